This design comes from an exercise in tuning for small area and a short achievable clock period on the open sky130 flow, not from production work. At most, simulation tests tie the RTL to the original design; equivalence was not proved. The runs stand in the order in which they began. Some may have run side by side, so a run need not build on the results above it, and the first need not be the original design. Some runs may be left out. An edit can pass the tests and still lose a function that they never use. The RTL of runs 2 to 10 and 13 was laid out without a check of its function. No activity file was given, so power comes from the tool's default toggle rates.

===== design/flow/run.sh =====
#!/bin/bash
# synth_recipe.tcl (not shown) runs the flow's synth.tcl, then flattens the netlist and writes it again
# the make line also repeats each setting of config.mk as NAME=value (left out here)
make -C /OpenROAD-flow-scripts/flow DESIGN_CONFIG=/design/flow/config.mk WORK_HOME=/design/flow/orfs CLKGATE_MAP_FILE= SYNTH_SCRIPT=/design/flow/synth_recipe.tcl finish

===== design/flow/config.mk =====
export PLATFORM = sky130hd
export DESIGN_NAME = fc8_system
export DESIGN_NICKNAME = fc8_system
export VERILOG_FILES = /design/flow/design.v
export SDC_FILE = /design/flow/constraint.sdc
export NUM_CORES = 4
export LEC_CHECK = 0
export CAP_MARGIN = 20
export CORE_MARGIN = 2
export CORE_UTILIZATION = 40
export SLEW_MARGIN = 20

===== design/flow/constraint.sdc =====
create_clock -name core_clock -period 4.0 [get_ports {master_clk}]
set_input_delay 0.8000 -clock core_clock [delete_from_list [all_inputs] [get_ports {master_clk}]]
set_output_delay 0.8000 -clock core_clock [all_outputs]
set_load 0.01 [all_outputs]

===== design/flow/design.v =====
`timescale 1ns/100ps
`default_nettype none
package fc8_pkg;
    localparam logic [15:0] RAM_BASE  = 16'h0000;
    localparam logic [15:0] RAM_LIMIT = 16'h7FFF;
    localparam logic [15:0] SFR_BASE  = 16'h8000;
    localparam logic [15:0] SFR_LIMIT = 16'h80FF;
    localparam logic [7:0] OPEN_BUS_VALUE = 8'hFF;    
    localparam logic [7:0] SFR_INT_ENABLE     = 8'h00;
    localparam logic [7:0] SFR_INT_STATUS     = 8'h01;
    localparam logic [7:0] SFR_TIMER_CTRL     = 8'h02;
    localparam logic [7:0] SFR_GAMEPAD1       = 8'h03;
    localparam logic [7:0] SFR_GAMEPAD2       = 8'h04;
    localparam logic [7:0] SFR_GAMEPAD_STATUS = 8'h05;
    localparam logic [7:0] SFR_FRAME_COUNT    = 8'h06;
    localparam int INT_BIT_VBLANK = 0;
    localparam int INT_BIT_TIMER  = 1;
    localparam int TIMER_ENABLE_BIT = 7;
    localparam int PRESCALE_BASE = 4;
endpackage
`default_nettype wire
`timescale 1ns/100ps
`default_nettype none
module fc8_frame_timer #(
    parameter int FRAME_CYCLES = 1000
) (
    input  wire   master_clk,
    input  wire   master_rst_n,
    output logic  new_frame
);
    localparam int CNT_W = (FRAME_CYCLES > 1) ? $clog2(FRAME_CYCLES) : 1;
    logic [CNT_W-1:0] frame_cnt;
    logic             frame_end;
    assign frame_end = (frame_cnt == CNT_W'(FRAME_CYCLES - 1));
    always_ff @(posedge master_clk or negedge master_rst_n) begin
        if (!master_rst_n) begin
            frame_cnt <= '0;
            new_frame <= 1'b0;
        end else begin
            new_frame <= frame_end;      
            if (frame_end) begin
                frame_cnt <= '0;
            end else begin
                frame_cnt <= frame_cnt + 1'b1;
            end
        end
    end
endmodule
`default_nettype wire
`timescale 1ns/100ps
`default_nettype none
import fc8_pkg::*;
module fc8_interrupt_controller (
    input  wire         master_clk,
    input  wire         master_rst_n,
    input  wire         new_frame,
    input  wire [1:0]   int_enable,
    input  wire         timer_enable,
    input  logic [3:0]  timer_prescale,
    input  wire [1:0]   clear_pending,
    output logic [1:0]  pending,
    output logic        nmi_req,
    output logic        irq_req
);
    localparam int TIMER_W = PRESCALE_BASE + 2 ** $bits(timer_prescale) - 1;
    logic [TIMER_W-1:0] timer_cnt;
    logic [TIMER_W-1:0] period_last;
    logic [3:0]         prescale_q;      
    logic               timer_tick;
    logic [1:0]         event_set;
    assign period_last = (TIMER_W'(1) << (PRESCALE_BASE + timer_prescale)) - TIMER_W'(1);
    assign timer_tick  = timer_enable && (timer_prescale == prescale_q) &&
                         (timer_cnt == period_last);
    always_ff @(posedge master_clk or negedge master_rst_n) begin
        if (!master_rst_n) begin
            timer_cnt  <= '0;
            prescale_q <= '0;
        end else begin
            prescale_q <= timer_prescale;
            if (!timer_enable || timer_prescale != prescale_q || timer_tick) begin
                timer_cnt <= '0;     
            end else begin
                timer_cnt <= timer_cnt + 1'b1;
            end
        end
    end
    always_comb begin
        event_set                 = '0;
        event_set[INT_BIT_VBLANK] = new_frame;
        event_set[INT_BIT_TIMER]  = timer_tick;
    end
    always_ff @(posedge master_clk or negedge master_rst_n) begin
        if (!master_rst_n) begin
            pending <= '0;
        end else begin
            pending <= event_set | (pending & ~clear_pending);
        end
    end
    assign nmi_req = pending[INT_BIT_VBLANK] & int_enable[INT_BIT_VBLANK];
    assign irq_req = pending[INT_BIT_TIMER]  & int_enable[INT_BIT_TIMER];
endmodule
`default_nettype wire
`timescale 1ns/100ps
`default_nettype none
import fc8_pkg::*;
module fc8_sfr_block (
    input  wire          master_clk,
    input  wire          master_rst_n,
    input  logic [7:0]   sfr_offset,
    input  logic [7:0]   sfr_wdata,
    input  wire          sfr_wr,
    output logic [7:0]   sfr_value,      
    input  logic [7:0]   gamepad1_data,
    input  logic [7:0]   gamepad2_data,
    input  wire          gamepad1_connected,
    input  wire          gamepad2_connected,
    input  wire [1:0]    pending,
    input  wire          new_frame,
    output logic [1:0]   int_enable,
    output logic         timer_enable,
    output logic [3:0]   timer_prescale,
    output logic [1:0]   clear_pending
);
    logic [7:0] frame_count;
    always_comb begin
        clear_pending = '0;
        if (sfr_wr && sfr_offset == SFR_INT_STATUS) begin
            clear_pending[INT_BIT_VBLANK] = sfr_wdata[INT_BIT_VBLANK];
            clear_pending[INT_BIT_TIMER]  = sfr_wdata[INT_BIT_TIMER];
        end
    end
    always_ff @(posedge master_clk or negedge master_rst_n) begin
        if (!master_rst_n) begin
            int_enable     <= '0;
            timer_enable   <= 1'b0;
            timer_prescale <= '0;
        end else if (sfr_wr) begin
            case (sfr_offset)
                SFR_INT_ENABLE: begin
                    int_enable[INT_BIT_VBLANK] <= sfr_wdata[INT_BIT_VBLANK];
                    int_enable[INT_BIT_TIMER]  <= sfr_wdata[INT_BIT_TIMER];
                end
                SFR_TIMER_CTRL: begin
                    timer_enable   <= sfr_wdata[TIMER_ENABLE_BIT];
                    timer_prescale <= sfr_wdata[$bits(timer_prescale)-1:0];
                end
                default: ;   
            endcase
        end
    end
    always_ff @(posedge master_clk or negedge master_rst_n) begin
        if (!master_rst_n) begin
            frame_count <= '0;
        end else if (new_frame) begin
            frame_count <= frame_count + 1'b1;
        end
    end
    always_comb begin
        sfr_value = '0;
        case (sfr_offset)
            SFR_INT_ENABLE:     sfr_value[1:0] = int_enable;
            SFR_INT_STATUS:     sfr_value[1:0] = pending;
            SFR_TIMER_CTRL: begin
                sfr_value[TIMER_ENABLE_BIT]          = timer_enable;
                sfr_value[$bits(timer_prescale)-1:0] = timer_prescale;
            end
            SFR_GAMEPAD1:       sfr_value = gamepad1_connected ? gamepad1_data : '0;
            SFR_GAMEPAD2:       sfr_value = gamepad2_connected ? gamepad2_data : '0;
            SFR_GAMEPAD_STATUS: sfr_value[1:0] = {gamepad2_connected, gamepad1_connected};
            SFR_FRAME_COUNT:    sfr_value = frame_count;
            default:            sfr_value = '0;
        endcase
    end
endmodule
`default_nettype wire
`timescale 1ns/100ps
`default_nettype none
module fc8_ram (
    input  wire          master_clk,
    input  logic [15:0]  lo_q,
    input  logic [15:0]  hi_q,
    input  logic [7:0]   d_q,
    input  wire          wr_q,
    output logic [7:0]   ram_rdata
);
    logic [7:0] grp [16];    
    for (genvar h = 0; h < 16; h++) begin : g_row
        logic [7:0] col_or [17];
        assign col_or[0] = '0;
        for (genvar l = 0; l < 16; l++) begin : g_col
            logic [7:0] mem;
            always_ff @(posedge master_clk) begin
                if (wr_q & hi_q[h] & lo_q[l]) mem <= d_q;
            end
            assign col_or[l+1] = col_or[l] | (mem & {8{lo_q[l]}});
        end
        assign grp[h] = col_or[16];
    end
    always_comb begin
        ram_rdata = '0;
        for (int h = 0; h < 16; h++) ram_rdata = ram_rdata | (grp[h] & {8{hi_q[h]}});
    end
endmodule
`default_nettype wire
`timescale 1ns/100ps
`default_nettype none
import fc8_pkg::*;
module fc8_mmu (
    input  wire          master_clk,
    input  wire          master_rst_n,
    input  logic [15:0]  addr,
    input  logic [7:0]   wdata,
    input  wire          rd_en,
    input  wire          wr_en,
    output logic [7:0]   rdata,
    output logic [7:0]   sfr_offset,
    output logic         sfr_wr,
    input  logic [7:0]   sfr_value,
    output logic [15:0]  lo_q,           
    output logic [15:0]  hi_q,           
    output logic [7:0]   d_q,            
    output logic         wr_q,           
    input  logic [7:0]   ram_rdata       
);
    logic in_ram;
    logic in_sfr;
    logic rd_q;          
    logic ram_src_q;     
    assign in_ram     = ~addr[15];
    assign in_sfr     = (addr[15:8] == 8'h80);
    assign sfr_offset = addr[7:0];
    assign sfr_wr     = wr_en & in_sfr;
    always_ff @(posedge master_clk) begin
        lo_q      <= 16'd1 << addr[3:0];
        hi_q      <= 16'd1 << addr[7:4];
        wr_q      <= wr_en & in_ram;
        ram_src_q <= in_ram;
        d_q       <= wr_en ? wdata : (in_sfr ? sfr_value : OPEN_BUS_VALUE);
    end
    always_ff @(posedge master_clk or negedge master_rst_n) begin
        if (!master_rst_n) begin
            rd_q  <= 1'b0;
            rdata <= '0;
        end else begin
            rd_q <= rd_en;
            if (rd_q) rdata <= ram_src_q ? ram_rdata : d_q;
        end
    end
endmodule
`default_nettype wire
`timescale 1ns/100ps
`default_nettype none
import fc8_pkg::*;
module fc8_system #(
    parameter int FRAME_CYCLES = 1000
) (
    input  wire    master_clk,
    input  wire    master_rst_n,
    input  logic [15:0]  addr,
    input  logic [7:0]  wdata,
    input  wire    rd_en,
    input  wire    wr_en,
    output logic [7:0]  rdata,
    input  logic [7:0]  gamepad1_data,
    input  logic [7:0]  gamepad2_data,
    input  wire    gamepad1_connected,
    input  wire    gamepad2_connected,
    output logic   nmi_req,
    output logic   irq_req
);
    logic [15:0]           lo_q;
    logic [15:0]           hi_q;
    logic [7:0]            d_q;
    logic                  wr_q;
    logic [7:0]            ram_rdata;
    logic [7:0]            sfr_offset;
    logic [7:0]            sfr_value;
    logic                  sfr_wr;
    logic [1:0]            int_enable;
    logic                  timer_enable;
    logic [3:0]            timer_prescale;
    logic [1:0]            clear_pending;
    logic [1:0]            pending;
    logic                  new_frame;
    fc8_mmu u_mmu (
        .master_clk, .master_rst_n,
        .addr, .wdata, .rd_en, .wr_en, .rdata,
        .sfr_offset, .sfr_wr, .sfr_value,
        .lo_q, .hi_q, .d_q, .wr_q, .ram_rdata
    );
    fc8_ram u_ram (
        .master_clk,
        .lo_q, .hi_q, .d_q, .wr_q, .ram_rdata
    );
    fc8_sfr_block u_sfr_block (
        .master_clk, .master_rst_n,
        .sfr_offset, .sfr_wdata(wdata), .sfr_wr, .sfr_value,
        .gamepad1_data, .gamepad2_data, .gamepad1_connected, .gamepad2_connected,
        .pending, .new_frame,
        .int_enable, .timer_enable, .timer_prescale, .clear_pending
    );
    fc8_interrupt_controller u_interrupt_controller (
        .master_clk, .master_rst_n,
        .new_frame, .int_enable, .timer_enable, .timer_prescale, .clear_pending,
        .pending, .nmi_req, .irq_req
    );
    fc8_frame_timer #(.FRAME_CYCLES(FRAME_CYCLES)) u_frame_timer (
        .master_clk, .master_rst_n,
        .new_frame
    );
endmodule
`default_nettype wire

==> results.json, run 1 <==
{
  "yosys-top-cells-area": "edfxtp_1 (77%), a221oi_1 (5.4%), a22o_1 (5.4%), and3_1 (2.0%), dfrtp_1 (1.9%)",
  "synth_top_area_frac": 0.7742,
  "start_util": 0.4024,
  "worstPathMaxFanout": 19,
  "synth-seq-area-share": 0.8037,
  "finalSetupViolations": 0,
  "die_y_microns": 449.6,
  "switching_share": 0.2141,
  "dr.pass1.iters": 7,
  "cp_common_cell": "ha_1",
  "grtUsageTotal": 0.2211,
  "drt-initial-drc-count": 6480,
  "synth-main-ff-cell": "edfxtp_1",
  "avgRoutedWirePerCell_microns": 31.25,
  "required_ps": 4700,
  "fin_crit_ps": 3821,
  "powerDensity_nw_per_um2": 502.4,
  "endpoint_kind": "register",
  "dieArea_sq_um": 202200,
  "clk_latency_ps": 870,
  "dpl.hpwl_mm": 136.9,
  "fin_crit_sh": 0.9553,
  "syn-num-nets": 4429,
  "overflow": 0,
  "crit_chain": "ha_1 -> or4b_4 -> or2_1 -> ha_1 -> nor3_1 -> a22oi_1 -> o22ai_1 -> xor2_1 -> or4_4 -> o41ai_4 -> buf_12 -> nor2_1",
  "clkPwrFrac": 0.426,
  "synth_compound_area_frac": 0.1247,
  "route.detailed.drc": 0,
  "cpMaxStageDelayCell": "or4b_4",
  "final.setup.tns_ps": 0,
  "synthXorXnorAreaFrac": 0.004851,
  "yosysMostFrequentCell": "edfxtp_1",
  "relSlewSlack": 0.2015,
  "synth-simple-area-share": 0.04621,
  "synth_mux_area_frac": 0.002646,
  "holdBufCountCts": 0,
  "cts_num_sinks": 2150,
  "drive_above_1_share": 0.1145,
  "ys_warn_count": 22,
  "synthToLayoutAreaGrowth_pct": 14.40,
  "max_stage_delay_ps": 530,
  "r2r.worst_path.cells": 12,
  "path_clk_slew_ps": 60,
  "post-route-cell-area_sq_um": 90880,
  "synth_comb_area_leader": "compound AO/OA/AOI/OAI gates",
  "async_reset_ff_frac": 0.02791,
  "hold_slack_ps": 104.9,
  "cts_buffers": 209,
  "max_freq_ghz": 0.2617,
  "htree_levels": 4,
  "dieWidth_microns": 449.6,
  "p_int_mw": 35.89,
  "synth_top_area_cell": "edfxtp_1",
  "post-cts-setup-buffer-count": 0,
  "fin_util": 0.4603,
  "place.gp.congestion": 0.8468,
  "final-hold-violation-count": 0,
  "netSwitchingPower_mw": 9.774,
  "core_sq_um": 197400,
  "worst_pin_slew_ps": 1196,
  "io-pin-count": 56,
  "drtAntennaViolNets": 0,
  "syn-mean-instance-area_sq_um": 18.14,
  "fillers": 16660,
  "p_leak_nw": 31.96,
  "routed_wl_mm": 228.3,
  "hold_path.class": "in2async",
  "grt_pass1_vias": 44500,
  "dp_slack_ps": 228.8,
  "finish.net_count": 4537,
  "syn-cell-area_sq_um": 79440,
  "grt_setup_unrepaired": "false",
  "cap_violations": 0,
  "num_vias": 45670,
  "clock_path_buffers": 3,
  "combPwrFrac": 0.027,
  "rows": 163,
  "post_cts_resized": 0,
  "via_per_inst": 6.249,
  "clock-root-buffer": "clkbuf_16",
  "grt_pass1_wl_mm": 328.8,
  "peakVddDrop_uv": 461.8,
  "cp_data_arrival_time_ps": 4530,
  "critPathKind": "reg2reg",
  "synth_edf_count": 2048,
  "port_buffers": 55,
  "synth_common_cells": "edfxtp_1 (2048), a221oi_1 (490), a22o_1 (490)",
  "cts_tree": "done",
  "grt_max_degree": 104,
  "synth_cell_type_count": 56,
  "status": "finished clean",
  "drv_slew": 0,
  "place_area_sq_um": 84090,
  "antenna_found_initial": 9,
  "final.setup_skew_ps": 58.65,
  "synth-seq-cells": 2150,
  "synth_cells": 4378,
  "worst_setup_path_start_kind": "register",
  "seq_power_share": 0.546,
  "synthAdderAreaFrac": 0.0007876,
  "setup_ws_ps": 178.7
}
-- kinds of logic after synthesis --
group / count (synthesis)
buffers and inverters: 355
xor gates and xnor gates: 44
DFF: 2150
and+or+nand+nor: 638
AOI/OAI and AO/OA: 1167
muxes: 19
adders and majority gates: 5
-- sequential cells by signal, indices dropped and copies added, names as in the netlist --
name                               cells
u_interrupt_controller.prescale_q      4
u_frame_timer.frame_cnt               10
u_sfr_block.timer_enable               1
u_interrupt_controller.timer_cnt      19
u_frame_timer.new_frame                1
u_mmu.d_q                              8
u_mmu.hi_q                            16
u_sfr_block.frame_count                8
u_sfr_block.int_enable                 2
u_sfr_block.timer_prescale             4
u_interrupt_controller.pending         2
u_mmu.rd_q                             1
u_mmu.wr_q                             1
u_mmu.rdata                            8
u_mmu.lo_q                            16
u_ram.g_row.g_col.mem               2048
u_mmu.ram_src_q                        1
-- routing by layer --
layer  global-route usage  vias to the layer above  wire length, microns
met5                    0                        -                    10
met4              0.06633                        2                  6422
met2               0.3463                     2514                106900
li1                     -                    18880                     -
met1               0.3161                    23940                 94730
met3              0.03892                      331                 20300
-- cell usage in the layout (no fill, tap or decap), types with 49 or more instances in the layout --
| cell type | instances |
|---|---|
| buf_12 | 49 |
| buf_4 | 140 |
| a221oi_1 | 490 |
| clkdlybuf4s50_1 | 54 |
| nor2_1 | 74 |
| dfrtp_1 | 60 |
| edfxtp_1 | 2048 |
| a22o_1 | 490 |
| clkbuf_16 | 211 |
| a22oi_1 | 100 |
| nand4_1 | 156 |
| and3_1 | 260 |
-- critical path: cells and delay by family, from the launching register on --
kind | cells | cell delay [ps]
adder cells (fa/ha/maj) | 2 | 640
flip-flops | 1 | 380
buffers and inverters | 1 | 190
XOR/XNOR | 1 | 90
AND/OR/NAND/NOR | 5 | 1660
AO/OA/AOI/OAI | 3 | 710
-- worst paths after layout --
check / endpoint / start / slack, ps
max reg2reg: u_interrupt_controller.timer_cnt[12]$_DFF_PN0_ / u_sfr_block.timer_prescale[2]$_DFFE_PN0P_ / 180
min: u_interrupt_controller.timer_cnt[14]$_DFF_PN0_ / master_rst_n / 100
max in group asynchronous: u_mmu.rdata[3]$_DFFE_PN0P_ / master_rst_n / 3240
min in group core_clock: u_frame_timer.frame_cnt[0]$_DFF_PN0_ / u_frame_timer.frame_cnt[0]$_DFF_PN0_ / 470
max: u_interrupt_controller.timer_cnt[12]$_DFF_PN0_ / u_sfr_block.timer_prescale[2]$_DFFE_PN0P_ / 180
min reg2reg: u_frame_timer.frame_cnt[0]$_DFF_PN0_ / u_frame_timer.frame_cnt[0]$_DFF_PN0_ / 470
-- stage by stage --
step | std cells | power (mW)
finish | 7307 | 45.66
global route | 7305 | 46.70
CTS | 7305 | 45.83
detailed placement | 6915 | 26.66
global placement | 6914 | 26.63
floorplan | 4378 | 25.85
-- power by group through the flow --
| stage | logic [mW] | clock network [mW] | registers (mW) |
|---|---|---|---|
| 5_1_grt | 1.30 | 20.5 | 24.9 |
| 3_5_place_dp | 1.24 | 0 | 25.4 |
| 2_1_floorplan | 0.458 | 0 | 25.4 |
| 3_3_place_gp | 1.21 | 0 | 25.4 |
| 4_1_cts | 1.24 | 19.6 | 24.9 |
| 6_report | 1.24 | 19.5 | 24.9 |
-- final cells by class --
| cell class | count | area (sq um) | share of cell area |
|---|---|---|---|
| clock buffer | 264 | 5549 | 0.06106 |
| inverter | 8 | 30.03 | 0.0003304 |
| timing repair buffer | 244 | 2577 | 0.02836 |
| antenna | 2 | 5.005 | 0.00005507 |
| tap | 2640 | 3303 | 0.03635 |
| clock inverter | 126 | 1235 | 0.01359 |
| multi-input combinational | 1873 | 14240 | 0.1567 |
| sequential | 2150 | 63940 | 0.7036 |
==> run 2, diff against run 1 <==
--- a/design/flow/design.v
+++ b/design/flow/design.v
@@ -55,8 +55,10 @@
     input  wire         master_rst_n,
     input  wire         new_frame,
     input  wire [1:0]   int_enable,
+    input  wire [1:0]   int_enable_nxt,   
     input  wire         timer_enable,
     input  logic [3:0]  timer_prescale,
+    input  wire         prescale_chg,    
     input  wire [1:0]   clear_pending,
     output logic [1:0]  pending,
     output logic        nmi_req,
@@ -64,20 +66,17 @@
 );
     localparam int TIMER_W = PRESCALE_BASE + 2 ** $bits(timer_prescale) - 1;
     logic [TIMER_W-1:0] timer_cnt;
-    logic [TIMER_W-1:0] period_last;
-    logic [3:0]         prescale_q;      
+    logic [TIMER_W-1:0] low_mask;        
     logic               timer_tick;
     logic [1:0]         event_set;
-    assign period_last = (TIMER_W'(1) << (PRESCALE_BASE + timer_prescale)) - TIMER_W'(1);
-    assign timer_tick  = timer_enable && (timer_prescale == prescale_q) &&
-                         (timer_cnt == period_last);
+    logic [1:0]         pending_nxt;
+    assign low_mask   = ~({TIMER_W{1'b1}} << (PRESCALE_BASE + timer_prescale));
+    assign timer_tick = timer_enable && !prescale_chg && (&(timer_cnt | ~low_mask));
     always_ff @(posedge master_clk or negedge master_rst_n) begin
         if (!master_rst_n) begin
-            timer_cnt  <= '0;
-            prescale_q <= '0;
+            timer_cnt <= '0;
         end else begin
-            prescale_q <= timer_prescale;
-            if (!timer_enable || timer_prescale != prescale_q || timer_tick) begin
+            if (!timer_enable || prescale_chg || timer_tick) begin
                 timer_cnt <= '0;     
             end else begin
                 timer_cnt <= timer_cnt + 1'b1;
@@ -89,15 +88,18 @@
         event_set[INT_BIT_VBLANK] = new_frame;
         event_set[INT_BIT_TIMER]  = timer_tick;
     end
+    assign pending_nxt = event_set | (pending & ~clear_pending);
     always_ff @(posedge master_clk or negedge master_rst_n) begin
         if (!master_rst_n) begin
             pending <= '0;
+            nmi_req <= 1'b0;
+            irq_req <= 1'b0;
         end else begin
-            pending <= event_set | (pending & ~clear_pending);
+            pending <= pending_nxt;
+            nmi_req <= pending_nxt[INT_BIT_VBLANK] & int_enable_nxt[INT_BIT_VBLANK];
+            irq_req <= pending_nxt[INT_BIT_TIMER]  & int_enable_nxt[INT_BIT_TIMER];
         end
     end
-    assign nmi_req = pending[INT_BIT_VBLANK] & int_enable[INT_BIT_VBLANK];
-    assign irq_req = pending[INT_BIT_TIMER]  & int_enable[INT_BIT_TIMER];
 endmodule
 `default_nettype wire
 `timescale 1ns/100ps
@@ -117,7 +119,9 @@
     input  wire [1:0]    pending,
     input  wire          new_frame,
     output logic [1:0]   int_enable,
+    output logic [1:0]   int_enable_nxt,
     output logic         timer_enable,
+    output logic         prescale_chg,
     output logic [3:0]   timer_prescale,
     output logic [1:0]   clear_pending
 );
@@ -129,6 +133,24 @@
             clear_pending[INT_BIT_TIMER]  = sfr_wdata[INT_BIT_TIMER];
         end
     end
+    logic ie_wr;
+    logic tc_wr;
+    assign ie_wr = sfr_wr && sfr_offset == SFR_INT_ENABLE;
+    assign tc_wr = sfr_wr && sfr_offset == SFR_TIMER_CTRL;
+    always_comb begin
+        int_enable_nxt = int_enable;
+        if (ie_wr) begin
+            int_enable_nxt[INT_BIT_VBLANK] = sfr_wdata[INT_BIT_VBLANK];
+            int_enable_nxt[INT_BIT_TIMER]  = sfr_wdata[INT_BIT_TIMER];
+        end
+    end
+    always_ff @(posedge master_clk or negedge master_rst_n) begin
+        if (!master_rst_n) begin
+            prescale_chg <= 1'b0;
+        end else begin
+            prescale_chg <= tc_wr && (sfr_wdata[$bits(timer_prescale)-1:0] != timer_prescale);
+        end
+    end
     always_ff @(posedge master_clk or negedge master_rst_n) begin
         if (!master_rst_n) begin
             int_enable     <= '0;
@@ -277,6 +299,8 @@
     logic [7:0]            sfr_value;
     logic                  sfr_wr;
     logic [1:0]            int_enable;
+    logic [1:0]            int_enable_nxt;
+    logic                  prescale_chg;
     logic                  timer_enable;
     logic [3:0]            timer_prescale;
     logic [1:0]            clear_pending;
@@ -297,11 +321,13 @@
         .sfr_offset, .sfr_wdata(wdata), .sfr_wr, .sfr_value,
         .gamepad1_data, .gamepad2_data, .gamepad1_connected, .gamepad2_connected,
         .pending, .new_frame,
-        .int_enable, .timer_enable, .timer_prescale, .clear_pending
+        .int_enable, .int_enable_nxt, .timer_enable, .prescale_chg, .timer_prescale,
+        .clear_pending
     );
     fc8_interrupt_controller u_interrupt_controller (
         .master_clk, .master_rst_n,
-        .new_frame, .int_enable, .timer_enable, .timer_prescale, .clear_pending,
+        .new_frame, .int_enable, .int_enable_nxt, .timer_enable, .timer_prescale,
+        .prescale_chg, .clear_pending,
         .pending, .nmi_req, .irq_req
     );
     fc8_frame_timer #(.FRAME_CYCLES(FRAME_CYCLES)) u_frame_timer (
==> results.json, run 2 <==
{
  "grt_max_degree": 129,
  "dieArea_sq_um": 202000,
  "critPathTopFamily": "compound AO/OA/AOI/OAI gates",
  "r2r_slack_ps": 390,
  "r2r.worst_path.cells": 9,
  "synth_top_area_cell": "edfxtp_1",
  "route.detailed.drc": 0,
  "rows": 163,
  "place.gp.congestion": 0.8433,
  "drv_slew": 0,
  "overflow": 0,
  "final.setup.tns_ps": 0,
  "avgRoutedWirePerCell_microns": 30.62,
  "drive_above_1_share": 0.1171,
  "met1_length_mm": 89.82,
  "holdBufCountCts": 0,
  "start_util": 0.4025,
  "p_leak_nw": 31.88,
  "syn-mean-instance-area_sq_um": 18.34,
  "yosysMostFrequentCell": "edfxtp_1",
  "routed_wl_mm": 223.2,
  "grt_setup_unrepaired": "false",
  "synth-main-ff-cell": "edfxtp_1",
  "cp.depth": 9,
  "reg_top3": "u_ram.g_row.g_col.mem x2048, u_interrupt_controller.timer_cnt x19",
  "num_vias": 44960,
  "cap_violations": 0,
  "via_per_inst": 6.169,
  "fin_cells": 7287,
  "post_cts_resized": 0,
  "final-hold-violation-count": 0,
  "drtAntennaViolNets": 0,
  "final.setup_skew_ps": 58.72,
  "dr.pass1.iters": 8,
  "dieWidth_microns": 449.5,
  "top_register": "u_ram.g_row.g_col.mem",
  "dpl.cell_count": 6893,
  "clk_latency_ps": 860,
  "syn-num-nets": 4379,
  "r2r-end": "u_mmu.rdata[5]$_DFFE_PN0P_",
  "antenna_found_initial": 3,
  "largest_reg_flops": 2048,
  "hold_path.class": "in2async",
  "syn-cell-area_sq_um": 79380,
  "fillers": 16510,
  "die_y_microns": 449.5,
  "drt-initial-drc-count": 5639,
  "path_clk_slew_ps": 60,
  "worst_setup_path_start_kind": "register",
  "r2r_start": "u_mmu.lo_q[2]$_SDFF_PP0_",
  "yosys-top-cells-area": "edfxtp_1 (77%), a22o_1 (5.0%), a221oi_1 (4.9%), and3_1 (2.1%), dfrtp_1 (1.9%)",
  "clock_path_buffers": 3,
  "relSlewSlack": 0.1818,
  "post-cts-setup-buffer-count": 0,
  "htree_levels": 4,
  "crit_end": "u_mmu.rdata[5]$_DFFE_PN0P_",
  "max_freq_ghz": 0.2773,
  "cts_buffers": 211,
  "synth_common_cells": "edfxtp_1 (2048), a22o_1 (449), a221oi_1 (448)",
  "grt_pass1_vias": 43450,
  "required_ps": 4700,
  "synth_cell_type_count": 53,
  "cpMaxStageDelayCell": "a22oi_1",
  "grt_pass1_wl_mm": 319.1,
  "cp_data_arrival_time_ps": 4310,
  "status": "finished clean",
  "synth_top_area_frac": 0.7748,
  "highest-signal-layer": "met4",
  "crit_chain": "buf_4 -> a22o_1 -> a221oi_1 -> nand4_1 -> a22oi_1 -> nand4_1 -> a2111oi_0 -> buf_4 -> a21oi_1",
  "finish.net_count": 4518,
  "powerDensity_nw_per_um2": 505.5,
  "worstPathMaxFanout": 22,
  "cts_tree": "done",
  "port_buffers": 55,
  "core_sq_um": 197200,
  "wl_met3_mm": 18.72,
  "finalSetupViolations": 0,
  "cts_num_sinks": 2149,
  "fin_crit_sh": 0.9016,
  "final_common_cell": "edfxtp_1",
  "worst_pin_slew_ps": 1227,
  "clock-root-buffer": "clkbuf_16",
  "synth-seq-area-share": 0.8040,
  "cp-startpoint": "u_mmu.lo_q[2]$_SDFF_PP0_",
  "io-pin-count": 56,
  "ys_warn_count": 22,
  "dpl.hpwl_mm": 134.7,
  "synth_cells": 4327,
  "final_cell_mix": "edfxtp_1 (2048), a22o_1 (449), a221oi_1 (448)",
  "endpoint_kind": "register",
  "synth_edf_count": 2048,
  "peakVddDrop_uv": 477.2,
  "fin_crit_ps": 3606,
  "async_reset_ff_frac": 0.02745,
  "synthToLayoutAreaGrowth_pct": 13.96,
  "wl_met2_mm": 107.2,
  "critPathKind": "reg2reg",
  "max_stage_delay_ps": 540,
  "path_buf_inv": 2,
  "synth-seq-cells": 2149,
  "grtUsageTotal": 0.2147
}
run 2: area by class of cell:
class,count,area [sq um],area share
clock buffer,277,5764,0.06373
inverter,10,37.54,0.0004150
sequential,2149,63910,0.7065
clock inverter,114,1054,0.01165
antenna,3,7.507,0.00008299
timing repair buffer,260,2547,0.02816
tap,2640,3303,0.03652
multi-input combinational,1834,13830,0.1529
run 2: per-stage QoR:
step	setup slack, ps	hold slack (ps)	cell area, sq um	util	total power, mW
floorplan	-253.3	436.5	79380	-	25.86
global placement	437.0	452.9	83630	0.4240	26.61
detailed placement	480.8	462.3	83630	0.4240	26.63
CTS	466.3	41.28	90450	0.4586	45.90
global route	420.6	121.0	90450	0.4586	46.79
finish	393.7	88.10	90450	0.4587	45.72
run 2: worst min-delay path by stage:
stage	to	depth (start not counted)
after floorplan	u_frame_timer.frame_cnt[9]$_DFF_PN0_	1
after global placement	u_frame_timer.frame_cnt[9]$_DFF_PN0_	1
after detailed placement	u_frame_timer.frame_cnt[9]$_DFF_PN0_	1
after CTS	u_sfr_block.frame_count[4]$_DFFE_PN0P_	1
after global routing	u_sfr_block.frame_count[4]$_DFFE_PN0P_	1
final	u_sfr_block.frame_count[4]$_DFFE_PN0P_	1
run 2: per-layer routing:
metal,vias to the layer above,track usage
met5,-,0
met4,0,0.07397
met3,361,0.03128
met2,2413,0.3479
met1,23500,0.2969
li1,18690,-
run 2: cells by family (layout without fill, tap and decap cells):
logic type	Yosys count	after routing	synth area share
AOI/OAI and AO/OA	1153	1153	0.1220
xor gates and xnor gates	35	35	0.003862
adders and majority gates	6	6	0.0009458
buffers and inverters	344	661	0.02185
DFF	2149	2149	0.8040
muxes	15	15	0.002112
other	0	3	0
and+or+nand+nor	625	625	0.04522
run 2: power breakdown:
group	internal [mW]	total [mW]	leakage [nW]	switching, mW
clock network	11.1	19.6	3.34	8.46
logic	0.352	1.24	6.30	0.892
registers	24.7	24.9	22.2	0.245
total	36.1	45.7	31.9	9.60
run 2: worst reg2reg max path, stage by stage (launching register included):
cell and delay, ps:
dfxtp_4 490, buf_4 300, a22o_1 240, a221oi_1 480, nand4_1 310, a22oi_1 540, nand4_1 360, a2111oi_0 490
buf_4 190, a21oi_1 60
==> run 3, diff against run 2 <==
--- a/design/flow/config.mk
+++ b/design/flow/config.mk
@@ -7,5 +7,5 @@
 export LEC_CHECK = 0
 export CAP_MARGIN = 20
 export CORE_MARGIN = 2
-export CORE_UTILIZATION = 40
+export CORE_UTILIZATION = 65
 export SLEW_MARGIN = 20
==> results.json, run 3 <==
{
  "finish.net_count": 4465,
  "fin_crit_ps": 3628,
  "clock-root-buffer": "clkbuf_16",
  "endpoint_kind": "register",
  "syn-mean-instance-area_sq_um": 18.34,
  "relSlewSlack": 0.2440,
  "synth_cells": 4327,
  "cts_tree": "done",
  "critPathKind": "reg2reg",
  "final_cell_mix": "edfxtp_1 (2048), a22o_1 (449), a221oi_1 (448)",
  "fin_crit_sh": 0.9071,
  "drv_slew": 0,
  "p_int_mw": 36.20,
  "synth_cell_type_count": 53,
  "yosys-top-cells-area": "edfxtp_1 (77%), a22o_1 (5.0%), a221oi_1 (4.9%), and3_1 (2.1%), dfrtp_1 (1.9%)",
  "async_reset_ff_frac": 0.02745,
  "htree_levels": 4,
  "place.gp.congestion": 0.8685,
  "via_per_inst": 7.212,
  "grtUsageTotal": 0.3389,
  "grt_pass1_vias": 43270,
  "drtAntennaViolNets": 0,
  "io-pin-count": 56,
  "overflow": 0,
  "max_freq_ghz": 0.2756,
  "synth-main-ff-cell": "edfxtp_1",
  "powerDensity_nw_per_um2": 511.2,
  "cts_num_sinks": 2149,
  "cp_data_arrival_time_ps": 4320,
  "r2r_slack_ps": 370,
  "seq_power_share": 0.549,
  "worst_setup_path_start_kind": "register",
  "peakVddDrop_uv": 501.5,
  "drt-initial-drc-count": 6627,
  "ys_warn_count": 22,
  "synth-seq-area-share": 0.8040,
  "finalPower_mw": 45.39,
  "rows": 128,
  "synth_common_cells": "edfxtp_1 (2048), a22o_1 (449), a221oi_1 (448)",
  "final_common_cell": "edfxtp_1",
  "cap_violations": 0,
  "syn-num-nets": 4379,
  "required_ps": 4690,
  "port_buffers": 55,
  "clkPwrFrac": 0.425,
  "dieWidth_microns": 353.5,
  "post_cts_resized": 0,
  "reg_top3": "u_ram.g_row.g_col.mem x2048, u_interrupt_controller.timer_cnt x19",
  "netSwitchingPower_mw": 9.197,
  "dieArea_sq_um": 124900,
  "crit_chain": "a22o_1 -> a221oi_1 -> nand4_1 -> a22oi_1 -> nand4_1 -> a2111oi_0 -> buf_4 -> a21oi_1",
  "synth_edf_count": 2048,
  "dr.pass1.iters": 8,
  "die_y_microns": 353.5,
  "max_stage_delay_ps": 670,
  "grt_setup_unrepaired": "false",
  "post-cts-setup-buffer-count": 0,
  "dpl.hpwl_mm": 125.3,
  "p_leak_nw": 31.60,
  "routed_wl_mm": 211.3,
  "finalSetupViolations": 0,
  "holdBufCountCts": 0,
  "core_sq_um": 121600,
  "cpMaxStageDelayCell": "a2111oi_0",
  "cts_buffers": 203,
  "start_util": 0.6530,
  "cp_common_cell": "nand4_1",
  "route.detailed.drc": 0,
  "status": "finished clean",
  "fin_cells": 6214,
  "dpl.cell_count": 5833,
  "clk_latency_ps": 840,
  "synth_top_area_cell": "edfxtp_1",
  "final.setup_skew_ps": 27.12,
  "grt_pass1_wl_mm": 305.6,
  "switching_share": 0.2026,
  "largest_reg_flops": 2048,
  "clock_path_buffers": 3,
  "antenna_found_initial": 1,
  "num_antenna_cells": 0,
  "worst_pin_slew_ps": 1132,
  "yosysMostFrequentCell": "edfxtp_1",
  "synthToLayoutAreaGrowth_pct": 11.87,
  "syn-cell-area_sq_um": 79380,
  "synth_top_area_frac": 0.7748,
  "final-hold-violation-count": 0,
  "grt_max_degree": 89,
  "drive_above_1_share": 0.1070,
  "top_register": "u_ram.g_row.g_col.mem",
  "path_clk_slew_ps": 60,
  "num_vias": 44810,
  "combPwrFrac": 0.026,
  "avgRoutedWirePerCell_microns": 34.01,
  "worstPathMaxFanout": 46,
  "synth-seq-cells": 2149,
  "hold_path.class": "in2async"
}
## run 3: routing by layer
metal | wire length [microns] | up-vias | GRT usage
li1 | - | 18570 | -
met1 | 83600 | 23180 | 0.5011
met2 | 99730 | 2719 | 0.5214
met3 | 21990 | 344 | 0.06866
met4 | 5985 | 2 | 0.1014
met5 | 13 | - | 0
## run 3: layout make-up
type                    count  area [sq um]
fillers                  7292         32760
well taps                1625          2033
flip-flops and latches   2149         63910
repair buffers            215          2312
inverters                  10         37.54
clock inverters           102          1041
multi-input cells        1834         13830
clock buffers             279          5638
## run 3: path summary, 6_finish.rpt
kind / start / end / cells after the start
setup / recovery: u_mmu.lo_q[0]$_SDFF_PP0_ / u_mmu.rdata[4]$_DFFE_PN0P_ / 8
hold / removal: master_rst_n / u_interrupt_controller.nmi_req$_DFF_PN0_ / 1
setup reg to reg: u_mmu.lo_q[0]$_SDFF_PP0_ / u_mmu.rdata[4]$_DFFE_PN0P_ / 8
hold reg to reg: u_sfr_block.frame_count[7]$_DFFE_PN0P_ / u_sfr_block.frame_count[7]$_DFFE_PN0P_ / 1
max in group asynchronous: master_rst_n / u_mmu.rdata[0]$_DFFE_PN0P_ / 1
min in group core_clock: u_sfr_block.frame_count[7]$_DFFE_PN0P_ / u_sfr_block.frame_count[7]$_DFFE_PN0P_ / 1
## run 3: cell families after synthesis
group,synth area share
muxes,0.002112
buffers and inverters,0.02185
AOI/OAI and AO/OA,0.1220
DFF,0.8040
xor gates and xnor gates,0.003862
and+or+nand+nor,0.04522
adders and majority gates,0.0009458
## run 3: per-stage QoR
step / utilization / setup slack [ps] / area [sq um] / TNS (ps) / hold slack, ps
final: 0.7305 / 371.5 / 88800 / 0 / 87.29
after floorplan: - / -253.3 / 79380 / -64850 / 436.5
after detailed placement: 0.6756 / 541.5 / 82120 / 0 / 467.8
after global placement: 0.6756 / 565.3 / 82120 / 0 / 456.8
after global routing: 0.7305 / 325.6 / 88800 / 0 / 133.8
after CTS: 0.7305 / 519.6 / 88800 / 0 / 86.72
## run 3: power by group through the flow
stage,Sequential (mW),Combinational [mW],Clock (mW)
final,24.9,1.18,19.3
after global routing,24.9,1.23,20.2
after CTS,24.9,1.16,19.4
after detailed placement,25.4,1.16,0
after global placement,25.4,1.15,0
after floorplan,25.4,0.478,0
## run 3: critical path, delay by kind of cell (launching register included)
kind | cells | cell delay, ps
simple gates | 2 | 620
flops | 1 | 610
compound gates | 5 | 1980
buf+inv | 1 | 220
==> run 4, diff against run 3 <==
--- a/design/flow/config.mk
+++ b/design/flow/config.mk
@@ -5,6 +5,7 @@
 export SDC_FILE = /design/flow/constraint.sdc
 export NUM_CORES = 4
 export LEC_CHECK = 0
+export ABC_CLOCK_PERIOD_IN_PS = 1800
 export CAP_MARGIN = 20
 export CORE_MARGIN = 2
 export CORE_UTILIZATION = 65
==> results.json, run 4 <==
{
  "fin_crit_sh": 0.9071,
  "syn-num-nets": 4379,
  "synth_top_area_cell": "edfxtp_1",
  "clk_latency_ps": 840,
  "synth_cells": 4327,
  "worst_pin_slew_ps": 1132,
  "fin_util": 0.7305,
  "post-route-cell-area_sq_um": 88800,
  "cts_num_sinks": 2149,
  "top_register": "u_ram.g_row.g_col.mem",
  "final.setup_skew_ps": 27.12,
  "cp_data_arrival_time_ps": 4320,
  "reg_top3": "u_ram.g_row.g_col.mem x2048, u_interrupt_controller.timer_cnt x19",
  "fin_cells": 6214,
  "finalSetupViolations": 0,
  "overflow": 0,
  "cts_buffers": 203,
  "dpl.hpwl_mm": 125.3,
  "dieWidth_microns": 353.5,
  "antenna_found_initial": 1,
  "finish.net_count": 4465,
  "die_y_microns": 353.5,
  "dp_slack_ps": 541.5,
  "route.detailed.drc": 0,
  "place.gp.congestion": 0.8685,
  "port_buffers": 55,
  "synthToLayoutAreaGrowth_pct": 11.87,
  "relSlewSlack": 0.2440,
  "dpl.cell_count": 5833,
  "ys_warn_count": 22,
  "drive_above_1_share": 0.1070,
  "drv_slew": 0,
  "grt_max_degree": 89,
  "io-pin-count": 56,
  "grt_setup_unrepaired": "false",
  "worst_setup_path_start_kind": "register",
  "synth_top_area_frac": 0.7748,
  "start_util": 0.6530,
  "syn-cell-area_sq_um": 79380,
  "avgRoutedWirePerCell_microns": 34.01,
  "seqCellArea_sq_um": 63910,
  "critPathKind": "reg2reg",
  "largest_reg_flops": 2048,
  "rows": 128,
  "synth_cell_type_count": 53,
  "path_clk_slew_ps": 60,
  "required_ps": 4690,
  "final_cell_mix": "edfxtp_1 (2048), a22o_1 (449), a221oi_1 (448)",
  "p_leak_nw": 31.60,
  "hold_slack_ps": 87.29,
  "fin_crit_ps": 3628,
  "via_per_inst": 7.212,
  "final_common_cell": "edfxtp_1",
  "clock-root-buffer": "clkbuf_16",
  "async_reset_ff_frac": 0.02745,
  "yosys-top-cells-area": "edfxtp_1 (77%), a22o_1 (5.0%), a221oi_1 (4.9%), and3_1 (2.1%), dfrtp_1 (1.9%)",
  "yosysMostFrequentCell": "edfxtp_1",
  "multi_input_comb_area_sq_um": 13830,
  "core_sq_um": 121600,
  "status": "finished clean",
  "dieArea_sq_um": 124900,
  "fillers": 7292,
  "hold_path.class": "in2async",
  "cts_tree": "done",
  "worstPathMaxFanout": 46,
  "final-hold-violation-count": 0,
  "synth_common_cells": "edfxtp_1 (2048), a22o_1 (449), a221oi_1 (448)",
  "final.setup.tns_ps": 0,
  "r2r.worst_path.cells": 8,
  "max_freq_ghz": 0.2756,
  "powerDensity_nw_per_um2": 511.2,
  "drt-initial-drc-count": 6627,
  "dr.pass1.iters": 8,
  "routed_wl_mm": 211.3,
  "place_area_sq_um": 82120,
  "grtUsageTotal": 0.3389,
  "synth-seq-area-share": 0.8040,
  "peakVddDrop_uv": 501.5,
  "drtAntennaViolNets": 0,
  "grt_pass1_vias": 43270,
  "endpoint_kind": "register",
  "holdBufCountCts": 0,
  "synth-main-ff-cell": "edfxtp_1",
  "finalPower_mw": 45.39,
  "num_vias": 44810,
  "num_antenna_cells": 0,
  "r2r_slack_ps": 370,
  "cap_violations": 0,
  "synth-seq-cells": 2149,
  "synth_edf_count": 2048,
  "syn-mean-instance-area_sq_um": 18.34,
  "setup_ws_ps": 371.5,
  "post_cts_resized": 0,
  "post-cts-setup-buffer-count": 0,
  "clock_path_buffers": 3,
  "htree_levels": 4,
  "grt_pass1_wl_mm": 305.6
}
[run 4: report_power, final]
| group | internal, mW | switching [mW] |
|---|---|---|
| logic | 0.343 | 0.839 |
| registers | 24.7 | 0.263 |
| clock network | 11.2 | 8.09 |
[run 4: layout make-up]
cell class | instances | area share
Clock inverter | 102 | 0.01172
Multi-Input combinational cell | 1834 | 0.1557
Timing Repair Buffer | 215 | 0.02604
Inverter | 10 | 0.0004227
Sequential cell | 2149 | 0.7197
Tap cell | 1625 | 0.02290
Clock buffer | 279 | 0.06349
[run 4: cell families (layout without fill, tap and decap cells)]
| kind of cell | Yosys count | count (layout) | synth area share |
|---|---|---|---|
| flops | 2149 | 2149 | 0.8040 |
| buf+inv | 344 | 606 | 0.02185 |
| compound gates | 1153 | 1153 | 0.1220 |
| mux | 15 | 15 | 0.002112 |
| simple gates | 625 | 625 | 0.04522 |
| fa+ha+maj | 6 | 6 | 0.0009458 |
| xor+xnor | 35 | 35 | 0.003862 |
[run 4: routing by layer]
layer	global-route usage	wire length, microns
met5	0	13
met4	0.1014	5985
met3	0.06866	21990
met1	0.5011	83600
met2	0.5214	99730
[run 4: final timing paths]
| path | startpoint | end |
|---|---|---|
| worst min register to register | u_sfr_block.frame_count[7]$_DFFE_PN0P_ | u_sfr_block.frame_count[7]$_DFFE_PN0P_ |
| worst max-delay path | u_mmu.lo_q[0]$_SDFF_PP0_ | u_mmu.rdata[4]$_DFFE_PN0P_ |
| min in group core_clock | u_sfr_block.frame_count[7]$_DFFE_PN0P_ | u_sfr_block.frame_count[7]$_DFFE_PN0P_ |
| worst min-delay path | master_rst_n | u_interrupt_controller.nmi_req$_DFF_PN0_ |
| worst max register to register | u_mmu.lo_q[0]$_SDFF_PP0_ | u_mmu.rdata[4]$_DFFE_PN0P_ |
| max in group asynchronous | master_rst_n | u_mmu.rdata[0]$_DFFE_PN0P_ |
[run 4: critical path: stages, from the launching register on]
cell and delay [ps]:
dfxtp_4 610, a22o_1 340, a221oi_1 430, nand4_1 300, a22oi_1 480, nand4_1 320, a2111oi_0 670, buf_4 220
a21oi_1 60
==> run 5, diff against run 4 <==
--- a/design/flow/config.mk
+++ b/design/flow/config.mk
@@ -5,8 +5,8 @@
 export SDC_FILE = /design/flow/constraint.sdc
 export NUM_CORES = 4
 export LEC_CHECK = 0
-export ABC_CLOCK_PERIOD_IN_PS = 1800
 export CAP_MARGIN = 20
 export CORE_MARGIN = 2
 export CORE_UTILIZATION = 65
+export SETUP_SLACK_MARGIN = 2.2
 export SLEW_MARGIN = 20
==> results.json, run 5 <==
{
  "status": "finished clean",
  "cap_violations": 0,
  "post-route-cell-area_sq_um": 92840,
  "seq_power_share": 0.552,
  "synth_top_area_cell": "edfxtp_1",
  "drv_slew": 0,
  "final-hold-violation-count": 0,
  "synth_top_area_frac": 0.7748,
  "combPwrFrac": 0.035,
  "p_leak_nw": 32.95,
  "relSlewSlack": 0.07872,
  "dr.pass1.iters": 6,
  "hold_path.class": "in2async",
  "reg_top3": "u_ram.g_row.g_col.mem x2048, u_interrupt_controller.timer_cnt x19",
  "synth-seq-cells": 2149,
  "port_buffers": 55,
  "dieArea_sq_um": 124900,
  "cts_num_sinks": 2149,
  "synth_cells": 4327,
  "peakVddDrop_uv": 444.6,
  "cts_tree": "done",
  "synthToLayoutAreaGrowth_pct": 16.96,
  "core_sq_um": 121600,
  "max_freq_ghz": 0.3405,
  "route.detailed.drc": 0,
  "final_common_cell": "edfxtp_1",
  "r2r_slack_ps": 1060,
  "final.setup_skew_ps": 35.35,
  "grtUsageTotal": 0.3771,
  "num_vias": 47350,
  "clock_path_buffers": 3,
  "clock-root-buffer": "clkbuf_16",
  "drive_above_1_share": 0.2241,
  "critPathKind": "reg2reg",
  "drt-initial-drc-count": 7859,
  "final.setup.tns_ps": 0,
  "place.gp.congestion": 0.8740,
  "synth_cell_type_count": 53,
  "finalSetupViolations": 0,
  "antenna_found_initial": 11,
  "drtAntennaViolNets": 0,
  "r2r_start": "u_mmu.lo_q[12]$_SDFF_PN0_",
  "yosysMostFrequentCell": "edfxtp_1",
  "synth-seq-area-share": 0.8040,
  "grt_pass1_vias": 44480,
  "worst_pin_slew_ps": 1371,
  "overflow": 0,
  "worstPathMaxFanout": 12,
  "grt_pass1_wl_mm": 333.3,
  "htree_levels": 4,
  "setup_ws_ps": 1064,
  "clk_latency_ps": 840,
  "cp_data_arrival_time_ps": 3610,
  "rows": 128,
  "fin_crit_sh": 0.7341,
  "io-pin-count": 56,
  "ys_warn_count": 22,
  "place_area_sq_um": 81960,
  "routed_wl_mm": 240.0,
  "synth-main-ff-cell": "edfxtp_1",
  "fillers": 6701,
  "netSwitchingPower_mw": 9.451,
  "syn-num-nets": 4379,
  "finalPower_mw": 45.04,
  "fin_crit_ps": 2936,
  "dp_slack_ps": 534.6,
  "grt_setup_unrepaired": "true",
  "r2r-end": "u_mmu.rdata[6]$_DFFE_PN0P_",
  "die_y_microns": 353.5,
  "top_register": "u_ram.g_row.g_col.mem",
  "grt_max_degree": 102,
  "syn-cell-area_sq_um": 79380,
  "avgRoutedWirePerCell_microns": 37.59,
  "required_ps": 4670,
  "cts_buffers": 203,
  "yosys-top-cells-area": "edfxtp_1 (77%), a22o_1 (5.0%), a221oi_1 (4.9%), and3_1 (2.1%), dfrtp_1 (1.9%)",
  "via_per_inst": 7.417,
  "synth_common_cells": "edfxtp_1 (2048), a22o_1 (449), a221oi_1 (448)",
  "switching_share": 0.2098,
  "path_clk_slew_ps": 70,
  "worst_setup_path_start_kind": "register",
  "dieWidth_microns": 353.5,
  "powerDensity_nw_per_um2": 485.1,
  "largest_reg_flops": 2048,
  "final_cell_mix": "edfxtp_1 (2048), a22o_1 (449), a221oi_1 (339)",
  "clkPwrFrac": 0.413,
  "finish.net_count": 4634,
  "dpl.hpwl_mm": 125.1,
  "async_reset_ff_frac": 0.02745,
  "start_util": 0.6530,
  "r2r.worst_path.cells": 10,
  "syn-mean-instance-area_sq_um": 18.34,
  "synth_edf_count": 2048,
  "endpoint_kind": "register",
  "p_int_mw": 35.59
}
==> run 5: cell types whose count changed in the layout (fill, tap and decap cells not counted), moves of 34 or more <==
| cell | delta |
|---|---|
| and3_1 | -185 |
| and3_2 | +129 |
| a221oi_1 | -109 |
| a221oi_2 | +104 |
| and3_4 | +56 |
| buf_4 | +56 |
| buf_12 | +47 |
| buf_6 | +34 |
==> run 5: worst max-delay path by stage <==
stage	start	end	slack, ps	cells past startpoint
final	u_mmu.lo_q[12]$_SDFF_PN0_	u_mmu.rdata[6]$_DFFE_PN0P_	1060	10
after global routing	u_mmu.lo_q[8]$_SDFF_PN0_	u_mmu.rdata[4]$_DFFE_PN0P_	990	10
after CTS	u_mmu.lo_q[7]$_SDFF_PP0_	u_mmu.rdata[4]$_DFFE_PN0P_	1230	11
after detailed placement	u_mmu.lo_q[5]$_SDFF_PP0_	u_mmu.rdata[4]$_DFFE_PN0P_	530	9
after global placement	addr[5]	u_sfr_block.timer_prescale[0]$_DFFE_PN0P_	630	7
after floorplan	u_mmu.d_q[6]$_DFF_P_	u_ram.g_row[0].g_col[0].mem[6]$_DFFE_PP_	1510	0
==> run 5: kinds of logic after synthesis <==
logic type                 count (synthesis)  share of synthesized area
muxes                                     15                   0.002112
DFF                                     2149                     0.8040
and+or+nand+nor                          625                    0.04522
xor gates and xnor gates                  35                   0.003862
AOI/OAI and AO/OA                       1153                     0.1220
adders and majority gates                  6                  0.0009458
buffers and inverters                    344                    0.02185
==> run 5: repair_timing <==
action	in CTS	in global routing
setup buffers	130	28
hold buffers	0	0
pin swaps	100	68
cloned	14	3
endpoints found under the hold margin	0	0
endpoints found under the setup margin	2169	870
resized for setup	521	132
==> run 5: critical path, cell delays in order (launching register included) <==
cell and delay (ps):
dfxtp_4 420, buf_4 170, buf_16 170, a22o_1 230, a221oi_1 250, nand4_1 290, a22oi_2 280, nand4_1 300
a2111oi_2 420, buf_4 170, a21oi_2 40
==> run 5: layout make-up <==
| type | count | area (sq um) | area share |
|---|---|---|---|
| sequential | 2149 | 63940 | 0.6887 |
| inverter | 10 | 40.04 | 0.0004313 |
| multi-input combinational | 1837 | 15540 | 0.1674 |
| clock buffer | 272 | 5593 | 0.06024 |
| timing repair buffer | 381 | 4913 | 0.05292 |
| clock inverter | 104 | 767.0 | 0.008261 |
| tap | 1625 | 2033 | 0.02190 |
| antenna | 6 | 15.01 | 0.0001617 |
==> run 5: layer usage <==
layer	GRT usage	part of all wire	up-vias
met5	0	0.00040	-
met4	0.1300	0.039	14
met3	0.09155	0.13	499
met2	0.5666	0.46	3551
met1	0.5517	0.38	24320
li1	-	-	18970
==> run 5: through the flow <==
step           cells  hold WS [ps]    util
2_1_floorplan   4327         436.5       -
3_3_place_gp    5827         457.8  0.6743
3_5_place_dp    5827         481.2  0.6743
4_1_cts         6347         112.9  0.7562
5_1_grt         6378         174.8  0.7636
6_report        6384         109.2  0.7638
==> run 5: power groups by stage <==
stage,Clock [mW],Combinational [mW],Sequential (mW)
final,18.6,1.59,24.9
after detailed placement,0,1.12,25.4
after CTS,18.6,1.45,24.9
after global routing,19.4,1.63,24.8
after global placement,0,1.10,25.4
after floorplan,0,0.477,25.4
==> run 6, diff against run 5 <==
--- a/design/flow/design.v
+++ b/design/flow/design.v
@@ -199,28 +199,31 @@
 `default_nettype none
 module fc8_ram (
     input  wire          master_clk,
-    input  logic [15:0]  lo_q,
-    input  logic [15:0]  hi_q,
-    input  logic [7:0]   d_q,
-    input  wire          wr_q,
+    input  logic [7:0]   ram_addr,
+    input  logic [7:0]   ram_wdata,
+    input  wire          ram_wr,
     output logic [7:0]   ram_rdata
 );
-    logic [7:0] grp [16];    
+    logic [15:0] lo;         
+    logic [15:0] hi;         
+    logic [7:0]  grp [16];   
+    assign lo = 16'd1 << ram_addr[3:0];
+    assign hi = 16'd1 << ram_addr[7:4];
     for (genvar h = 0; h < 16; h++) begin : g_row
         logic [7:0] col_or [17];
         assign col_or[0] = '0;
         for (genvar l = 0; l < 16; l++) begin : g_col
             logic [7:0] mem;
             always_ff @(posedge master_clk) begin
-                if (wr_q & hi_q[h] & lo_q[l]) mem <= d_q;
+                if (ram_wr & hi[h] & lo[l]) mem <= ram_wdata;
             end
-            assign col_or[l+1] = col_or[l] | (mem & {8{lo_q[l]}});
+            assign col_or[l+1] = col_or[l] | (mem & {8{lo[l]}});
         end
         assign grp[h] = col_or[16];
     end
     always_comb begin
         ram_rdata = '0;
-        for (int h = 0; h < 16; h++) ram_rdata = ram_rdata | (grp[h] & {8{hi_q[h]}});
+        for (int h = 0; h < 16; h++) ram_rdata = ram_rdata | (grp[h] & {8{hi[h]}});
     end
 endmodule
 `default_nettype wire
@@ -238,26 +241,22 @@
     output logic [7:0]   sfr_offset,
     output logic         sfr_wr,
     input  logic [7:0]   sfr_value,
-    output logic [15:0]  lo_q,           
-    output logic [15:0]  hi_q,           
-    output logic [7:0]   d_q,            
-    output logic         wr_q,           
+    output logic [7:0]   ram_addr,
+    output logic         ram_wr,
     input  logic [7:0]   ram_rdata       
 );
     logic in_ram;
     logic in_sfr;
     logic rd_q;          
-    logic ram_src_q;     
+    logic [7:0] d_q;     
     assign in_ram     = ~addr[15];
     assign in_sfr     = (addr[15:8] == 8'h80);
     assign sfr_offset = addr[7:0];
     assign sfr_wr     = wr_en & in_sfr;
+    assign ram_addr   = addr[7:0];
+    assign ram_wr     = wr_en & in_ram;
     always_ff @(posedge master_clk) begin
-        lo_q      <= 16'd1 << addr[3:0];
-        hi_q      <= 16'd1 << addr[7:4];
-        wr_q      <= wr_en & in_ram;
-        ram_src_q <= in_ram;
-        d_q       <= wr_en ? wdata : (in_sfr ? sfr_value : OPEN_BUS_VALUE);
+        d_q <= in_ram ? ram_rdata : (in_sfr ? sfr_value : OPEN_BUS_VALUE);
     end
     always_ff @(posedge master_clk or negedge master_rst_n) begin
         if (!master_rst_n) begin
@@ -265,7 +264,7 @@
             rdata <= '0;
         end else begin
             rd_q <= rd_en;
-            if (rd_q) rdata <= ram_src_q ? ram_rdata : d_q;
+            if (rd_q) rdata <= d_q;
         end
     end
 endmodule
@@ -290,10 +289,8 @@
     output logic   nmi_req,
     output logic   irq_req
 );
-    logic [15:0]           lo_q;
-    logic [15:0]           hi_q;
-    logic [7:0]            d_q;
-    logic                  wr_q;
+    logic [7:0]            ram_addr;
+    logic                  ram_wr;
     logic [7:0]            ram_rdata;
     logic [7:0]            sfr_offset;
     logic [7:0]            sfr_value;
@@ -310,11 +307,11 @@
         .master_clk, .master_rst_n,
         .addr, .wdata, .rd_en, .wr_en, .rdata,
         .sfr_offset, .sfr_wr, .sfr_value,
-        .lo_q, .hi_q, .d_q, .wr_q, .ram_rdata
+        .ram_addr, .ram_wr, .ram_rdata
     );
     fc8_ram u_ram (
         .master_clk,
-        .lo_q, .hi_q, .d_q, .wr_q, .ram_rdata
+        .ram_addr, .ram_wdata(wdata), .ram_wr, .ram_rdata
     );
     fc8_sfr_block u_sfr_block (
         .master_clk, .master_rst_n,
--- a/design/flow/config.mk
+++ b/design/flow/config.mk
@@ -8,5 +8,4 @@
 export CAP_MARGIN = 20
 export CORE_MARGIN = 2
 export CORE_UTILIZATION = 65
-export SETUP_SLACK_MARGIN = 2.2
 export SLEW_MARGIN = 20
==> results.json, run 6 <==
{
  "antenna_found_initial": 27,
  "synth_top_area_cell": "edfxtp_1",
  "cap_violations": 0,
  "dieWidth_microns": 354.9,
  "max_freq_ghz": 0.2596,
  "largest_reg_flops": 2048,
  "endpoint_kind": "register",
  "powerDensity_nw_per_um2": 485.7,
  "setup_ws_ps": 147.6,
  "hold_path.class": "in2reg",
  "fin_util": 0.7772,
  "place.gp.congestion": 1.043,
  "required_ps": 4700,
  "core_sq_um": 122000,
  "route.detailed.drc": 0,
  "grtUsageTotal": 0.4856,
  "cts_tree": "done",
  "start_util": 0.6560,
  "cts_num_sinks": 2115,
  "routed_wl_mm": 304.9,
  "cp-startpoint": "addr[1]",
  "final_common_cell": "edfxtp_1",
  "synthToLayoutAreaGrowth_pct": 18.48,
  "synth-main-ff-cell": "edfxtp_1",
  "reg_top3": "u_ram.g_row.g_col.mem x2048, u_interrupt_controller.timer_cnt x19, u_frame_timer.frame_cnt x10",
  "num_vias": 55310,
  "rows": 128,
  "grt_max_degree": 126,
  "htree_levels": 4,
  "clock-root-buffer": "clkbuf_16",
  "synth_cells": 4678,
  "path_clk_slew_ps": 60,
  "relSlewSlack": 0.1093,
  "finish.net_count": 5460,
  "final.setup.tns_ps": 0,
  "dr.pass1.iters": 9,
  "synth_top_area_frac": 0.7682,
  "synth-seq-area-share": 0.7886,
  "port_buffers": 55,
  "p_leak_nw": 31.35,
  "dp_slack_ps": -322.2,
  "ys_warn_count": 22,
  "finalSetupViolations": 0,
  "io-pin-count": 56,
  "via_per_inst": 7.660,
  "finalPower_mw": 46.07,
  "dpl.cell_count": 6829,
  "synth_cell_type_count": 85,
  "final-hold-violation-count": 0,
  "synth_edf_count": 2048,
  "final.setup_skew_ps": 44.69,
  "fin_crit_sh": 0.9631,
  "avgRoutedWirePerCell_microns": 42.22,
  "die_y_microns": 354.9,
  "grt_pass1_vias": 51410,
  "cts_buffers": 201,
  "syn-cell-area_sq_um": 80060,
  "synth-seq-cells": 2115,
  "worst_pin_slew_ps": 1330,
  "drv_slew": 0,
  "drt-initial-drc-count": 12570,
  "fin_cells": 7221,
  "r2r_start": "u_ram.g_row[6].g_col[1].mem[2]$_DFFE_PP_",
  "r2r_slack_ps": 720,
  "fin_crit_ps": 3852,
  "cp_data_arrival_time_ps": 4560,
  "worstPathMaxFanout": 32,
  "syn-mean-instance-area_sq_um": 17.11,
  "clock_path_buffers": 3,
  "yosys-top-cells-area": "edfxtp_1 (77%), a22oi_1 (6.3%), dfrtp_1 (1.8%), nor2_1 (1.7%), mux2_2 (1.4%)",
  "syn-num-nets": 4730,
  "worst_setup_path_start_kind": "primary input",
  "grt_setup_unrepaired": "false",
  "min_from": "rd_en",
  "clk_latency_ps": 870,
  "async_reset_ff_frac": 0.02790,
  "top_register": "u_ram.g_row.g_col.mem",
  "drtAntennaViolNets": 0,
  "dieArea_sq_um": 126000,
  "drive_above_1_share": 0.2223,
  "overflow": 0,
  "final_cell_mix": "edfxtp_1 (2048), buf_4 (700), a22oi_1 (668)",
  "dpl.hpwl_mm": 199.4,
  "post-cts-setup-buffer-count": 0,
  "yosysMostFrequentCell": "edfxtp_1",
  "critPathKind": "in2reg",
  "grt_pass1_wl_mm": 412.5,
  "synth_common_cells": "edfxtp_1 (2048), a22oi_1 (668), nor2_1 (357)",
  "peakVddDrop_uv": 497.0,
  "status": "finished clean"
}
run 6: changes by cell type after synthesis, moves of 117 or more:
cell      previous run  this run
a22oi_1            168       668
nand2_1             43       160
nor2_1              73       357
and3_1             262        19
a221oi_1           448        60
a22o_1             449        78
run 6: path summary, 6_finish.rpt:
kind,to,cells past startpoint
setup / recovery,u_mmu.d_q[2]$_DFF_P_,10
hold / removal,u_mmu.rd_q$_DFF_PN0_,1
setup reg to reg,u_mmu.d_q[2]$_DFF_P_,6
hold reg to reg,u_frame_timer.frame_cnt[9]$_DFF_PN0_,1
max in group asynchronous,u_mmu.rd_q$_DFF_PN0_,3
min in group asynchronous,u_frame_timer.frame_cnt[9]$_DFF_PN0_,2
run 6: worst max-delay path, cell delays in order:
cell and delay, ps:
buf_6 320, nor4b_2 170, buf_12 200, buf_4 210
a22oi_1 500, o2111ai_1 220, o21ai_0 850, o2111ai_1 710
nor4_1 390, a21oi_1 110
run 6: cell type report:
cell class,count,area [sq um]
Antenna cell,19,47.55
Clock buffer,262,5384
Clock inverter,110,1072
Fill cell,6953,27190
Inverter,20,75.07
Multi-Input combinational cell,2238,15740
Sequential cell,2115,63140
Tap cell,1625,2033
Timing Repair Buffer,832,7367
run 6: cell families after synthesis:
kind of cell             count (synthesis)  synth area share
multiplexers                           139           0.02043
AO/OA/AOI/OAI                         1248            0.1195
XOR/XNOR                                35          0.003829
buffers and inverters                  325           0.01819
AND/OR/NAND/NOR                        810           0.04843
adder cells (fa/ha/maj)                  6         0.0009377
flip-flops                            2115            0.7886
run 6: timing repair:
item | in CTS | in global routing
endpoints found under the hold margin | 23 | 0
endpoints found under the setup margin | 0 | 0
hold buffers | 1 | 0
resized for setup | 0 | 0
run 6: where the power goes:
part / leakage, nW / internal (mW) / switching, mW / total [mW]
Clock: 3.13 / 10.6 / 8.30 / 18.9
Sequential: 19.2 / 24.4 / 0.0812 / 24.4
Combinational: 9.00 / 0.789 / 1.95 / 2.74
Total: 31.3 / 35.7 / 10.3 / 46.1
run 6: routing by layer:
layer  vias to the layer above  track usage  wire, microns
li1                      20770            -              -
met1                     27170       0.6523          99100
met2                      6089       0.6715         127200
met3                      1253       0.1856          54510
met4                        26       0.3102          23970
met5                         -            0            160
run 6: through the flow:
stage                     area, sq um  hold slack (ps)
after floorplan                 80060            436.5
after global placement          88320            457.9
after detailed placement        88320            478.2
after CTS                       94790            394.5
after global routing            94800            426.8
final                           94850            409.1
==> run 7, diff against run 6 <==
--- a/design/flow/config.mk
+++ b/design/flow/config.mk
@@ -8,4 +8,5 @@
 export CAP_MARGIN = 20
 export CORE_MARGIN = 2
 export CORE_UTILIZATION = 65
+export SETUP_SLACK_MARGIN = 1.8
 export SLEW_MARGIN = 20
==> results.json, run 7 <==
{
  "dieWidth_microns": 354.9,
  "die_y_microns": 354.9,
  "fin_crit_ps": 2882,
  "setup_ws_ps": 1118,
  "r2r.worst_path.cells": 9,
  "worst_setup_path_start_kind": "primary input",
  "route.detailed.drc": 0,
  "clk_latency_ps": 870,
  "num_vias": 57460,
  "synth_top_area_cell": "edfxtp_1",
  "cts_num_sinks": 2115,
  "routed_wl_mm": 326.9,
  "critPathKind": "in2reg",
  "fin_crit_sh": 0.7206,
  "synth_edf_count": 2048,
  "fin_util": 0.8338,
  "avgRoutedWirePerCell_microns": 44.84,
  "worst_pin_slew_ps": 1090,
  "syn-num-nets": 4730,
  "synth-seq-cells": 2115,
  "status": "finished clean",
  "grt_pass1_vias": 51180,
  "dr.pass1.iters": 9,
  "yosys-top-cells-area": "edfxtp_1 (77%), a22oi_1 (6.3%), dfrtp_1 (1.8%), nor2_1 (1.7%), mux2_2 (1.4%)",
  "cts_buffers": 201,
  "place_area_sq_um": 88150,
  "p_int_mw": 36.24,
  "final_common_cell": "edfxtp_1",
  "powerDensity_nw_per_um2": 461.5,
  "r2r_slack_ps": 1170,
  "clock_path_buffers": 3,
  "cpMaxStageDelayCell": "a222oi_1",
  "start_util": 0.6560,
  "synth_cells": 4678,
  "fin_cells": 7290,
  "fillers": 5838,
  "max_freq_ghz": 0.3470,
  "synth-main-ff-cell": "edfxtp_1",
  "drive_above_1_share": 0.3126,
  "endpoint_kind": "register",
  "async_reset_ff_frac": 0.02790,
  "largest_reg_flops": 2048,
  "synth_common_cells": "edfxtp_1 (2048), a22oi_1 (668), nor2_1 (357)",
  "critPathTopFamily": "compound AO/OA/AOI/OAI gates",
  "required_ps": 4750,
  "worstPathMaxFanout": 9,
  "clkPwrFrac": 0.411,
  "via_per_inst": 7.882,
  "finish.net_count": 5529,
  "hold_path.class": "in2async",
  "syn-mean-instance-area_sq_um": 17.11,
  "synth_top_area_frac": 0.7682,
  "clock-root-buffer": "clkbuf_16",
  "final.setup_skew_ps": 34.30,
  "p_leak_nw": 33.00,
  "combPwrFrac": 0.069,
  "final_cell_mix": "edfxtp_1 (2048), a22oi_1 (647), buf_4 (519)",
  "antenna_found_initial": 34,
  "cp-startpoint": "addr[0]",
  "netSwitchingPower_mw": 10.73,
  "grtUsageTotal": 0.5035,
  "ys_warn_count": 22,
  "cp_data_arrival_time_ps": 3630,
  "max_stage_delay_ps": 540,
  "hold_slack_ps": 392.1,
  "seq_power_share": 0.520,
  "drv_slew": 0,
  "path_clk_slew_ps": 60,
  "post-route-cell-area_sq_um": 101800,
  "crit_chain": "buf_16 -> buf_16 -> buf_4 -> and3b_4 -> a222oi_1 -> nand3_1 -> o31ai_4 -> buf_6 -> o221ai_2 -> a2111oi_2 -> buf_4 -> a31oi_1",
  "cap_violations": 0,
  "reg_top3": "u_ram.g_row.g_col.mem x2048, u_interrupt_controller.timer_cnt x19, u_frame_timer.frame_cnt x10",
  "grt_max_degree": 121,
  "dpl.hpwl_mm": 193.5,
  "drtAntennaViolNets": 0,
  "r2r-end": "u_mmu.d_q[1]$_DFF_P_",
  "final-hold-violation-count": 0,
  "r2r_start": "u_ram.g_row[1].g_col[9].mem[1]$_DFFE_PP_",
  "synth_cell_type_count": 85,
  "grt_pass1_wl_mm": 424.9,
  "io-pin-count": 56,
  "dpl.cell_count": 6477,
  "rows": 128,
  "top_register": "u_ram.g_row.g_col.mem",
  "core_sq_um": 122000,
  "place.gp.congestion": 1.017,
  "final.setup.tns_ps": 0,
  "port_buffers": 55,
  "syn-cell-area_sq_um": 80060,
  "synth-seq-area-share": 0.7886,
  "dp_slack_ps": -455.8,
  "finalPower_mw": 46.97,
  "finalSetupViolations": 0,
  "dieArea_sq_um": 126000,
  "peakVddDrop_uv": 575.5,
  "crit_end": "u_mmu.d_q[1]$_DFF_P_",
  "drt-initial-drc-count": 13790,
  "yosysMostFrequentCell": "edfxtp_1",
  "htree_levels": 4,
  "overflow": 0,
  "cp.depth": 12,
  "cts_tree": "done",
  "relSlewSlack": 0.2669,
  "synthToLayoutAreaGrowth_pct": 27.11,
  "path_buf_inv": 5,
  "grt_setup_unrepaired": "true",
  "switching_share": 0.2284
}
run 7: worst register-to-register path, stage by stage, from the launching register on:
cell	delay, ps
edfxtp_1	400
mux2_2	300
a222oi_1	500
nand3_1	230
o31ai_4	300
buf_6	170
o221ai_2	110
a2111oi_2	420
buf_4	230
a31oi_1	80
run 7: worst min path at each step:
stage / startpoint / end / slack (ps) / cells past startpoint
after floorplan: u_frame_timer.frame_cnt[9]$_DFF_PN0_ / u_frame_timer.frame_cnt[9]$_DFF_PN0_ / 440 / 1
after global placement: u_frame_timer.frame_cnt[9]$_DFF_PN0_ / u_frame_timer.frame_cnt[9]$_DFF_PN0_ / 450 / 1
after detailed placement: u_frame_timer.frame_cnt[0]$_DFF_PN0_ / u_frame_timer.frame_cnt[0]$_DFF_PN0_ / 480 / 1
after CTS: master_rst_n / u_sfr_block.timer_prescale[1]$_DFFE_PN0P_ / 120 / 1
after global routing: rd_en / u_mmu.rd_q$_DFF_PN0_ / 410 / 1
final: master_rst_n / u_interrupt_controller.timer_cnt[18]$_DFF_PN0_ / 390 / 2
run 7: power groups by stage:
stage | Combinational, mW | Clock, mW | Sequential (mW)
3_5_place_dp | 2.61 | 0 | 24.9
3_3_place_gp | 2.58 | 0 | 24.9
2_1_floorplan | 1.04 | 0 | 24.9
4_1_cts | 2.83 | 19.1 | 24.4
6_report | 3.22 | 19.3 | 24.4
5_1_grt | 3.14 | 20.0 | 24.4
run 7: logic make-up (layout without fill, tap and decap cells):
group,after synthesis,after routing,share of synthesized area
AO/OA/AOI/OAI,1248,1248,0.1195
XOR/XNOR,35,35,0.003829
adder cells (fa/ha/maj),6,6,0.0009377
buffers and inverters,325,1291,0.01819
flip-flops,2115,2115,0.7886
multiplexers,139,139,0.02043
other,0,18,0
AND/OR/NAND/NOR,810,813,0.04843
run 7: what timing repair did:
item,CTS,global route
setup buffers,217,179
endpoints found under the hold margin,0,13
cloned,16,8
endpoints found under the setup margin,2070,1627
pin swaps,148,162
hold buffers,0,1
resized for setup,229,104
run 7: layer usage:
metal  wire length, microns  up-vias  share of wire  GRT usage
li1                       -    20950              -          -
met1                  99520    27820           0.30     0.6565
met2                 132400     6869           0.41     0.6920
met3                  62260     1774           0.19     0.2069
met4                  32070       58          0.098     0.3491
met5                    599        -         0.0018    0.01585
run 7: layout make-up:
class	count	area, sq um	area share
antenna	18	45.04	0.0004427
tap	1625	2033	0.01998
inverter	20	78.83	0.0007746
clock inverter	115	1222	0.01201
sequential	2115	63140	0.6205
clock buffer	258	5358	0.05265
multi-input combinational	2241	19010	0.1868
timing repair buffer	898	10870	0.1068
==> run 8, diff against run 7 <==
--- a/design/flow/design.v
+++ b/design/flow/design.v
@@ -197,33 +197,48 @@
 `default_nettype wire
 `timescale 1ns/100ps
 `default_nettype none
-module fc8_ram (
+module fc8_ram #(
+    parameter int ROW_BITS = 6
+) (
     input  wire          master_clk,
     input  logic [7:0]   ram_addr,
     input  logic [7:0]   ram_wdata,
     input  wire          ram_wr,
-    output logic [7:0]   ram_rdata
+    input  wire          use_alt,        
+    input  logic [7:0]   alt_value,
+    output logic [7:0]   rd_value        
 );
-    logic [15:0] lo;         
-    logic [15:0] hi;         
-    logic [7:0]  grp [16];   
-    assign lo = 16'd1 << ram_addr[3:0];
-    assign hi = 16'd1 << ram_addr[7:4];
-    for (genvar h = 0; h < 16; h++) begin : g_row
-        logic [7:0] col_or [17];
-        assign col_or[0] = '0;
-        for (genvar l = 0; l < 16; l++) begin : g_col
+    localparam int COL_BITS = 8 - ROW_BITS;
+    localparam int ROWS     = 2 ** ROW_BITS;
+    localparam int COLS     = 2 ** COL_BITS;
+    logic [ROWS-1:0] row_sel;            
+    logic [COLS-1:0] col_sel;            
+    logic [7:0]      col_val [COLS];     
+    logic [7:0]      col_q   [COLS];
+    logic [COLS-1:0] col_sel_q;
+    assign row_sel = ROWS'(1) << ram_addr[7:COL_BITS];
+    assign col_sel = COLS'(1) << ram_addr[COL_BITS-1:0];
+    for (genvar c = 0; c < COLS; c++) begin : g_col
+        logic [7:0] row_or [ROWS+1];
+        assign row_or[0] = '0;
+        for (genvar r = 0; r < ROWS; r++) begin : g_row
             logic [7:0] mem;
             always_ff @(posedge master_clk) begin
-                if (ram_wr & hi[h] & lo[l]) mem <= ram_wdata;
+                if (ram_wr & row_sel[r] & col_sel[c]) mem <= ram_wdata;
             end
-            assign col_or[l+1] = col_or[l] | (mem & {8{lo[l]}});
+            assign row_or[r+1] = row_or[r] | (mem & {8{row_sel[r]}});
+        end
+        assign col_val[c] = row_or[ROWS];
+    end
+    always_ff @(posedge master_clk) begin
+        col_sel_q <= use_alt ? COLS'(1) : col_sel;
+        for (int c = 0; c < COLS; c++) begin
+            col_q[c] <= (c == 0 && use_alt) ? alt_value : col_val[c];
         end
-        assign grp[h] = col_or[16];
     end
     always_comb begin
-        ram_rdata = '0;
-        for (int h = 0; h < 16; h++) ram_rdata = ram_rdata | (grp[h] & {8{hi[h]}});
+        rd_value = '0;
+        for (int c = 0; c < COLS; c++) rd_value = rd_value | (col_q[c] & {8{col_sel_q[c]}});
     end
 endmodule
 `default_nettype wire
@@ -234,7 +249,6 @@
     input  wire          master_clk,
     input  wire          master_rst_n,
     input  logic [15:0]  addr,
-    input  logic [7:0]   wdata,
     input  wire          rd_en,
     input  wire          wr_en,
     output logic [7:0]   rdata,
@@ -243,28 +257,28 @@
     input  logic [7:0]   sfr_value,
     output logic [7:0]   ram_addr,
     output logic         ram_wr,
-    input  logic [7:0]   ram_rdata       
+    output logic         use_alt,
+    output logic [7:0]   alt_value,
+    input  logic [7:0]   rd_value        
 );
     logic in_ram;
     logic in_sfr;
     logic rd_q;          
-    logic [7:0] d_q;     
     assign in_ram     = ~addr[15];
     assign in_sfr     = (addr[15:8] == 8'h80);
     assign sfr_offset = addr[7:0];
     assign sfr_wr     = wr_en & in_sfr;
     assign ram_addr   = addr[7:0];
     assign ram_wr     = wr_en & in_ram;
-    always_ff @(posedge master_clk) begin
-        d_q <= in_ram ? ram_rdata : (in_sfr ? sfr_value : OPEN_BUS_VALUE);
-    end
+    assign use_alt    = ~in_ram;
+    assign alt_value  = in_sfr ? sfr_value : OPEN_BUS_VALUE;
     always_ff @(posedge master_clk or negedge master_rst_n) begin
         if (!master_rst_n) begin
             rd_q  <= 1'b0;
             rdata <= '0;
         end else begin
             rd_q <= rd_en;
-            if (rd_q) rdata <= d_q;
+            if (rd_q) rdata <= rd_value;
         end
     end
 endmodule
@@ -291,7 +305,9 @@
 );
     logic [7:0]            ram_addr;
     logic                  ram_wr;
-    logic [7:0]            ram_rdata;
+    logic                  use_alt;
+    logic [7:0]            alt_value;
+    logic [7:0]            rd_value;
     logic [7:0]            sfr_offset;
     logic [7:0]            sfr_value;
     logic                  sfr_wr;
@@ -305,13 +321,13 @@
     logic                  new_frame;
     fc8_mmu u_mmu (
         .master_clk, .master_rst_n,
-        .addr, .wdata, .rd_en, .wr_en, .rdata,
+        .addr, .rd_en, .wr_en, .rdata,
         .sfr_offset, .sfr_wr, .sfr_value,
-        .ram_addr, .ram_wr, .ram_rdata
+        .ram_addr, .ram_wr, .use_alt, .alt_value, .rd_value
     );
     fc8_ram u_ram (
         .master_clk,
-        .ram_addr, .ram_wdata(wdata), .ram_wr, .ram_rdata
+        .ram_addr, .ram_wdata(wdata), .ram_wr, .use_alt, .alt_value, .rd_value
     );
     fc8_sfr_block u_sfr_block (
         .master_clk, .master_rst_n,
--- a/design/flow/config.mk
+++ b/design/flow/config.mk
@@ -8,5 +8,4 @@
 export CAP_MARGIN = 20
 export CORE_MARGIN = 2
 export CORE_UTILIZATION = 65
-export SETUP_SLACK_MARGIN = 1.8
 export SLEW_MARGIN = 20
==> results.json, run 8 <==
{
  "die_y_microns": 353.6,
  "endpoint_kind": "register",
  "post-route-cell-area_sq_um": 94050,
  "synth_comb_area_leader": "compound AO/OA/AOI/OAI gates",
  "finalSetupViolations": 0,
  "synth-seq-area-share": 0.8016,
  "post_cts_resized": 0,
  "clock-root-buffer": "clkbuf_16",
  "synth_top_area_frac": 0.7740,
  "syn-num-nets": 4799,
  "seqCellArea_sq_um": 63700,
  "critPathKind": "in2reg",
  "synth_common_cells": "edfxtp_1 (2048), a22oi_1 (978), nand2_1 (373)",
  "yosys-top-cells-area": "edfxtp_1 (77%), a22oi_1 (9.2%), dfrtp_1 (1.9%), nand2_1 (1.8%), nor2_1 (1.6%)",
  "path_clk_slew_ps": 70,
  "fin_crit_ps": 3604,
  "start_util": 0.6537,
  "via_per_inst": 7.780,
  "synthToLayoutAreaGrowth_pct": 18.36,
  "overflow": 0,
  "drt-initial-drc-count": 13260,
  "status": "finished clean",
  "synth_cells": 4747,
  "max_stage_delay_ps": 1030,
  "cap_violations": 0,
  "multi_input_comb_area_sq_um": 14770,
  "cts_tree": "done",
  "relSlewSlack": 0.1149,
  "route.detailed.drc": 0,
  "max_freq_ghz": 0.2775,
  "synth-main-ff-cell": "edfxtp_1",
  "grt_pass1_vias": 51120,
  "clock_path_buffers": 3,
  "async_reset_ff_frac": 0.02753,
  "crit_chain": "clkdlybuf4s50_1 -> buf_12 -> and4bb_1 -> and2_2 -> buf_4 -> a22oi_1 -> nand2_1 -> nor4_1 -> nand4_1",
  "cp_data_arrival_time_ps": 4280,
  "finalPower_mw": 46.28,
  "largest_reg_flops": 2048,
  "required_ps": 4680,
  "routed_wl_mm": 332.2,
  "fin_crit_sh": 0.9009,
  "dieWidth_microns": 353.6,
  "io-pin-count": 56,
  "rows": 128,
  "grt_setup_unrepaired": "false",
  "worstPathMaxFanout": 23,
  "ys_warn_count": 11,
  "dieArea_sq_um": 125100,
  "synth-simple-area-share": 0.06958,
  "post-cts-setup-buffer-count": 0,
  "place_area_sq_um": 87100,
  "synth_cell_type_count": 83,
  "cts_buffers": 202,
  "synth_top_area_cell": "edfxtp_1",
  "path_buf_inv": 3,
  "antenna_found_initial": 20,
  "grt_max_degree": 128,
  "hold_path.class": "in2reg",
  "critPathTopFamily": "simple AND/OR/NAND/NOR gates",
  "syn-mean-instance-area_sq_um": 16.74,
  "synthAdderAreaFrac": 0.0009448,
  "holdBufCountCts": 1,
  "final_cell_mix": "edfxtp_1 (2048), a22oi_1 (978), buf_4 (505)",
  "final-hold-violation-count": 0,
  "num_vias": 55730,
  "grt_pass1_wl_mm": 436.6,
  "synthXorXnorAreaFrac": 0.003858,
  "final.setup_skew_ps": 32.90,
  "p_leak_nw": 31.54,
  "reg_top3": "u_ram.g_col.g_row.mem x2048, u_ram.col_q x32, u_interrupt_controller.timer_cnt x19",
  "cpMaxStageDelayCell": "nor4_1",
  "yosysMostFrequentCell": "edfxtp_1",
  "worst_pin_slew_ps": 1328,
  "final_common_cell": "edfxtp_1",
  "worst_setup_path_start_kind": "primary input",
  "drive_above_1_share": 0.1877,
  "synth_mux_area_frac": 0.003071,
  "cts_num_sinks": 2143,
  "synth_compound_area_frac": 0.1032,
  "clk_latency_ps": 860,
  "avgRoutedWirePerCell_microns": 46.37,
  "port_buffers": 55,
  "dr.pass1.iters": 8,
  "grtUsageTotal": 0.5294,
  "top_register": "u_ram.g_col.g_row.mem",
  "finish.net_count": 5393,
  "peakVddDrop_uv": 590.6,
  "dpl.hpwl_mm": 214.2,
  "synth-seq-cells": 2143,
  "drv_slew": 0,
  "place.gp.congestion": 1.109,
  "htree_levels": 4,
  "powerDensity_nw_per_um2": 492.1,
  "drtAntennaViolNets": 0,
  "synth_edf_count": 2048,
  "syn-cell-area_sq_um": 79460,
  "fillers": 6914,
  "core_sq_um": 121600
}
[run 8: worst paths after layout]
kind	from	endpoint	slack, ps	cells past startpoint
worst max-delay path	addr[6]	u_ram.col_q[3][2]$_DFF_P_	400	9
worst min-delay path	wdata[2]	u_ram.g_col[3].g_row[58].mem[2]$_DFFE_PP_	350	1
worst max register to register	u_sfr_block.timer_prescale[2]$_DFFE_PN0P_	u_interrupt_controller.timer_cnt[14]$_DFF_PN0_	1000	8
worst min register to register	u_frame_timer.frame_cnt[0]$_DFF_PN0_	u_frame_timer.frame_cnt[0]$_DFF_PN0_	460	1
max in group asynchronous	master_rst_n	u_sfr_block.frame_count[6]$_DFFE_PN0P_	2680	3
min in group asynchronous	master_rst_n	u_frame_timer.frame_cnt[1]$_DFF_PN0_	430	2
[run 8: kinds of logic (layout without fill, tap and decap cells)]
kind of cell	Yosys count	after routing
other	0	19
AND/OR/NAND/NOR	1149	1149
AO/OA/AOI/OAI	1096	1096
flip-flops	2143	2143
multiplexers	23	23
XOR/XNOR	35	35
buffers and inverters	295	1068
adder cells (fa/ha/maj)	6	6
[run 8: layout make-up]
type | count | area share
inverter | 14 | 0.0005587
sequential | 2143 | 0.6772
clock buffer | 266 | 0.05901
clock inverter | 117 | 0.01410
antenna | 19 | 0.0005055
multi-input combinational | 2309 | 0.1571
tap | 1625 | 0.02162
timing repair buffer | 671 | 0.06991
[run 8: metrics by stage]
step	cells	TNS (ps)	worst slack, ps	hold WS (ps)	utilization
after detailed placement	6760	-770.2	-300.2	452.9	0.7166
after global placement	6760	-1132	-281.3	444.0	0.7165
after global routing	7145	0	478.1	362.2	0.7733
after floorplan	4747	0	1245	432.9	-
after CTS	7144	0	457.9	353.4	0.7732
final	7164	0	396.3	348.8	0.7737
[run 8: per-layer routing]
metal | vias up | global-route usage | wire length [microns]
met2 | 6785 | 0.7204 | 135800
met3 | 1608 | 0.2451 | 63530
met1 | 26940 | 0.6767 | 102100
met4 | 28 | 0.3701 | 30090
met5 | - | 0.004151 | 599
li1 | 20370 | - | -
[run 8: report_power, final]
part	switching, mW	internal (mW)	total [mW]
Sequential	0.121	24.7	24.8
Clock	8.55	11.4	20.0
Combinational	1.15	0.395	1.55
[run 8: worst register-to-register path, cell delays in order (launching register included)]
cell and delay (ps):
dfrtp_1 500, inv_1 160, ha_1 380, nor2b_1 190
o21ai_0 110, a2111oi_0 580, nand2b_1 210, a31o_1 590
nor2_1 130
==> run 9, diff against run 8 <==
--- a/design/flow/design.v
+++ b/design/flow/design.v
@@ -65,21 +65,25 @@
     output logic        irq_req
 );
     localparam int TIMER_W = PRESCALE_BASE + 2 ** $bits(timer_prescale) - 1;
-    logic [TIMER_W-1:0] timer_cnt;
-    logic [TIMER_W-1:0] low_mask;        
+    logic [TIMER_W-1:0] timer_left;
+    logic [TIMER_W-1:0] period_last;
     logic               timer_tick;
     logic [1:0]         event_set;
     logic [1:0]         pending_nxt;
-    assign low_mask   = ~({TIMER_W{1'b1}} << (PRESCALE_BASE + timer_prescale));
-    assign timer_tick = timer_enable && !prescale_chg && (&(timer_cnt | ~low_mask));
+    always_comb begin
+        for (int k = 0; k < TIMER_W; k++) begin
+            period_last[k] = (k < PRESCALE_BASE) || (timer_prescale > 4'(k - PRESCALE_BASE));
+        end
+    end
+    assign timer_tick = timer_enable && !prescale_chg && (timer_left == '0);
     always_ff @(posedge master_clk or negedge master_rst_n) begin
         if (!master_rst_n) begin
-            timer_cnt <= '0;
+            timer_left <= TIMER_W'(2 ** PRESCALE_BASE - 1);
         end else begin
             if (!timer_enable || prescale_chg || timer_tick) begin
-                timer_cnt <= '0;     
+                timer_left <= period_last;   
             end else begin
-                timer_cnt <= timer_cnt + 1'b1;
+                timer_left <= timer_left - 1'b1;
             end
         end
     end
--- a/design/flow/config.mk
+++ b/design/flow/config.mk
@@ -8,4 +8,7 @@
 export CAP_MARGIN = 20
 export CORE_MARGIN = 2
 export CORE_UTILIZATION = 65
+export CTS_CLUSTER_DIAMETER = 60
+export CTS_CLUSTER_SIZE = 25
+export SETUP_SLACK_MARGIN = 1.8
 export SLEW_MARGIN = 20
==> results.json, run 9 <==
{
  "status": "finished clean",
  "fin_crit_ps": 2592,
  "ys_warn_count": 11,
  "rows": 128,
  "synth_common_cells": "edfxtp_1 (2048), a22oi_1 (958), nand2_1 (362)",
  "clk_latency_ps": 840,
  "final_common_cell": "edfxtp_1",
  "reg_top3": "u_ram.g_col.g_row.mem x2048, u_ram.col_q x32, u_interrupt_controller.timer_left x19",
  "cts_tree": "done",
  "dp_slack_ps": -190.7,
  "dieWidth_microns": 353.3,
  "clock-root-buffer": "clkbuf_16",
  "synthToLayoutAreaGrowth_pct": 24.08,
  "drive_above_1_share": 0.2977,
  "grtUsageTotal": 0.5394,
  "antenna_found_initial": 30,
  "htree_levels": 4,
  "io-pin-count": 56,
  "fin_crit_sh": 0.6479,
  "largest_reg_flops": 2048,
  "cpMaxStageDelayCell": "or4b_4",
  "drv_slew": 0,
  "fillers": 6295,
  "synth-seq-area-share": 0.8033,
  "grt_max_degree": 133,
  "netSwitchingPower_mw": 9.532,
  "avgRoutedWirePerCell_microns": 48.30,
  "core_sq_um": 121400,
  "top_register": "u_ram.g_col.g_row.mem",
  "num_vias": 57480,
  "seq_power_share": 0.590,
  "hold_slack_ps": 354.3,
  "grt_setup_unrepaired": "true",
  "final.setup_skew_ps": 38.14,
  "grt_pass1_vias": 51800,
  "syn-mean-instance-area_sq_um": 16.69,
  "clkPwrFrac": 0.365,
  "seqCellArea_sq_um": 63700,
  "final_cell_mix": "edfxtp_1 (2048), a22oi_1 (896), buf_4 (482)",
  "endpoint_kind": "register",
  "synth_edf_count": 2048,
  "finalSetupViolations": 0,
  "dpl.hpwl_mm": 212.3,
  "dr.pass1.iters": 10,
  "synth-seq-cells": 2143,
  "place.gp.congestion": 1.063,
  "relSlewSlack": 0.1756,
  "p_int_mw": 32.51,
  "syn-cell-area_sq_um": 79300,
  "start_util": 0.6532,
  "path_clk_slew_ps": 90,
  "clock_path_buffers": 3,
  "grt_pass1_wl_mm": 443.2,
  "dpl.cell_count": 6601,
  "dieArea_sq_um": 124800,
  "synth_top_area_frac": 0.7755,
  "path_buf_inv": 5,
  "die_y_microns": 353.3,
  "cp_data_arrival_time_ps": 3390,
  "finish.net_count": 5480,
  "post-route-cell-area_sq_um": 98400,
  "via_per_inst": 8.006,
  "synth_cell_type_count": 74,
  "synth_top_area_cell": "edfxtp_1",
  "cap_violations": 0,
  "crit_chain": "buf_12 -> buf_12 -> buf_4 -> or4b_4 -> nor2_4 -> buf_12 -> a22oi_1 -> nand2_1 -> nor4_1 -> a41oi_1 -> buf_4",
  "powerDensity_nw_per_um2": 427.3,
  "route.detailed.drc": 0,
  "critPathTopFamily": "simple AND/OR/NAND/NOR gates",
  "synth_cells": 4751,
  "syn-num-nets": 4801,
  "drt-initial-drc-count": 14460,
  "cts_buffers": 139,
  "synth-main-ff-cell": "edfxtp_1",
  "worstPathMaxFanout": 10,
  "fin_cells": 7179,
  "overflow": 0,
  "cp_common_cell": "buf_12",
  "setup_ws_ps": 1408,
  "peakVddDrop_uv": 496.9,
  "place_area_sq_um": 87640,
  "p_leak_nw": 32.43,
  "worst_pin_slew_ps": 1237,
  "async_reset_ff_frac": 0.02753,
  "max_freq_ghz": 0.3859,
  "routed_wl_mm": 346.7,
  "cts_num_sinks": 2143,
  "hold_path.class": "in2reg",
  "critPathKind": "in2reg",
  "max_stage_delay_ps": 630,
  "yosysMostFrequentCell": "edfxtp_1",
  "required_ps": 4800,
  "multi_input_comb_area_sq_um": 18520,
  "combPwrFrac": 0.045,
  "worst_setup_path_start_kind": "primary input",
  "yosys-top-cells-area": "edfxtp_1 (78%), a22oi_1 (9.1%), dfrtp_1 (1.7%), nand2_1 (1.7%), nor2_1 (1.6%)",
  "final-hold-violation-count": 0,
  "drtAntennaViolNets": 0,
  "port_buffers": 55,
  "switching_share": 0.2267
}
## run 9: changes by cell type after synthesis, moves of 11 or more
cell,previous run,this run
clkbuf_1,108,170
buf_2,141,92
a22oi_1,978,958
nand3_1,31,49
nand4_1,128,112
and3_1,47,62
nor4_1,64,78
a2111oi_0,11,22
nand2_1,373,362
## run 9: final cells by class
cell class                      instances  share of cell area
Sequential cell                      2143              0.6474
Multi-Input combinational cell       2321              0.1882
Timing Repair Buffer                  817             0.09612
Clock buffer                          150             0.03642
Tap cell                             1625             0.02066
Clock inverter                         97             0.01047
Antenna cell                           18           0.0004578
Inverter                                8           0.0003052
## run 9: final timing paths
check	startpoint	to	slack (ps)	cells after the start
min in group asynchronous	master_rst_n	u_interrupt_controller.timer_left[7]$_DFF_PN0_	470	2
setup / recovery	addr[7]	u_ram.col_q[0][4]$_DFF_P_	1410	11
setup reg to reg	u_interrupt_controller.timer_left[10]$_DFF_PN0_	u_interrupt_controller.timer_left[4]$_DFF_PN0_	1740	6
hold / removal	wdata[1]	u_ram.g_col[3].g_row[47].mem[1]$_DFFE_PP_	350	1
hold reg to reg	u_frame_timer.frame_cnt[0]$_DFF_PN0_	u_frame_timer.frame_cnt[0]$_DFF_PN0_	460	1
max in group asynchronous	master_rst_n	u_sfr_block.frame_count[0]$_DFFE_PN0P_	2640	3
## run 9: through the flow
step	power, mW	util	setup TNS, ps
finish	42.04	0.8106	0
global route	42.54	0.8102	0
CTS	41.50	0.7899	0
detailed placement	26.74	0.7219	-666.1
global placement	26.72	0.7218	-1050
floorplan	25.67	-	0
## run 9: cells by family (layout without fill, tap and decap cells)
| kind of cell | Yosys count | after routing | share of synthesized area |
|---|---|---|---|
| other | 0 | 18 | 0 |
| AO/OA/AOI/OAI | 1083 | 1083 | 0.1020 |
| flip-flops | 2143 | 2143 | 0.8033 |
| buffers and inverters | 292 | 1072 | 0.01575 |
| adder cells (fa/ha/maj) | 4 | 4 | 0.0006311 |
| AND/OR/NAND/NOR | 1159 | 1164 | 0.06976 |
| multiplexers | 37 | 37 | 0.004907 |
| XOR/XNOR | 33 | 33 | 0.003645 |
## run 9: routing by layer
metal / global-route usage / vias to the layer above / routed length [microns]
li1: - / 20560 / -
met1: 0.6843 / 27700 / 103500
met2: 0.7272 / 7293 / 138400
met3: 0.2658 / 1873 / 70500
met4: 0.3748 / 50 / 33280
met5: 0.01660 / - / 999
## run 9: timing repair
item	in CTS	in global routing
gates cloned	9	11
setup endpoints to repair	2111	876
setup buffers	182	110
gates resized for setup	314	182
endpoints found under the hold margin	16	0
pin swaps	122	114
hold buffers	1	0
## run 9: worst register-to-register path: cells and delay by family (launching register included)
family,cells,cell delay (ps)
AOI/OAI and AO/OA,1,60
DFF,1,480
and+or+nand+nor,5,1600
## run 9: power groups by stage
| stage | registers [mW] | logic [mW] | clock network (mW) |
|---|---|---|---|
| 6_report | 24.8 | 1.90 | 15.4 |
| 5_1_grt | 24.8 | 1.87 | 15.9 |
| 4_1_cts | 24.7 | 1.65 | 15.1 |
| 3_5_place_dp | 25.3 | 1.48 | 0 |
| 3_3_place_gp | 25.3 | 1.46 | 0 |
| 2_1_floorplan | 25.2 | 0.504 | 0 |
==> run 10, diff against run 9 <==
--- a/design/flow/design.v
+++ b/design/flow/design.v
@@ -202,7 +202,7 @@
 `timescale 1ns/100ps
 `default_nettype none
 module fc8_ram #(
-    parameter int ROW_BITS = 6
+    parameter int ROW_BITS = 4
 ) (
     input  wire          master_clk,
     input  logic [7:0]   ram_addr,
==> results.json, run 10 <==
{
  "status": "finished clean",
  "start_util": 0.6545,
  "cp_data_arrival_time_ps": 3050,
  "switching_share": 0.2444,
  "port_buffers": 55,
  "dieArea_sq_um": 133300,
  "synth_top_area_cell": "edfxtp_1",
  "antenna_found_initial": 22,
  "final_cell_mix": "edfxtp_1 (2048), a22oi_1 (439), buf_4 (326)",
  "synth-simple-area-share": 0.04570,
  "syn-cell-area_sq_um": 84740,
  "via_per_inst": 7.946,
  "finalPower_mw": 45.13,
  "fin_crit_ps": 2413,
  "multi_input_comb_area_sq_um": 20270,
  "largest_reg_flops": 2048,
  "routed_wl_mm": 338.7,
  "final.setup_skew_ps": 36.47,
  "required_ps": 4640,
  "synth-seq-cells": 2251,
  "syn-mean-instance-area_sq_um": 16.72,
  "netSwitchingPower_mw": 11.03,
  "drt-initial-drc-count": 12440,
  "async_reset_ff_frac": 0.02621,
  "seqCellArea_sq_um": 65870,
  "relSlewSlack": 0.2431,
  "synth_top_area_frac": 0.7257,
  "worst_pin_slew_ps": 1135,
  "overflow": 0,
  "powerDensity_nw_per_um2": 452.4,
  "synth-seq-area-share": 0.7772,
  "cts_tree": "done",
  "combPwrFrac": 0.073,
  "synthToLayoutAreaGrowth_pct": 17.73,
  "synth_cell_type_count": 85,
  "synth_compound_area_frac": 0.1124,
  "finalSetupViolations": 0,
  "htree_levels": 4,
  "synth_mux_area_frac": 0.04074,
  "path_clk_slew_ps": 90,
  "synth-main-ff-cell": "edfxtp_1",
  "grt_max_degree": 113,
  "core_sq_um": 129500,
  "cap_violations": 0,
  "grt_pass1_vias": 53010,
  "yosysMostFrequentCell": "edfxtp_1",
  "drtAntennaViolNets": 0,
  "fillers": 7462,
  "synth_comb_area_leader": "compound AO/OA/AOI/OAI gates",
  "hold_path.class": "in2reg",
  "drive_above_1_share": 0.2334,
  "cts_num_sinks": 2251,
  "setup_ws_ps": 1587,
  "met1_length_mm": 108.3,
  "p_leak_nw": 31.87,
  "peakVddDrop_uv": 552.4,
  "worstPathMaxFanout": 32,
  "dpl.hpwl_mm": 208.6,
  "io-pin-count": 56,
  "num_vias": 58150,
  "synthAdderAreaFrac": 0.0005906,
  "synthXorXnorAreaFrac": 0.003204,
  "yosys-top-cells-area": "edfxtp_1 (73%), a22oi_1 (3.9%), dfxtp_1 (3.4%), mux2i_1 (2.6%), nor2_1 (2.1%)",
  "p_int_mw": 34.10,
  "cts_buffers": 139,
  "dp_slack_ps": 510.1,
  "seq_power_share": 0.579,
  "reg_top3": "u_ram.g_col.g_row.mem x2048, u_ram.col_q x128, u_interrupt_controller.timer_left x19",
  "drv_slew": 0,
  "rows": 132,
  "place_area_sq_um": 91660,
  "worst_setup_path_start_kind": "primary input",
  "highest-signal-layer": "met5",
  "synth_edf_count": 2048,
  "clock-root-buffer": "clkbuf_16",
  "max_freq_ghz": 0.4145,
  "final.setup.tns_ps": 0,
  "grtUsageTotal": 0.5053,
  "syn-num-nets": 5118,
  "clk_latency_ps": 840,
  "final_common_cell": "edfxtp_1",
  "synth_cells": 5068,
  "final-hold-violation-count": 0,
  "endpoint_kind": "register",
  "place.gp.congestion": 1.076,
  "dr.pass1.iters": 20,
  "critPathKind": "in2reg",
  "fin_crit_sh": 0.6032,
  "synth_common_cells": "edfxtp_1 (2048), nor2_1 (473), a22oi_1 (444)",
  "finish.net_count": 5483,
  "wl_met3_mm": 61.62,
  "wl_met2_mm": 136.4,
  "avgRoutedWirePerCell_microns": 46.28,
  "route.detailed.drc": 0,
  "clock_path_buffers": 3,
  "grt_pass1_wl_mm": 444.9,
  "die_y_microns": 365.1,
  "dieWidth_microns": 365.1,
  "post-route-cell-area_sq_um": 99770,
  "grt_setup_unrepaired": "true",
  "top_register": "u_ram.g_col.g_row.mem",
  "clkPwrFrac": 0.348,
  "ys_warn_count": 23
}
## run 10: changes by cell type in the layout (fill, tap and decap cells not counted), moves of 99 or more
cell,previous run,this run
nand2_1,293,112
dfxtp_1,36,144
o22ai_1,2,121
a221oi_1,7,107
nor2_1,48,183
nand4_1,112,13
a22oi_1,896,439
mux2i_1,22,222
a22o_1,5,142
buf_4,482,326
## run 10: cell type report
cell class / instances / share of cell area
antenna: 36 / 0.0009030
inverter: 8 / 0.0003888
clock buffer: 156 / 0.03646
timing repair buffer: 562 / 0.06652
clock inverter: 92 / 0.01040
multi-input combinational: 2471 / 0.2032
tap: 1742 / 0.02185
sequential: 2251 / 0.6603
## run 10: layer usage
| metal | GRT usage | up-vias |
|---|---|---|
| met3 | 0.2431 | 1620 |
| met2 | 0.6790 | 6509 |
| li1 | - | 21300 |
| met5 | 0.02324 | - |
| met1 | 0.6446 | 28680 |
| met4 | 0.3509 | 43 |
## run 10: what timing repair did
action,4_1_cts,5_1_grt
endpoints found under the setup margin,1881,833
hold buffers,1,0
setup buffers,125,39
gates cloned,8,6
gates resized for setup,160,50
hold endpoints to repair,25,0
pin swaps,78,44
## run 10: logic make-up after synthesis
| group | Yosys count |
|---|---|
| adders and majority gates | 4 |
| buffers and inverters | 350 |
| AOI/OAI and AO/OA | 1259 |
| and+or+nand+nor | 859 |
| xor gates and xnor gates | 31 |
| muxes | 314 |
| DFF | 2251 |
## run 10: power by group through the flow
stage	clock network [mW]	registers, mW	logic [mW]
3_5_place_dp	0	26.6	2.86
5_1_grt	16.3	26.1	3.22
6_report	15.7	26.1	3.30
4_1_cts	15.5	26.1	3.00
3_3_place_gp	0	26.6	2.83
2_1_floorplan	0	26.4	1.26
## run 10: final timing paths
path | end | slack, ps | cells past startpoint | from
max in group asynchronous | u_mmu.rdata[5]$_DFFE_PN0P_ | 2490 | 3 | master_rst_n
min in group asynchronous | u_interrupt_controller.timer_left[15]$_DFF_PN0_ | 520 | 2 | master_rst_n
hold / removal | u_ram.col_q[8][0]$_DFF_P_ | 390 | 2 | addr[5]
hold reg to reg | u_frame_timer.frame_cnt[0]$_DFF_PN0_ | 460 | 1 | u_frame_timer.frame_cnt[0]$_DFF_PN0_
setup / recovery | u_ram.col_q[5][7]$_DFF_P_ | 1590 | 7 | addr[4]
setup reg to reg | u_mmu.rdata[5]$_DFFE_PN0P_ | 1630 | 4 | u_ram.col_sel_q[9]$_SDFF_PP0_
## run 10: worst max-delay path, cell delays in order
cell and delay, ps:
clkbuf_16 200, buf_16 240, or2_2 390, nor2_4 190
buf_12 220, a22oi_1 120, o211ai_1 760
## run 10: per-stage QoR
stage | hold WS [ps] | std cells | utilization
floorplan | 423.9 | 5068 | -
detailed placement | 450.1 | 6855 | 0.7079
finish | 394.9 | 7318 | 0.7705
CTS | 418.3 | 7237 | 0.7622
global route | 396.5 | 7284 | 0.7698
global placement | 437.7 | 6854 | 0.7077
==> run 11, diff against run 10 <==
--- a/design/flow/design.v
+++ b/design/flow/design.v
@@ -202,7 +202,7 @@
 `timescale 1ns/100ps
 `default_nettype none
 module fc8_ram #(
-    parameter int ROW_BITS = 4
+    parameter int ROW_BITS = 5
 ) (
     input  wire          master_clk,
     input  logic [7:0]   ram_addr,
==> results.json, run 11 <==
{
  "status": "finished clean",
  "cts_num_sinks": 2179,
  "final_cell_mix": "edfxtp_1 (2048), a22oi_1 (822), nor2_4 (285)",
  "drt-initial-drc-count": 11600,
  "clock-root-buffer": "clkbuf_16",
  "drtAntennaViolNets": 0,
  "num_vias": 52440,
  "fin_crit_sh": 0.5968,
  "rows": 128,
  "avgRoutedWirePerCell_microns": 43.08,
  "synth_top_area_cell": "edfxtp_1",
  "via_per_inst": 7.675,
  "critPathKind": "in2reg",
  "clock_path_buffers": 3,
  "yosysMostFrequentCell": "edfxtp_1",
  "synth_common_cells": "edfxtp_1 (2048), a22oi_1 (879), nor2_1 (343)",
  "ys_warn_count": 15,
  "port_buffers": 55,
  "grt_setup_unrepaired": "true",
  "final-hold-violation-count": 0,
  "grtUsageTotal": 0.4613,
  "relSlewSlack": 0.2209,
  "endpoint_kind": "register",
  "async_reset_ff_frac": 0.02708,
  "final.setup.tns_ps": 0,
  "io-pin-count": 56,
  "dr.pass1.iters": 7,
  "gr-usage-met3": 0.1705,
  "hold_path.class": "in2async",
  "grt_pass1_wl_mm": 390.9,
  "cp-startpoint": "addr[7]",
  "synth_top_area_frac": 0.7761,
  "place.gp.congestion": 1.031,
  "synth-seq-area-share": 0.8129,
  "powerDensity_nw_per_um2": 437.9,
  "dieWidth_microns": 353.2,
  "synthToLayoutAreaGrowth_pct": 23.38,
  "r2r_start": "u_ram.col_sel_q[6]$_SDFF_PP0_",
  "cts_buffers": 138,
  "largest_reg_flops": 2048,
  "required_ps": 4520,
  "syn-cell-area_sq_um": 79250,
  "routed_wl_mm": 294.4,
  "synth_edf_count": 2048,
  "synth_cells": 4542,
  "cp_data_arrival_time_ps": 2910,
  "die_y_microns": 353.2,
  "met2_usage": 0.6557,
  "start_util": 0.6528,
  "synth_cell_type_count": 65,
  "r2r.worst_path.cells": 3,
  "reg_top3": "u_ram.g_col.g_row.mem x2048, u_ram.col_q x64, u_interrupt_controller.timer_left x19",
  "max_freq_ghz": 0.4189,
  "worst_setup_path_start_kind": "primary input",
  "antenna_found_initial": 12,
  "grt_pass1_vias": 48120,
  "busiest_layer": "met2",
  "core_sq_um": 121400,
  "p_leak_nw": 30.91,
  "yosys-top-cells-area": "edfxtp_1 (78%), a22oi_1 (8.3%), dfxtp_1 (1.8%), dfrtp_1 (1.7%), nor2_1 (1.6%)",
  "final_common_cell": "edfxtp_1",
  "worstPathMaxFanout": 33,
  "final.setup_skew_ps": 34.01,
  "cap_violations": 0,
  "fin_crit_ps": 2387,
  "drive_above_1_share": 0.2635,
  "synth-main-ff-cell": "edfxtp_1",
  "cts_tree": "done",
  "drv_slew": 0,
  "peakVddDrop_uv": 524.2,
  "dieArea_sq_um": 124700,
  "htree_levels": 4,
  "clk_latency_ps": 820,
  "worst_pin_slew_ps": 1169,
  "top_register": "u_ram.g_col.g_row.mem",
  "dpl.hpwl_mm": 169.6,
  "finalSetupViolations": 0,
  "path_clk_slew_ps": 90,
  "overflow": 0,
  "finish.net_count": 5146,
  "route.detailed.drc": 0,
  "grtUsageMet1": 0.6270,
  "syn-mean-instance-area_sq_um": 17.45,
  "finalPower_mw": 42.82,
  "synth-seq-cells": 2179,
  "grt_max_degree": 111,
  "syn-num-nets": 4592
}
-- run 11: cell types whose count changed in the layout (fill, tap and decap cells not counted), sizes merged, moves of 72 or more --
cell,before,now
buf,510,626
nor2,481,359
nand4,14,149
o22ai,122,1
dfxtp,144,72
mux2i,223,10
a22oi,444,879
-- run 11: worst paths after layout --
kind | end | slack, ps
max in group asynchronous | u_mmu.rdata[1]$_DFFE_PN0P_ | 3040
min | u_interrupt_controller.timer_left[5]$_DFF_PN0_ | 120
min in group core_clock | u_frame_timer.frame_cnt[0]$_DFF_PN0_ | 460
max reg2reg | u_mmu.rdata[1]$_DFFE_PN0P_ | 1910
min reg2reg | u_frame_timer.frame_cnt[0]$_DFF_PN0_ | 460
max | u_ram.g_col[6].g_row[4].mem[7]$_DFFE_PP_ | 1610
-- run 11: layout make-up --
class	count	area (sq um)
flip-flops and latches	2179	64420
repair buffers	685	9542
clock inverters	88	1077
clock buffers	156	3656
fillers	6153	23620
diodes	7	17.52
multi-input cells	2084	17000
well taps	1625	2033
inverters	8	30.03
-- run 11: stage by stage --
step	hold WS (ps)	area, sq um	setup WS (ps)	utilization	instances
finish	116.9	97770	1613	0.8054	6832
global route	183.3	97760	1668	0.8053	6826
CTS	114.3	96140	1787	0.7919	6731
detailed placement	454.9	86350	51.61	0.7113	6185
global placement	446.6	86350	103.1	0.7113	6185
floorplan	431.9	83090	1338	-	4542
-- run 11: worst max-delay path, cell delays in order --
cell and delay [ps]:
buf_6 120, buf_8 140, or3_1 380, buf_6 170, nor2_4 260, buf_12 340
nand2_8 270, nor2_4 240, buf_12 170
-- run 11: layer usage --
metal / vias up / wire, microns
met5: - / 85
met4: 12 / 20530
met3: 1059 / 53290
met2: 5644 / 125800
met1: 25970 / 94620
li1: 19760 / -
-- run 11: timing repair --
action | CTS | global route
endpoints found under the setup margin | 2153 | 780
pin swaps | 204 | 66
gates cloned | 18 | 11
setup buffers | 284 | 83
hold buffers | 0 | 0
gates resized for setup | 165 | 78
-- run 11: logic make-up (layout without fill, tap and decap cells) --
logic type | Yosys count | after routing | share of synthesized area
AOI/OAI and AO/OA | 1126 | 1126 | 0.1079
xor gates and xnor gates | 31 | 31 | 0.003426
adders and majority gates | 4 | 4 | 0.0006316
buffers and inverters | 282 | 937 | 0.01675
DFF | 2179 | 2179 | 0.8129
muxes | 21 | 21 | 0.002826
other | 0 | 7 | 0
and+or+nand+nor | 899 | 902 | 0.05551
-- run 11: where the power goes --
group	switching, mW	total (mW)	internal (mW)
clock	7.96	15.7	7.70
combinational	1.33	1.89	0.553
sequential	0.238	25.3	25.0
total	9.53	42.8	33.3
==> run 12, diff against run 11 <==
--- a/design/flow/design.v
+++ b/design/flow/design.v
@@ -220,6 +220,20 @@
     logic [7:0]      col_val [COLS];     
     logic [7:0]      col_q   [COLS];
     logic [COLS-1:0] col_sel_q;
+    logic            wr_q;
+    logic [7:0]      wa_q;
+    logic [7:0]      wd_q;
+    logic [ROWS-1:0] wrow;
+    logic [COLS-1:0] wcol;
+    logic            wrow_hit;           
+    always_ff @(posedge master_clk) begin
+        wr_q <= ram_wr;
+        wa_q <= ram_addr;
+        wd_q <= ram_wdata;
+    end
+    assign wrow     = ROWS'(1) << wa_q[7:COL_BITS];
+    assign wcol     = COLS'(1) << wa_q[COL_BITS-1:0];
+    assign wrow_hit = wr_q && (wa_q[7:COL_BITS] == ram_addr[7:COL_BITS]);
     assign row_sel = ROWS'(1) << ram_addr[7:COL_BITS];
     assign col_sel = COLS'(1) << ram_addr[COL_BITS-1:0];
     for (genvar c = 0; c < COLS; c++) begin : g_col
@@ -228,7 +242,7 @@
         for (genvar r = 0; r < ROWS; r++) begin : g_row
             logic [7:0] mem;
             always_ff @(posedge master_clk) begin
-                if (ram_wr & row_sel[r] & col_sel[c]) mem <= ram_wdata;
+                if (wr_q & wrow[r] & wcol[c]) mem <= wd_q;
             end
             assign row_or[r+1] = row_or[r] | (mem & {8{row_sel[r]}});
         end
@@ -237,7 +251,9 @@
     always_ff @(posedge master_clk) begin
         col_sel_q <= use_alt ? COLS'(1) : col_sel;
         for (int c = 0; c < COLS; c++) begin
-            col_q[c] <= (c == 0 && use_alt) ? alt_value : col_val[c];
+            if (c == 0 && use_alt)          col_q[c] <= alt_value;
+            else if (wrow_hit && wcol[c])   col_q[c] <= wd_q;
+            else                            col_q[c] <= col_val[c];
         end
     end
     always_comb begin
--- a/design/flow/config.mk
+++ b/design/flow/config.mk
@@ -7,8 +7,8 @@
 export LEC_CHECK = 0
 export CAP_MARGIN = 20
 export CORE_MARGIN = 2
-export CORE_UTILIZATION = 65
+export CORE_UTILIZATION = 72
 export CTS_CLUSTER_DIAMETER = 60
 export CTS_CLUSTER_SIZE = 25
-export SETUP_SLACK_MARGIN = 1.8
+export SETUP_SLACK_MARGIN = 1.6
 export SLEW_MARGIN = 20
==> results.json, run 12 <==
{
  "status": "finished clean",
  "synth_mux_area_frac": 0.02636,
  "port_buffers": 55,
  "die_y_microns": 341.6,
  "synth_cells": 4901,
  "p_leak_nw": 30.84,
  "fin_crit_ps": 2619,
  "dr.pass1.iters": 10,
  "required_ps": 4510,
  "cpMaxStageDelayCell": "dfxtp_2",
  "fillers": 5380,
  "min_from": "addr[4]",
  "reg_top3": "u_ram.g_col.g_row.mem x2048, u_ram.col_q x64, u_interrupt_controller.timer_left x19",
  "num_vias": 57420,
  "final_common_cell": "edfxtp_1",
  "synthXorXnorAreaFrac": 0.003843,
  "drv_slew": 0,
  "grt_pass1_wl_mm": 421.2,
  "io-pin-count": 56,
  "final_cell_mix": "edfxtp_1 (2048), a22oi_1 (557), buf_4 (501)",
  "max_stage_delay_ps": 480,
  "synth_top_area_frac": 0.7495,
  "dpl.cell_count": 6663,
  "rows": 123,
  "max_freq_ghz": 0.3818,
  "final-hold-violation-count": 0,
  "synth_comb_area_leader": "compound AO/OA/AOI/OAI gates",
  "synth_top_area_cell": "edfxtp_1",
  "hold_slack_ps": 406.6,
  "cp_data_arrival_time_ps": 3130,
  "top_register": "u_ram.g_col.g_row.mem",
  "powerDensity_nw_per_um2": 456.2,
  "dieWidth_microns": 341.6,
  "dieArea_sq_um": 116700,
  "synth-seq-area-share": 0.7893,
  "cap_violations": 0,
  "grt_setup_unrepaired": "true",
  "start_util": 0.7274,
  "worstPathMaxFanout": 10,
  "r2r_start": "u_ram.wa_q[4]$_DFF_P_",
  "grt_pass1_vias": 52840,
  "antenna_found_initial": 39,
  "via_per_inst": 8.215,
  "clock_path_buffers": 3,
  "drtAntennaViolNets": 0,
  "post-route-cell-area_sq_um": 93850,
  "largest_reg_flops": 2048,
  "final.setup.tns_ps": 0,
  "final.setup_skew_ps": 25.48,
  "cp-startpoint": "u_ram.wa_q[4]$_DFF_P_",
  "relSlewSlack": 0.2409,
  "crit_chain": "nor2b_2 -> nor2b_2 -> nand3_2 -> buf_4 -> nor2_1 -> buf_4",
  "synth_edf_count": 2048,
  "critPathKind": "reg2reg",
  "clk_latency_ps": 840,
  "place.gp.congestion": 1.044,
  "peakVddDrop_uv": 574.5,
  "avgRoutedWirePerCell_microns": 45.26,
  "synth-main-ff-cell": "edfxtp_1",
  "fin_crit_sh": 0.6547,
  "hold_path.class": "in2reg",
  "route.detailed.drc": 0,
  "grtUsageTotal": 0.5401,
  "synthAdderAreaFrac": 0.0006099,
  "synthToLayoutAreaGrowth_pct": 14.38,
  "finalSetupViolations": 0,
  "worst_pin_slew_ps": 1124,
  "cts_buffers": 132,
  "synth_common_cells": "edfxtp_1 (2048), a22oi_1 (558), nor2_1 (416)",
  "yosys-top-cells-area": "edfxtp_1 (75%), a22oi_1 (5.1%), dfxtp_1 (2.2%), mux2i_1 (2.1%), nor2_1 (1.9%)",
  "fin_cells": 6990,
  "syn-cell-area_sq_um": 82050,
  "cts_tree": "done",
  "grt_max_degree": 145,
  "synth_cell_type_count": 80,
  "synth_compound_area_frac": 0.1043,
  "core_sq_um": 112800,
  "worst_setup_path_start_kind": "register",
  "yosysMostFrequentCell": "edfxtp_1",
  "routed_wl_mm": 316.4,
  "clock-root-buffer": "clkbuf_16",
  "overflow": 0,
  "dpl.hpwl_mm": 196.9,
  "finish.net_count": 5408,
  "async_reset_ff_frac": 0.02687,
  "ys_warn_count": 15,
  "syn-mean-instance-area_sq_um": 16.74,
  "synth-seq-cells": 2196,
  "path_clk_slew_ps": 80,
  "fin_util": 0.8320,
  "synth-simple-area-share": 0.05935,
  "endpoint_kind": "register",
  "drt-initial-drc-count": 13610,
  "drive_above_1_share": 0.1888,
  "place_area_sq_um": 87890,
  "cts_num_sinks": 2196,
  "syn-num-nets": 4951,
  "htree_levels": 4
}
run 12: cell types whose count changed after synthesis, moves of 29 or more:
| cell | delta |
|---|---|
| clkbuf_1 | +87 |
| mux2i_1 | +166 |
| a221oi_1 | +29 |
| nor2_1 | +73 |
| a22oi_1 | -321 |
| nand4_1 | -47 |
| a21oi_1 | +37 |
| nor3_1 | +51 |
| a31oi_1 | +34 |
| buf_2 | -55 |
| a22o_1 | +44 |
run 12: final timing paths:
check | endpoint | slack (ps) | cells past startpoint
worst max-delay path | u_ram.g_col[0].g_row[14].mem[6]$_DFFE_PP_ | 1380 | 6
worst min-delay path | u_ram.wa_q[4]$_DFF_P_ | 410 | 2
worst max register to register | u_ram.g_col[0].g_row[14].mem[6]$_DFFE_PP_ | 1380 | 6
worst min register to register | u_frame_timer.frame_cnt[0]$_DFF_PN0_ | 460 | 1
max in group asynchronous | u_mmu.rdata[3]$_DFFE_PN0P_ | 2600 | 3
min in group asynchronous | u_sfr_block.timer_prescale[1]$_DFFE_PN0P_ | 520 | 2
run 12: critical path: cells and delay by family (launching register included):
family | cells | cell delay (ps)
flops | 1 | 480
buf+inv | 2 | 590
simple gates | 4 | 1220
run 12: power breakdown:
| part | switching (mW) | total (mW) | internal [mW] |
|---|---|---|---|
| sequential | 0.423 | 25.6 | 25.2 |
| clock | 7.95 | 15.1 | 7.20 |
| combinational | 1.43 | 2.04 | 0.610 |
run 12: layout make-up:
type	instances	area [sq um]	share of cell area
clock inverters	88	970.9	0.01035
multi-input cells	2387	16810	0.1791
diodes	30	75.07	0.0007999
repair buffers	632	5764	0.06142
clock buffers	148	3512	0.03742
flip-flops and latches	2196	64810	0.6906
well taps	1500	1877	0.02000
inverters	9	33.78	0.0003599
run 12: cell families (layout without fill, tap and decap cells):
family | Yosys count | in the layout
DFF | 2196 | 2196
AOI/OAI and AO/OA | 1119 | 1119
and+or+nand+nor | 1017 | 1020
buffers and inverters | 321 | 877
muxes | 208 | 208
xor gates and xnor gates | 36 | 36
adders and majority gates | 4 | 4
other | 0 | 30
run 12: repair_timing:
action,in CTS,in global routing
gates cloned,2,8
setup buffers,31,19
pin swaps,15,14
gates resized for setup,154,69
hold endpoints to repair,22,0
setup endpoints to repair,1063,529
hold buffers,1,0
run 12: per-layer routing:
layer  global-route usage  vias to the layer above  part of all wire
li1                     -                    20760                 -
met4               0.3677                       34             0.095
met3               0.2760                     1872              0.20
met2               0.7380                     7391              0.41
met1               0.6749                    27360              0.29
met5             0.007761                        -            0.0015
run 12: through the flow:
step	power (mW)	worst slack [ps]
after floorplan	26.68	1067
after global placement	27.80	330.9
after detailed placement	27.83	299.9
after CTS	42.35	1469
after global routing	43.32	1421
final	42.82	1381
==> run 13, diff against run 12 <==
--- a/design/flow/design.v
+++ b/design/flow/design.v
@@ -225,15 +225,19 @@
     logic [7:0]      wd_q;
     logic [ROWS-1:0] wrow;
     logic [COLS-1:0] wcol;
-    logic            wrow_hit;           
+    logic            byp;                
+    logic [7:0]      byp_val;
+    logic            byp_q;
+    logic [7:0]      byp_val_q;
     always_ff @(posedge master_clk) begin
         wr_q <= ram_wr;
         wa_q <= ram_addr;
         wd_q <= ram_wdata;
     end
-    assign wrow     = ROWS'(1) << wa_q[7:COL_BITS];
-    assign wcol     = COLS'(1) << wa_q[COL_BITS-1:0];
-    assign wrow_hit = wr_q && (wa_q[7:COL_BITS] == ram_addr[7:COL_BITS]);
+    assign wrow = ROWS'(1) << wa_q[7:COL_BITS];
+    assign wcol = COLS'(1) << wa_q[COL_BITS-1:0];
+    assign byp     = use_alt || (wr_q && wa_q == ram_addr);
+    assign byp_val = use_alt ? alt_value : wd_q;
     assign row_sel = ROWS'(1) << ram_addr[7:COL_BITS];
     assign col_sel = COLS'(1) << ram_addr[COL_BITS-1:0];
     for (genvar c = 0; c < COLS; c++) begin : g_col
@@ -249,16 +253,15 @@
         assign col_val[c] = row_or[ROWS];
     end
     always_ff @(posedge master_clk) begin
-        col_sel_q <= use_alt ? COLS'(1) : col_sel;
-        for (int c = 0; c < COLS; c++) begin
-            if (c == 0 && use_alt)          col_q[c] <= alt_value;
-            else if (wrow_hit && wcol[c])   col_q[c] <= wd_q;
-            else                            col_q[c] <= col_val[c];
-        end
+        col_sel_q <= col_sel;
+        byp_q     <= byp;
+        byp_val_q <= byp_val;
+        for (int c = 0; c < COLS; c++) col_q[c] <= col_val[c];
     end
     always_comb begin
         rd_value = '0;
         for (int c = 0; c < COLS; c++) rd_value = rd_value | (col_q[c] & {8{col_sel_q[c]}});
+        if (byp_q) rd_value = byp_val_q;
     end
 endmodule
 `default_nettype wire
--- a/design/flow/config.mk
+++ b/design/flow/config.mk
@@ -7,8 +7,8 @@
 export LEC_CHECK = 0
 export CAP_MARGIN = 20
 export CORE_MARGIN = 2
-export CORE_UTILIZATION = 72
+export CORE_UTILIZATION = 65
 export CTS_CLUSTER_DIAMETER = 60
 export CTS_CLUSTER_SIZE = 25
-export SETUP_SLACK_MARGIN = 1.6
+export SETUP_SLACK_MARGIN = 1.8
 export SLEW_MARGIN = 20
==> results.json, run 13 <==
{
  "port_buffers": 55,
  "powerDensity_nw_per_um2": 453.0,
  "drt-initial-drc-count": 13180,
  "critPathKind": "in2reg",
  "cts_tree": "done",
  "yosys-top-cells-area": "edfxtp_1 (75%), a22oi_1 (6.2%), dfxtp_1 (2.4%), dfrtp_1 (1.7%), and3_1 (1.6%)",
  "async_reset_ff_frac": 0.02676,
  "drive_above_1_share": 0.2228,
  "route.detailed.drc": 0,
  "peakVddDrop_uv": 525.0,
  "cap_violations": 0,
  "r2r-end": "u_ram.g_col[0].g_row[17].mem[0]$_DFFE_PP_",
  "rows": 130,
  "final_common_cell": "edfxtp_1",
  "max_stage_delay_ps": 800,
  "dieWidth_microns": 358.8,
  "grt_setup_unrepaired": "true",
  "worstPathMaxFanout": 17,
  "r2r_slack_ps": 1650,
  "finish.net_count": 5408,
  "die_y_microns": 358.8,
  "synth_cell_type_count": 86,
  "final_cell_mix": "edfxtp_1 (2048), a22oi_1 (658), buf_4 (487)",
  "max_freq_ghz": 0.4099,
  "grt_pass1_wl_mm": 421.2,
  "final-hold-violation-count": 0,
  "synth_top_area_frac": 0.7514,
  "core_sq_um": 125200,
  "routed_wl_mm": 322.3,
  "fin_cells": 7152,
  "via_per_inst": 7.875,
  "finalPower_mw": 43.67,
  "largest_reg_flops": 2048,
  "cts_num_sinks": 2205,
  "overflow": 0,
  "drv_slew": 0,
  "p_leak_nw": 32.43,
  "htree_levels": 4,
  "drtAntennaViolNets": 0,
  "syn-num-nets": 4889,
  "num_vias": 56320,
  "dpl.hpwl_mm": 188.9,
  "synth-seq-cells": 2205,
  "cp_data_arrival_time_ps": 3100,
  "top_register": "u_ram.g_col.g_row.mem",
  "reg_top3": "u_ram.g_col.g_row.mem x2048, u_ram.col_q x64, u_interrupt_controller.timer_left x19",
  "r2r.worst_path.cells": 5,
  "synth_common_cells": "edfxtp_1 (2048), a22oi_1 (681), nor2_1 (342)",
  "dr.pass1.iters": 14,
  "synth-main-ff-cell": "edfxtp_1",
  "place.gp.congestion": 1.004,
  "r2r_start": "u_ram.wa_q[3]$_DFF_P_",
  "dieArea_sq_um": 128800,
  "antenna_found_initial": 35,
  "synth-seq-area-share": 0.7935,
  "required_ps": 4660,
  "fin_crit_sh": 0.6099,
  "cpMaxStageDelayCell": "a2111oi_0",
  "syn-cell-area_sq_um": 81840,
  "multi_input_comb_area_sq_um": 17590,
  "io-pin-count": 56,
  "clock_path_buffers": 3,
  "hold_path.class": "in2async",
  "grt_max_degree": 114,
  "seqCellArea_sq_um": 64990,
  "clk_latency_ps": 830,
  "holdBufCountCts": 0,
  "worst_setup_path_start_kind": "primary input",
  "yosysMostFrequentCell": "edfxtp_1",
  "crit_chain": "buf_16 -> buf_12 -> nor2_4 -> buf_12 -> clkbuf_16 -> and3_1 -> a2111oi_0 -> and3_1 -> nand4_1",
  "worst_pin_slew_ps": 1222,
  "post-route-cell-area_sq_um": 96400,
  "synth_edf_count": 2048,
  "finalSetupViolations": 0,
  "place_area_sq_um": 87870,
  "dpl.cell_count": 6696,
  "ys_warn_count": 15,
  "status": "finished clean",
  "fin_crit_ps": 2439,
  "fillers": 7224,
  "endpoint_kind": "register",
  "syn-mean-instance-area_sq_um": 16.91,
  "cts_buffers": 142,
  "grt_pass1_vias": 50830,
  "synthToLayoutAreaGrowth_pct": 17.78,
  "synth_cells": 4839,
  "path_clk_slew_ps": 80,
  "final.setup_skew_ps": 40.35,
  "start_util": 0.6535,
  "synth_top_area_cell": "edfxtp_1",
  "relSlewSlack": 0.1851,
  "clock-root-buffer": "clkbuf_16",
  "grtUsageTotal": 0.4852,
  "final.setup.tns_ps": 0,
  "avgRoutedWirePerCell_microns": 45.07
}
==> run 13: changes by cell type after synthesis, moves of 59 or more <==
cell / delta
nand2_1: -72
nand3_1: +68
mux2i_1: -68
a22o_1: -93
and3_1: +182
nor2_1: -74
a22oi_1: +123
a221oi_1: -102
clkbuf_1: +59
==> run 13: routing by layer <==
metal  vias to the layer above  track usage  share of wire
li1                      20760            -              -
met1                     27770       0.6421           0.32
met2                      6356       0.6762           0.41
met3                      1414       0.2011           0.19
met4                        28       0.2906          0.078
met5                         -     0.009249         0.0014
==> run 13: where the power goes <==
group	leakage, nW	internal [mW]	switching, mW
combinational	10.1	0.665	1.43
sequential	20.0	25.3	0.405
clock	2.30	7.84	8.03
==> run 13: logic make-up after synthesis <==
| kind of cell | count (synthesis) | synth area share |
|---|---|---|
| muxes | 148 | 0.01885 |
| adders and majority gates | 4 | 0.0006115 |
| buffers and inverters | 332 | 0.01724 |
| AOI/OAI and AO/OA | 999 | 0.09355 |
| DFF | 2205 | 0.7935 |
| xor gates and xnor gates | 42 | 0.004495 |
| and+or+nand+nor | 1109 | 0.07175 |
==> run 13: critical path: cells and delay by family <==
kind,cells,cell delay (ps)
simple gates,4,730
buf+inv,4,720
compound gates,1,800
==> run 13: area by class of cell <==
cell class,count,area share
Clock buffer,165,0.03873
Clock inverter,87,0.01086
Antenna cell,36,0.0009345
Multi-Input combinational cell,2313,0.1825
Inverter,16,0.0006230
Sequential cell,2205,0.6742
Tap cell,1650,0.02142
Timing Repair Buffer,680,0.07069
==> run 13: worst max path at each step <==
stage	from	slack, ps	end
after global placement	addr[5]	320	u_ram.col_q[2][3]$_DFF_P_
after detailed placement	addr[5]	290	u_ram.col_q[4][0]$_DFF_P_
after CTS	u_interrupt_controller.timer_left[14]$_DFF_PN0_	1740	u_interrupt_controller.irq_req$_DFF_PN0_
after global routing	addr[3]	1670	u_ram.col_q[4][1]$_DFF_P_
final	addr[3]	1560	u_ram.col_q[4][1]$_DFF_P_
after floorplan	addr[6]	1490	u_interrupt_controller.irq_req$_DFF_PN0_
==> run 13: through the flow <==
step           hold slack [ps]    util  setup WS (ps)
6_report                 86.05  0.7697           1561
5_1_grt                  159.5  0.7690           1675
4_1_cts                  87.97  0.7542           1742
3_5_place_dp             462.4  0.7016          291.5
3_3_place_gp             452.3  0.7015          321.8
2_1_floorplan            431.9       -           1494
==> run 13: what timing repair did <==
action / CTS / global route
endpoints found under the setup margin: 1984 / 671
setup buffers: 67 / 71
gates resized for setup: 294 / 159
gates cloned: 15 / 15
pin swaps: 28 / 43

-- separate check: timing with driven ports --
The flow's constraints put no driver on any port. The routed layouts listed below were extracted and timed again, unchanged, in two steps. Step 1 assumes that a clkbuf_16 drives the clock port and a buf_2 every other input. Step 2 times the ports against the registers' clock, not the clock port: input delays grow and output delays shrink by t, the midpoint of the rising clock arrivals with the driver on. Three values: no drivers, after step 1, after step 2; two values: the first two.
run | t, ns | setup WS [ns] | worst setup path at the end
run 1 | 0.934 | 0.179 / 0.179 / 0.179 | register to register
run 2 | 0.919 | 0.394 / 0.394 / 0.394 | register to register
run 3 | 0.905 | 0.372 / 0.372 / 0.372 | register to register
run 4 | 0.905 | 0.372 / 0.372 / 0.372 | register to register
run 5 | 0.901 | 1.064 / 1.064 / 1.064 | register to register
run 6 | 0.931 | 0.148 / 0.191 / -0.740 | input to register
run 7 | 0.940 | 1.118 / 0.876 / -0.063 | input to register
run 8 | 0.934 | 0.396 / 0.449 / -0.485 | input to register
run 9 | 0.905 | 1.408 / 1.429 / 0.523 | input to register
run 10 | 0.901 | 1.587 / 1.578 / 0.677 | input to register
run 11 | 0.888 | 1.613 / 1.653 / 0.765 | input to register
run 12 | 0.901 | 1.381 / 1.381 / 0.532 | input to register
run 13 | 0.888 | 1.561 / 1.461 / 0.573 | input to register
Met with ideal ports but missed after step 2: setup timing in run 6, run 7 and run 8. For run 7, which loses most, drivers alone change the setup slack by -0.242 ns; drivers and shift together by -1.181 ns.
